What follows belongs to an exercise in optimizing a design on an open flow for small area; a production flow would make more cautious choices. At most, simulation tests tie the RTL to the original design; equivalence was not proved. The runs stand in the order in which they began. Some may have run side by side, so a run need not build on the results above it, and the first need not be the original design. Not every run is shown, and edits may drop behaviour that the tests do not exercise. Function not checked in runs 3 and 4: the RTL went through the layout flow alone. Power is estimated from default activity; no workload was simulated.

$ cat run.sh
#!/bin/bash
# synth_recipe.tcl (not shown) runs the flow's synth.tcl, then flattens the netlist and writes it again
# the make line also repeats each setting of config.mk as NAME=value (left out here)
make -C /OpenROAD-flow-scripts/flow DESIGN_CONFIG=/design/flow/config.mk WORK_HOME=/design/flow/orfs CLKGATE_MAP_FILE= SYNTH_SCRIPT=/design/flow/synth_recipe.tcl finish
$ cat config.mk
export PLATFORM = sky130hd
export DESIGN_NAME = link_ctrl_top
export DESIGN_NICKNAME = link_ctrl_top
export VERILOG_FILES = /design/flow/design.v
export SDC_FILE = /design/flow/constraint.sdc
export NUM_CORES = 4
export LEC_CHECK = 0
export CAP_MARGIN = 20
export CORE_MARGIN = 2
export CORE_UTILIZATION = 40
export SLEW_MARGIN = 20
$ cat constraint.sdc
create_clock -name core_clock -period 5.0 [get_ports {ipb_clk}]
set_input_delay 1.0000 -clock core_clock [delete_from_list [all_inputs] [get_ports {ipb_clk}]]
set_output_delay 1.0000 -clock core_clock [all_outputs]
set_load 0.01 [all_outputs]
$ cat design.v
package link_ctrl_pkg;
  localparam int IPB_ADDR_W = 24;
  localparam int IPB_DATA_W = 32;
  localparam int TGT_LSB    = 20;             
  localparam int TGT_W      = 4;
  localparam int REG_IDX_W  = 2;              
  localparam int WR_COUNT_W = 16;
  localparam int BIT_IDX_W  = 5;
  localparam int CHANNEL_COUNT = 5;           
  localparam int SYNTH_TARGET  = 5;           
  localparam int SCLK_HALF  = 2;              
  localparam int SYNTH_BITS = 32;             
  localparam int SCLK_DIV_W = $clog2(SCLK_HALF);
  typedef logic [IPB_ADDR_W-1:0] ipb_addr_t;
  typedef logic [IPB_DATA_W-1:0] ipb_data_t;
  typedef logic [TGT_W-1:0]      target_t;
  typedef logic [REG_IDX_W-1:0]  reg_idx_t;
  typedef logic [WR_COUNT_W-1:0] wr_count_t;
  typedef logic [BIT_IDX_W-1:0]  bit_idx_t;
  localparam reg_idx_t CHAN_COUNT_REG = 2'd3;   
  localparam reg_idx_t SYNTH_WORD_REG = 2'd0;   
  localparam reg_idx_t SYNTH_STAT_REG = 2'd1;   
  localparam reg_idx_t SYNTH_CTRL_REG = 2'd2;   
  typedef enum logic [2:0] {
    st_idle,
    st_write,
    st_read,
    st_ack,
    st_hold
  } ipb_state_t;
endpackage
module ipb_io_fsm (
  input  logic ipb_clk,
  input  logic rst,
  input  logic ipb_strobe,   
  input  logic ipb_write,
  input  logic io_rd_ack,    
  output logic io_wr_en,
  output logic io_rd_en,
  output logic ipb_ack
);
  link_ctrl_pkg::ipb_state_t state;
  link_ctrl_pkg::ipb_state_t state_nxt;
  always_comb begin
    state_nxt = state;
    case (state)
      link_ctrl_pkg::st_idle: begin
        if (ipb_strobe) begin
          state_nxt = ipb_write ? link_ctrl_pkg::st_write : link_ctrl_pkg::st_read;
        end
      end
      link_ctrl_pkg::st_write: begin
        state_nxt = link_ctrl_pkg::st_ack;              
      end
      link_ctrl_pkg::st_read: begin
        if (io_rd_ack) begin             
          state_nxt = link_ctrl_pkg::st_ack;
        end
      end
      link_ctrl_pkg::st_ack: begin
        state_nxt = link_ctrl_pkg::st_hold;
      end
      link_ctrl_pkg::st_hold: begin
        if (!ipb_strobe) begin           
          state_nxt = link_ctrl_pkg::st_idle;
        end
      end
      default: begin
        state_nxt = link_ctrl_pkg::st_idle;
      end
    endcase
  end
  always_ff @(posedge ipb_clk) begin
    if (rst) begin
      state    <= link_ctrl_pkg::st_idle;
      io_wr_en <= 1'b0;
      io_rd_en <= 1'b0;
    end else begin
      state    <= state_nxt;
      io_wr_en <= (state == link_ctrl_pkg::st_idle) && ipb_strobe && ipb_write;    
      io_rd_en <= (state == link_ctrl_pkg::st_idle) && ipb_strobe && !ipb_write;   
    end
  end
  assign ipb_ack = (state == link_ctrl_pkg::st_ack);    
endmodule
module ipb_target_sel (
  input  logic ipb_clk,
  input  logic rst,
  input  link_ctrl_pkg::ipb_addr_t ipb_addr,
  input  logic io_wr_en,
  input  logic io_rd_en,
  output logic [link_ctrl_pkg::CHANNEL_COUNT-1:0] chan_wr,
  output logic [link_ctrl_pkg::CHANNEL_COUNT-1:0] chan_rd,
  output logic synth_wr,
  output logic synth_rd,
  input  logic [link_ctrl_pkg::CHANNEL_COUNT-1:0] chan_rd_ack,
  input  link_ctrl_pkg::ipb_data_t [link_ctrl_pkg::CHANNEL_COUNT-1:0] chan_rd_data,
  input  logic synth_rd_ack,
  input  link_ctrl_pkg::ipb_data_t synth_rd_data,
  output logic io_rd_ack,
  output link_ctrl_pkg::ipb_data_t ipb_rdata
);
  link_ctrl_pkg::target_t target;
  logic [link_ctrl_pkg::CHANNEL_COUNT-1:0] chan_sel;   
  logic synth_sel;
  logic unmapped_rd;                    
  logic rd_hit;
  link_ctrl_pkg::ipb_data_t rd_mux;
  assign target = ipb_addr[link_ctrl_pkg::TGT_LSB +: link_ctrl_pkg::TGT_W];
  always_comb begin
    for (int i = 0; i < link_ctrl_pkg::CHANNEL_COUNT; i++) begin
      chan_sel[i] = (target == link_ctrl_pkg::target_t'(i));
    end
  end
  assign synth_sel = (target == link_ctrl_pkg::target_t'(link_ctrl_pkg::SYNTH_TARGET));
  assign chan_wr   = chan_sel & {link_ctrl_pkg::CHANNEL_COUNT{io_wr_en}};
  assign chan_rd   = chan_sel & {link_ctrl_pkg::CHANNEL_COUNT{io_rd_en}};
  assign synth_wr  = synth_sel & io_wr_en;
  assign synth_rd  = synth_sel & io_rd_en;
  always_comb begin
    rd_mux = '0;                        
    if (synth_rd_ack) begin
      rd_mux = synth_rd_data;
    end
    for (int i = 0; i < link_ctrl_pkg::CHANNEL_COUNT; i++) begin
      if (chan_rd_ack[i]) begin
        rd_mux = chan_rd_data[i];
      end
    end
  end
  assign rd_hit = (|chan_rd_ack) | synth_rd_ack | unmapped_rd;
  always_ff @(posedge ipb_clk) begin
    if (rst) begin
      unmapped_rd <= 1'b0;
      io_rd_ack   <= 1'b0;
    end else begin
      unmapped_rd <= io_rd_en && !synth_sel && !(|chan_sel);   
      io_rd_ack   <= rd_hit;
    end
  end
  always_ff @(posedge ipb_clk) begin
    if (rd_hit) begin
      ipb_rdata <= rd_mux;              
    end
  end
endmodule
module chan_reg_bank #(
  parameter int chan_index = 0          
) (
  input  logic ipb_clk,
  input  logic rst,
  input  logic wr,                      
  input  logic rd,                      
  input  link_ctrl_pkg::reg_idx_t reg_idx,
  input  link_ctrl_pkg::ipb_data_t wr_data,
  output link_ctrl_pkg::ipb_data_t rd_data,
  output logic rd_ack
);
  link_ctrl_pkg::ipb_data_t reg0;
  link_ctrl_pkg::ipb_data_t reg1;
  link_ctrl_pkg::ipb_data_t reg2;
  link_ctrl_pkg::wr_count_t wr_count;                  
  always_ff @(posedge ipb_clk) begin
    if (rst) begin
      reg0     <= '0;
      reg1     <= '0;
      reg2     <= '0;
      wr_count <= '0;
    end else if (wr) begin
      case (reg_idx)
        2'd0:    reg0 <= wr_data;
        2'd1:    reg1 <= wr_data;
        2'd2:    reg2 <= wr_data;
        default: reg2 <= reg2;          
      endcase
      if (reg_idx != link_ctrl_pkg::CHAN_COUNT_REG) begin
        wr_count <= wr_count + link_ctrl_pkg::wr_count_t'(1);
      end
    end
  end
  always_ff @(posedge ipb_clk) begin
    if (rst) begin
      rd_ack <= 1'b0;
    end else begin
      rd_ack <= rd;
    end
  end
  always_ff @(posedge ipb_clk) begin
    if (rd) begin
      case (reg_idx)
        2'd0:    rd_data <= reg0;
        2'd1:    rd_data <= reg1;
        2'd2:    rd_data <= reg2;
        default: rd_data <= link_ctrl_pkg::ipb_data_t'(wr_count);   
      endcase
    end
  end
endmodule
module synth_bit_timer (
  input  logic ipb_clk,
  input  logic rst,
  input  logic start,                   
  output logic half_tick,               
  output logic last_bit,                
  output logic busy
);
  logic [link_ctrl_pkg::SCLK_DIV_W-1:0] div_cnt;       
  logic high_phase;                     
  link_ctrl_pkg::bit_idx_t bit_idx;
  assign half_tick = busy && (div_cnt == link_ctrl_pkg::SCLK_DIV_W'(link_ctrl_pkg::SCLK_HALF - 1));
  assign last_bit  = busy && (bit_idx == link_ctrl_pkg::bit_idx_t'(link_ctrl_pkg::SYNTH_BITS - 1));
  always_ff @(posedge ipb_clk) begin
    if (rst) begin
      busy       <= 1'b0;
      div_cnt    <= '0;
      high_phase <= 1'b0;
      bit_idx    <= '0;
    end else if (start && !busy) begin
      busy       <= 1'b1;               
      div_cnt    <= '0;
      high_phase <= 1'b0;
      bit_idx    <= '0;
    end else if (busy) begin
      if (half_tick) begin
        div_cnt    <= '0;
        high_phase <= !high_phase;
        if (high_phase) begin           
          if (last_bit) begin
            busy <= 1'b0;               
          end else begin
            bit_idx <= bit_idx + link_ctrl_pkg::bit_idx_t'(1);
          end
        end
      end else begin
        div_cnt <= div_cnt + link_ctrl_pkg::SCLK_DIV_W'(1);
      end
    end
  end
endmodule
module synth_serial_if (
  input  logic ipb_clk,
  input  logic rst,
  input  logic wr,
  input  logic rd,
  input  link_ctrl_pkg::reg_idx_t reg_idx,
  input  link_ctrl_pkg::ipb_data_t wr_data,
  output link_ctrl_pkg::ipb_data_t rd_data,
  output logic rd_ack,
  input  logic half_tick,
  input  logic last_bit,
  input  logic busy,
  output logic start,
  output logic dclk,
  output logic ddat,
  output logic dlen,
  output logic goe,
  output logic sync
);
  link_ctrl_pkg::ipb_data_t last_word;                 
  link_ctrl_pkg::ipb_data_t shift_q;                   
  logic load;
  assign load  = wr && (reg_idx == link_ctrl_pkg::SYNTH_WORD_REG) && !busy;   
  assign start = load;
  assign ddat  = shift_q[link_ctrl_pkg::SYNTH_BITS-1];
  always_ff @(posedge ipb_clk) begin
    if (rst) begin
      last_word <= '0;
      shift_q   <= '0;
      dclk      <= 1'b0;
      dlen      <= 1'b0;
      goe       <= 1'b0;
      sync      <= 1'b0;
    end else begin
      if (load) begin
        last_word <= wr_data;
        shift_q   <= wr_data;           
        dclk      <= 1'b0;
        dlen      <= 1'b1;
      end else if (half_tick) begin
        dclk <= !dclk;
        if (dclk) begin                 
          shift_q <= shift_q << 1;
          if (last_bit) begin
            dlen <= 1'b0;
          end
        end
      end
      if (wr && (reg_idx == link_ctrl_pkg::SYNTH_CTRL_REG)) begin
        goe  <= wr_data[0];
        sync <= wr_data[1];
      end
    end
  end
  always_ff @(posedge ipb_clk) begin
    if (rst) begin
      rd_ack <= 1'b0;
    end else begin
      rd_ack <= rd;
    end
  end
  always_ff @(posedge ipb_clk) begin
    if (rd) begin
      case (reg_idx)
        link_ctrl_pkg::SYNTH_WORD_REG: rd_data <= last_word;
        link_ctrl_pkg::SYNTH_STAT_REG: rd_data <= link_ctrl_pkg::ipb_data_t'(busy);
        link_ctrl_pkg::SYNTH_CTRL_REG: rd_data <= link_ctrl_pkg::ipb_data_t'({sync, goe});
        default:        rd_data <= '0;
      endcase
    end
  end
endmodule
module link_ctrl_top (
  input  logic ipb_clk,
  input  logic rst,
  input  logic ipb_strobe,
  input  logic ipb_write,
  input  link_ctrl_pkg::ipb_addr_t ipb_addr,
  input  link_ctrl_pkg::ipb_data_t ipb_wdata,
  output link_ctrl_pkg::ipb_data_t ipb_rdata,
  output logic ipb_ack,
  output logic adcclk_dclk,
  output logic adcclk_ddat,
  output logic adcclk_dlen,
  output logic adcclk_goe,
  output logic adcclk_sync
);
  logic io_wr_en;
  logic io_rd_en;
  logic io_rd_ack;                      
  logic [link_ctrl_pkg::CHANNEL_COUNT-1:0] chan_wr;
  logic [link_ctrl_pkg::CHANNEL_COUNT-1:0] chan_rd;
  logic [link_ctrl_pkg::CHANNEL_COUNT-1:0] chan_rd_ack;
  link_ctrl_pkg::ipb_data_t [link_ctrl_pkg::CHANNEL_COUNT-1:0] chan_rd_data;
  logic synth_wr;
  logic synth_rd;
  logic synth_rd_ack;
  link_ctrl_pkg::ipb_data_t synth_rd_data;
  logic half_tick;
  logic last_bit;
  logic busy;
  logic start;
  ipb_io_fsm i_ipb_io_fsm (
    .ipb_clk   (ipb_clk),
    .rst       (rst),
    .ipb_strobe(ipb_strobe),
    .ipb_write (ipb_write),
    .io_rd_ack (io_rd_ack),
    .io_wr_en  (io_wr_en),
    .io_rd_en  (io_rd_en),
    .ipb_ack   (ipb_ack)
  );
  ipb_target_sel i_ipb_target_sel (
    .ipb_clk      (ipb_clk),
    .rst          (rst),
    .ipb_addr     (ipb_addr),
    .io_wr_en     (io_wr_en),
    .io_rd_en     (io_rd_en),
    .chan_wr      (chan_wr),
    .chan_rd      (chan_rd),
    .synth_wr     (synth_wr),
    .synth_rd     (synth_rd),
    .chan_rd_ack  (chan_rd_ack),
    .chan_rd_data (chan_rd_data),
    .synth_rd_ack (synth_rd_ack),
    .synth_rd_data(synth_rd_data),
    .io_rd_ack    (io_rd_ack),
    .ipb_rdata    (ipb_rdata)
  );
  for (genvar i = 0; i < link_ctrl_pkg::CHANNEL_COUNT; i++) begin : g_chan
    chan_reg_bank #(
      .chan_index(i)
    ) i_chan_reg_bank (
      .ipb_clk(ipb_clk),
      .rst    (rst),
      .wr     (chan_wr[i]),
      .rd     (chan_rd[i]),
      .reg_idx(ipb_addr[link_ctrl_pkg::REG_IDX_W-1:0]),
      .wr_data(ipb_wdata),
      .rd_data(chan_rd_data[i]),
      .rd_ack (chan_rd_ack[i])
    );
  end
  synth_bit_timer i_synth_bit_timer (
    .ipb_clk  (ipb_clk),
    .rst      (rst),
    .start    (start),
    .half_tick(half_tick),
    .last_bit (last_bit),
    .busy     (busy)
  );
  synth_serial_if i_synth_serial_if (
    .ipb_clk  (ipb_clk),
    .rst      (rst),
    .wr       (synth_wr),
    .rd       (synth_rd),
    .reg_idx  (ipb_addr[link_ctrl_pkg::REG_IDX_W-1:0]),
    .wr_data  (ipb_wdata),
    .rd_data  (synth_rd_data),
    .rd_ack   (synth_rd_ack),
    .half_tick(half_tick),
    .last_bit (last_bit),
    .busy     (busy),
    .start    (start),
    .dclk     (adcclk_dclk),
    .ddat     (adcclk_ddat),
    .dlen     (adcclk_dlen),
    .goe      (adcclk_goe),
    .sync     (adcclk_sync)
  );
endmodule
==> impl_results.md, run 1 <==
* Leading cell types in the layout, fill and taps excluded: 1141 x nand2_1, 649 x dfxtp_1, 598 x a21oi_1
* Crit end category: flip-flop
* Hold Path Class: reg2reg
* Top routing layer in use: met4
* Num rows at 109
* Slowest stage delay, CP at 0.88 ns
* Area Growth Syn to Fin at 13.3%
* Transition time at the pin with the least slew margin at 1.14 ns
* Cell-by-cell trace of the critical path: clkdlybuf4s50_1 -> or3b_1 -> or4_1 -> or4_1 -> a21oi_1
* Arr. time, crit path at 3.85 ns
* Residual DRC count at 0
* Path type of the worst setup path: in2reg
* Setup TNS at 0 ns
* Detailed-router iteration count before antenna repair at 5
* Remaining global-route overflow at 0
* Final Slew Violations at 0
* Leading register cell type out of synthesis: dfxtp_1
* Number of global-route vias before repair at 26500
* Time the final worst path needs with I/O delays and setup at 3.29 ns
* Number of instances in the synthesized netlist at 3826
* Cts bufs inserted at 87
* Critical path's slowest cell: or4_1
* Longest Clk Path Bufs at 3
* Post-Synthesis Mean Instance Area at 9.30 sq um
* Gpl congestion at 0.858
* First-pass GRT wire length at 161000 um
* DRC violation total after the first TritonRoute iteration at 2469
* Area of the core region at 0.0882 sq mm
* Maximum net fanout on the critical path at 18
* Worst hold slack at 0.444 ns
* Placed wire-length estimate at 63600 um
* IR Drop Worst-Case VDD at 0.227 mV
* Number of hold violations in the final report at 0
* Asr flop ratio synth at 0
* Detailed-route wire length per cell at 21.3 um
* Metal1 wirelength at 45500 um
* Final ANT Viol Nets at 0
* Worst slew margin relative to its limit at 0.235
* Number of placed cells counting well taps at 4801
* Number of maximum-capacitance constraint violations at 0
* Fin nets at 3792
* Unrepaired setup endpoints after global routing: false
* Met2 WL at 49500 um
* TritonCTS clock tree: built
* Via count at 27600
* Initial core utilization at 0.403
* Input/output buffers at 79
* Maximum operating frequency at 0.304 GHz
* Crit path required time at 5.56 ns
* Clock transition at the registers of the reported paths at 0.06 ns
* Leakage power total at 13.4 nW
* Final-layout fill cell count at 8331
* Average vias per placed instance at 5.55
* Power density over cell area at 359 mW/mm^2
* Status: finished clean
* Netlist area before placement at 0.0356 sq mm
* Number of warnings issued by yosys at 9
* Library cell used as clock root buffer: clkbuf_16
* Post-CTS setup buffer count at 0
* Die H at 302 um
* Register bit count reported by yosys at 873
* Met3 wire length at 7540 um
* I/O pin cnt at 98
* Final Non-Filler Cells at 4968
* Kind of start point of the critical path: input pin
* Number of gates given a new drive strength after cts at 0
* Final cycle utilization of the critical path at 0.657
* Post-route core utilization at 0.457
* Sink Count at 873
* Register area share after synthesis at 0.554
* Htree depth at 3
* Share of final-layout standard cells stronger than drive strength 1 at 0.0992
* Clock Skew at 0.00960 ns
* Die area at 0.0913 sq mm
* Initial antenna violation count at 3
* Pin count of the biggest net entering global routing at 151
* DRT Wirelength at 106000 um
* Total routing usage reported by global routing at 0.230
* Horizontal extent of the die at 302 um
* EDFF count, synth at 224
* Commonest non-fill, non-tap cell in the layout: nand2_1
* Distinct cells, synth at 55
* Insertion delay to the later sink of the worst-skew pair at 0.64 ns
* Cts hold-fix bufs at 0
* Final setup violation count at 0
* Cell type with the highest occurrence count on the critical path: or4_1
[worst max-delay path: cells and delay by family]
kind	cells	cell delay [ns]
and+or+nand+nor	3	2.03
AOI/OAI and AO/OA	1	0.15
buffers and inverters	1	0.66
[kinds of logic (layout without fill, tap and decap cells)]
group	after synthesis	in the layout	share of synthesized area
buffers and inverters	363	336	0.0390
flip-flops	873	873	0.554
AND/OR/NAND/NOR	1473	1473	0.175
AO/OA/AOI/OAI	879	879	0.136
multiplexers	212	212	0.0881
XOR/XNOR	19	19	0.00468
other	0	4	0
adder cells (fa/ha/maj)	7	7	0.00246
[final timing paths]
| kind | from | end | slack, ns | cells past startpoint |
|---|---|---|---|---|
| max reg2reg | g_chan[0].i_chan_reg_bank.rd_ack | i_ipb_target_sel.ipb_rdata[14] | 2.14 | 6 |
| min reg2reg | i_synth_serial_if.last_word[21] | i_synth_serial_if.last_word[21] | 0.44 | 2 |
| max | ipb_addr[22] | g_chan[4].i_chan_reg_bank.wr_count[10] | 1.71 | 5 |
| min | i_synth_serial_if.last_word[21] | i_synth_serial_if.last_word[21] | 0.44 | 2 |
[where the power goes]
part / switching [mW] / internal, mW / total [mW]
combinational: 0.345 / 0.112 / 0.457
clock: 2.81 / 3.97 / 6.78
sequential: 0.00545 / 7.22 / 7.22
[registers in the layout, indices dropped and copies added (netlist names), 3 cells and up]
name / flops
g_chan.i_chan_reg_bank.rd_ack: 5
g_chan.i_chan_reg_bank.rd_data: 160
g_chan.i_chan_reg_bank.reg0: 160
g_chan.i_chan_reg_bank.reg1: 160
g_chan.i_chan_reg_bank.reg2: 160
g_chan.i_chan_reg_bank.wr_count: 80
i_ipb_io_fsm.state: 3
i_ipb_target_sel.ipb_rdata: 32
i_synth_bit_timer.bit_idx: 5
i_synth_serial_if.last_word: 32
i_synth_serial_if.rd_data: 32
i_synth_serial_if.shift_q: 32
[cell type report]
| class | count | area (sq um) | share of cell area |
|---|---|---|---|
| clock inverters | 33 | 352 | 0.00873 |
| clock buffers | 130 | 2610 | 0.0647 |
| multi-input cells | 2590 | 14600 | 0.363 |
| well taps | 1165 | 1460 | 0.0362 |
| repair buffers | 157 | 1460 | 0.0363 |
| inverters | 16 | 60.1 | 0.00149 |
| flip-flops and latches | 873 | 19700 | 0.489 |
| diodes | 4 | 10.0 | 0.000248 |
[synthesized netlist by cell type, types with 2 or more instances]
library cell  number  area (sq um)
nand2_1         1141          4280
dfxtp_1          649         13000
a21oi_1          598          2990
clkbuf_1         311          1170
edfxtp_1         224          6730
o21ai_0          139           696
mux2i_1          123          1230
mux4_2            80          1800
nor2_1            60           225
nand3_1           43           215
or4_1             42           315
o31ai_1           35           263
or2_2             34           213
and2_1            33           206
nor3_1            32           160
buf_1             27           101
a22oi_1           21           158
nand4_1           21           131
a221oi_1          20           175
o221ai_1          20           175
inv_1             16          60.1
or3_1             15          93.8
nor2b_1           14          87.6
a31oi_1           13          81.3
a221o_1           11           110
a22o_1            11          96.3
xnor2_1           11          96.3
mux2_2             9           101
nor4_1             8          50.1
xor2_1             8          70.1
and3_1             7          43.8
ha_1               7          87.6
and4_1             6          52.6
buf_2              6          30.0
nand2b_1           4          25.0
o31a_1             3          26.3
a31o_2             2          17.5
buf_6              2          22.5
nor3b_1            2          15.0
o21ba_2            2          20.0
or3b_1             2          17.5
[per-layer routing]
metal	GRT usage	vias to the layer above
met3	0.0326	182
met4	0.0785	0
met2	0.376	934
met5	0	-
met1	0.312	13400
li1	-	13100
[stage by stage]
step,setup WS (ns),instance area (sq um),total power [mW]
after detailed placement,1.10,37300,7.84
after global routing,1.56,40300,14.9
after global placement,1.11,37300,7.84
final,1.71,40300,14.5
after CTS,1.76,40300,14.6
after floorplan,1.41,35600,7.65
==> run 2, diff against run 1 <==
==> design.v (replaced) <==
package link_ctrl_pkg;
  localparam int IPB_ADDR_W = 24;
  localparam int IPB_DATA_W = 32;
  localparam int TGT_LSB    = 20;             
  localparam int TGT_W      = 4;
  localparam int REG_IDX_W  = 2;              
  localparam int WR_COUNT_W = 16;
  localparam int BIT_IDX_W  = 5;
  localparam int CHANNEL_COUNT = 5;           
  localparam int SYNTH_TARGET  = 5;           
  localparam int SYNTH_BITS = 32;
  localparam int SEQ_W      = 7;              
  typedef logic [IPB_ADDR_W-1:0] ipb_addr_t;
  typedef logic [IPB_DATA_W-1:0] ipb_data_t;
  typedef logic [TGT_W-1:0]      target_t;
  typedef logic [REG_IDX_W-1:0]  reg_idx_t;
  typedef logic [WR_COUNT_W-1:0] wr_count_t;
  typedef logic [BIT_IDX_W-1:0]  bit_idx_t;
  localparam reg_idx_t CHAN_COUNT_REG = 2'd3;   
  localparam reg_idx_t SYNTH_WORD_REG = 2'd0;   
  localparam reg_idx_t SYNTH_STAT_REG = 2'd1;   
  localparam reg_idx_t SYNTH_CTRL_REG = 2'd2;   
  typedef enum logic [2:0] {
    st_idle  = 3'd0,
    st_write = 3'd1,                          
    st_rd1   = 3'd2,                          
    st_rd2   = 3'd3,
    st_rd3   = 3'd4,
    st_ack   = 3'd5,
    st_hold  = 3'd6                           
  } ipb_state_t;
endpackage
module ipb_io_fsm (
  input  logic ipb_clk,
  input  logic rst,
  input  logic ipb_strobe,   
  input  logic ipb_write,
  output logic io_wr_en,     
  output logic io_rd1,       
  output logic ipb_ack
);
  link_ctrl_pkg::ipb_state_t state;
  link_ctrl_pkg::ipb_state_t state_nxt;
  always_comb begin
    case (state)
      link_ctrl_pkg::st_idle:  state_nxt = !ipb_strobe ? link_ctrl_pkg::st_idle :
                                           ipb_write ? link_ctrl_pkg::st_write : link_ctrl_pkg::st_rd1;
      link_ctrl_pkg::st_write: state_nxt = link_ctrl_pkg::st_ack;
      link_ctrl_pkg::st_rd1:   state_nxt = link_ctrl_pkg::st_rd2;
      link_ctrl_pkg::st_rd2:   state_nxt = link_ctrl_pkg::st_rd3;
      link_ctrl_pkg::st_rd3:   state_nxt = link_ctrl_pkg::st_ack;
      link_ctrl_pkg::st_ack:   state_nxt = link_ctrl_pkg::st_hold;
      link_ctrl_pkg::st_hold:  state_nxt = ipb_strobe ? link_ctrl_pkg::st_hold : link_ctrl_pkg::st_idle;
      default:                 state_nxt = link_ctrl_pkg::st_idle;
    endcase
  end
  always_ff @(posedge ipb_clk) begin
    if (rst) state <= link_ctrl_pkg::st_idle;
    else     state <= state_nxt;
  end
  assign io_wr_en = (state == link_ctrl_pkg::st_write);
  assign io_rd1   = (state == link_ctrl_pkg::st_rd1);
  assign ipb_ack  = (state == link_ctrl_pkg::st_ack);
endmodule
module ipb_target_sel (
  input  link_ctrl_pkg::ipb_addr_t ipb_addr,
  input  logic io_wr_en,
  output logic [link_ctrl_pkg::CHANNEL_COUNT-1:0] chan_wr,
  output logic synth_wr,
  input  link_ctrl_pkg::ipb_data_t [link_ctrl_pkg::CHANNEL_COUNT-1:0] chan_reg0,
  input  link_ctrl_pkg::ipb_data_t [link_ctrl_pkg::CHANNEL_COUNT-1:0] chan_reg1,
  input  link_ctrl_pkg::ipb_data_t [link_ctrl_pkg::CHANNEL_COUNT-1:0] chan_reg2,
  input  link_ctrl_pkg::wr_count_t [link_ctrl_pkg::CHANNEL_COUNT-1:0] chan_count,
  output link_ctrl_pkg::wr_count_t count_sel,   
  input  link_ctrl_pkg::ipb_data_t synth_rd_data,
  output link_ctrl_pkg::ipb_data_t ipb_rdata
);
  link_ctrl_pkg::target_t  target;
  link_ctrl_pkg::reg_idx_t idx;
  link_ctrl_pkg::ipb_data_t chan_data;
  assign target = ipb_addr[link_ctrl_pkg::TGT_LSB +: link_ctrl_pkg::TGT_W];
  assign idx    = ipb_addr[link_ctrl_pkg::REG_IDX_W-1:0];
  always_comb begin
    for (int i = 0; i < link_ctrl_pkg::CHANNEL_COUNT; i++) begin
      chan_wr[i] = io_wr_en && (target == link_ctrl_pkg::target_t'(i));
    end
  end
  assign synth_wr = io_wr_en && (target == link_ctrl_pkg::target_t'(link_ctrl_pkg::SYNTH_TARGET));
  always_comb begin
    case (target)
      4'd0:    count_sel = chan_count[0];
      4'd1:    count_sel = chan_count[1];
      4'd2:    count_sel = chan_count[2];
      4'd3:    count_sel = chan_count[3];
      default: count_sel = chan_count[4];
    endcase
  end
  always_comb begin
    case (target)
      4'd0:    chan_data = (idx == 2'd0) ? chan_reg0[0] : (idx == 2'd1) ? chan_reg1[0] : chan_reg2[0];
      4'd1:    chan_data = (idx == 2'd0) ? chan_reg0[1] : (idx == 2'd1) ? chan_reg1[1] : chan_reg2[1];
      4'd2:    chan_data = (idx == 2'd0) ? chan_reg0[2] : (idx == 2'd1) ? chan_reg1[2] : chan_reg2[2];
      4'd3:    chan_data = (idx == 2'd0) ? chan_reg0[3] : (idx == 2'd1) ? chan_reg1[3] : chan_reg2[3];
      default: chan_data = (idx == 2'd0) ? chan_reg0[4] : (idx == 2'd1) ? chan_reg1[4] : chan_reg2[4];
    endcase
    if (idx == link_ctrl_pkg::CHAN_COUNT_REG) chan_data = link_ctrl_pkg::ipb_data_t'(count_sel);
  end
  always_comb begin
    if (target < link_ctrl_pkg::target_t'(link_ctrl_pkg::CHANNEL_COUNT)) begin
      ipb_rdata = chan_data;
    end else if (target == link_ctrl_pkg::target_t'(link_ctrl_pkg::SYNTH_TARGET)) begin
      ipb_rdata = synth_rd_data;
    end else begin
      ipb_rdata = '0;                   
    end
  end
endmodule
module chan_reg_bank (
  input  logic ipb_clk,
  input  logic rst,
  input  logic wr,                      
  input  link_ctrl_pkg::reg_idx_t reg_idx,
  input  link_ctrl_pkg::ipb_data_t wr_data,    
  input  link_ctrl_pkg::wr_count_t cnt_nxt,    
  output link_ctrl_pkg::ipb_data_t reg0,
  output link_ctrl_pkg::ipb_data_t reg1,
  output link_ctrl_pkg::ipb_data_t reg2,
  output link_ctrl_pkg::wr_count_t wr_count
);
  always_ff @(posedge ipb_clk) begin
    if (rst || (wr && reg_idx == 2'd0)) reg0 <= wr_data;
  end
  always_ff @(posedge ipb_clk) begin
    if (rst || (wr && reg_idx == 2'd1)) reg1 <= wr_data;
  end
  always_ff @(posedge ipb_clk) begin
    if (rst || (wr && reg_idx == 2'd2)) reg2 <= wr_data;
  end
  always_ff @(posedge ipb_clk) begin
    if (rst || (wr && reg_idx != link_ctrl_pkg::CHAN_COUNT_REG)) wr_count <= cnt_nxt;
  end
endmodule
module synth_bit_timer (
  input  logic ipb_clk,
  input  logic rst,
  input  logic start,                   
  output logic [link_ctrl_pkg::SEQ_W-1:0] seq,
  output logic busy
);
  always_ff @(posedge ipb_clk) begin
    if (rst) begin
      busy <= 1'b0;
      seq  <= '0;
    end else begin
      if (start) begin
        busy <= 1'b1;
      end else if (seq == '1) begin
        busy <= 1'b0;                   
      end
      if (busy) begin
        seq <= seq + link_ctrl_pkg::SEQ_W'(1);
      end
    end
  end
endmodule
module synth_serial_if (
  input  logic ipb_clk,
  input  logic rst,
  input  logic wr,                      
  input  logic rd1,                     
  input  link_ctrl_pkg::reg_idx_t reg_idx,
  input  link_ctrl_pkg::ipb_data_t wr_data,    
  output link_ctrl_pkg::ipb_data_t rd_data,
  input  logic [link_ctrl_pkg::SEQ_W-1:0] seq,
  input  logic busy,
  output logic start,
  output logic dclk,
  output logic ddat,
  output logic dlen,
  output logic goe,
  output logic sync
);
  link_ctrl_pkg::ipb_data_t last_word;         
  link_ctrl_pkg::bit_idx_t  bit_idx;
  logic busy_rd;                                
  assign start   = wr && (reg_idx == link_ctrl_pkg::SYNTH_WORD_REG) && !busy;   
  assign bit_idx = seq[link_ctrl_pkg::SEQ_W-1 -: link_ctrl_pkg::BIT_IDX_W];
  assign dclk    = seq[1];
  assign dlen    = busy;
  assign ddat    = busy && last_word[~bit_idx];   
  always_ff @(posedge ipb_clk) begin
    if (rst || start) last_word <= wr_data;
  end
  always_ff @(posedge ipb_clk) begin
    if (rst || (wr && reg_idx == link_ctrl_pkg::SYNTH_CTRL_REG)) begin
      goe  <= wr_data[0];
      sync <= wr_data[1];
    end
  end
  always_ff @(posedge ipb_clk) begin
    if (rd1) busy_rd <= busy;
  end
  always_comb begin
    case (reg_idx)
      link_ctrl_pkg::SYNTH_WORD_REG: rd_data = last_word;
      link_ctrl_pkg::SYNTH_STAT_REG: rd_data = link_ctrl_pkg::ipb_data_t'(busy_rd);
      link_ctrl_pkg::SYNTH_CTRL_REG: rd_data = link_ctrl_pkg::ipb_data_t'({sync, goe});
      default:                       rd_data = '0;
    endcase
  end
endmodule
module link_ctrl_top (
  input  logic ipb_clk,
  input  logic rst,
  input  logic ipb_strobe,
  input  logic ipb_write,
  input  link_ctrl_pkg::ipb_addr_t ipb_addr,
  input  link_ctrl_pkg::ipb_data_t ipb_wdata,
  output link_ctrl_pkg::ipb_data_t ipb_rdata,
  output logic ipb_ack,
  output logic adcclk_dclk,
  output logic adcclk_ddat,
  output logic adcclk_dlen,
  output logic adcclk_goe,
  output logic adcclk_sync
);
  logic io_wr_en;
  logic io_rd1;
  logic [link_ctrl_pkg::CHANNEL_COUNT-1:0] chan_wr;
  link_ctrl_pkg::ipb_data_t [link_ctrl_pkg::CHANNEL_COUNT-1:0] chan_reg0;
  link_ctrl_pkg::ipb_data_t [link_ctrl_pkg::CHANNEL_COUNT-1:0] chan_reg1;
  link_ctrl_pkg::ipb_data_t [link_ctrl_pkg::CHANNEL_COUNT-1:0] chan_reg2;
  link_ctrl_pkg::wr_count_t [link_ctrl_pkg::CHANNEL_COUNT-1:0] chan_count;
  link_ctrl_pkg::wr_count_t count_sel;
  link_ctrl_pkg::wr_count_t cnt_nxt;
  link_ctrl_pkg::ipb_data_t wr_data;
  link_ctrl_pkg::ipb_data_t synth_rd_data;
  logic synth_wr;
  logic [link_ctrl_pkg::SEQ_W-1:0] seq;
  logic busy;
  logic start;
  assign wr_data = ipb_wdata & {link_ctrl_pkg::IPB_DATA_W{!rst}};
  assign cnt_nxt = (count_sel + link_ctrl_pkg::wr_count_t'(1)) & {link_ctrl_pkg::WR_COUNT_W{!rst}};
  ipb_io_fsm i_ipb_io_fsm (
    .ipb_clk   (ipb_clk),
    .rst       (rst),
    .ipb_strobe(ipb_strobe),
    .ipb_write (ipb_write),
    .io_wr_en  (io_wr_en),
    .io_rd1    (io_rd1),
    .ipb_ack   (ipb_ack)
  );
  ipb_target_sel i_ipb_target_sel (
    .ipb_addr     (ipb_addr),
    .io_wr_en     (io_wr_en),
    .chan_wr      (chan_wr),
    .synth_wr     (synth_wr),
    .chan_reg0    (chan_reg0),
    .chan_reg1    (chan_reg1),
    .chan_reg2    (chan_reg2),
    .chan_count   (chan_count),
    .count_sel    (count_sel),
    .synth_rd_data(synth_rd_data),
    .ipb_rdata    (ipb_rdata)
  );
  for (genvar i = 0; i < link_ctrl_pkg::CHANNEL_COUNT; i++) begin : g_chan
    chan_reg_bank i_chan_reg_bank (
      .ipb_clk (ipb_clk),
      .rst     (rst),
      .wr      (chan_wr[i]),
      .reg_idx (ipb_addr[link_ctrl_pkg::REG_IDX_W-1:0]),
      .wr_data (wr_data),
      .cnt_nxt (cnt_nxt),
      .reg0    (chan_reg0[i]),
      .reg1    (chan_reg1[i]),
      .reg2    (chan_reg2[i]),
      .wr_count(chan_count[i])
    );
  end
  synth_bit_timer i_synth_bit_timer (
    .ipb_clk(ipb_clk),
    .rst    (rst),
    .start  (start),
    .seq    (seq),
    .busy   (busy)
  );
  synth_serial_if i_synth_serial_if (
    .ipb_clk(ipb_clk),
    .rst    (rst),
    .wr     (synth_wr),
    .rd1    (io_rd1),
    .reg_idx(ipb_addr[link_ctrl_pkg::REG_IDX_W-1:0]),
    .wr_data(wr_data),
    .rd_data(synth_rd_data),
    .seq    (seq),
    .busy   (busy),
    .start  (start),
    .dclk   (adcclk_dclk),
    .ddat   (adcclk_ddat),
    .dlen   (adcclk_dlen),
    .goe    (adcclk_goe),
    .sync   (adcclk_sync)
  );
endmodule
==> impl_results.md, run 2 <==
* Status: finished clean
* Most repeated cell in the gate-level netlist after synthesis: edfxtp_1
* Registers with the most flip-flops: g_chan.i_chan_reg_bank.reg0 x160, g_chan.i_chan_reg_bank.reg1 x160, g_chan.i_chan_reg_bank.reg2 x160
* Final Non-Filler Cells at 2349 (-53%)
* Number of inserted diodes at 0 (-4)
* Transition time at the pin with the least slew margin at 1.08 ns (-0.0615 ns)
* Gpl congestion at 0.777 (-9.5%)
* Post-Synthesis Mean Instance Area at 17.9 sq um (+92%)
* Asr flop ratio synth at 0 (unchanged)
* Via count at 13300 (-52%)
* Maximum operating frequency at 0.207 GHz (-32%)
* EDFF count, synth at 595 (+170%)
* Horizontal extent of the die at 253 um (-16%)
* First-pass GRT wire length at 86500 um (-46%)
* Slowest stage delay, CP at 0.79 ns (-0.09 ns)
* Leading register cell type out of synthesis: edfxtp_1
* Commonest non-fill, non-tap cell in the layout: edfxtp_1
* Register area share after synthesis at 0.730 (+0.175)
* DRT Wirelength at 59100 um (-44%)
* Top cells by instance count after synthesis: 595 x edfxtp_1, 98 x mux2i_1, 89 x nand2_1
* Longest Clk Path Bufs at 3 (unchanged)
* Num rows at 91 (-17%)
* Largest delay share family, worst path: buffers and inverters
* Distinct cells, synth at 63 (+15%)
* Worst slew margin relative to its limit at 0.277 (+0.0419)
* DRC violation total after the first TritonRoute iteration at 1109 (-55%)
* Detailed-route wire length per cell at 25.2 um (+18%)
* Post-CTS setup buffer count at 0 (unchanged)
* Residual DRC count at 0 (unchanged)
* Register bit count reported by yosys at 606 (-31%)
* Cts bufs inserted at 61 (-30%)
* Clock Skew at 0.0230 ns (+0.0134 ns)
* Htree depth at 2 (-1)
* Number of warnings issued by yosys at 5 (-4)
* Cts hold-fix bufs at 0 (unchanged)
* Power density over cell area at 388 mW/mm^2 (+8.1%)
* Power, Total at 11.2 mW (-22%)
* Total routing usage reported by global routing at 0.185 (-0.0450)
* Maximum net fanout on the critical path at 22 (+4)
* Number of maximum-capacitance constraint violations at 0 (unchanged)
* Remaining global-route overflow at 0 (unchanged)
* Number of hold violations in the final report at 0 (unchanged)
* Arr. time, crit path at 3.83 ns (-0.02 ns)
* Fin nets at 1575 (-58%)
* Critical path's slowest cell: clkdlybuf4s50_1
* Time the final worst path needs with I/O delays and setup at 4.83 ns (+1.55 ns)
* Top cells by area, synth: edfxtp_1 72%, mux4_2 7.1%, mux2i_1 4.0%, mux2_2 1.6%, o21ai_0 1.4%
* Initial core utilization at 0.403 (about the same)
* Number of global-route vias before repair at 13100 (-50%)
* Share of final-layout standard cells stronger than drive strength 1 at 0.207 (+0.108)
* Number of placed cells counting well taps at 2239 (-53%)
* Clock transition at the registers of the reported paths at 0.06 ns (about the same)
* Input/output buffers at 79 (unchanged)
* TritonCTS clock tree: built
* Pin count of the biggest net entering global routing at 109 (-28%)
* Initial antenna violation count at 0 (-3)
* Final ANT Viol Nets at 0 (unchanged)
* Cell count of the worst hold path at 1 (-1)
* Top cell type's share of synthesized area at 0.721 (+0.356)
* Detailed-router iteration count before antenna repair at 5 (unchanged)
* Unrepaired setup endpoints after global routing: false
* IR Drop Worst-Case VDD at 0.285 mV (+26%)
* Sink Count at 606 (-31%)
* Hold Path Class: reg2reg
* Insertion delay to the later sink of the worst-skew pair at 0.63 ns (about the same)
* Area of the core region at 0.0615 sq mm (-30%)
* Number of instances in the synthesized netlist at 1388 (-64%)
* Crit end category: output port
* Leading cell types in the layout, fill and taps excluded: 595 x edfxtp_1, 98 x mux2i_1, 89 x nand2_1
* Average vias per placed instance at 5.65 (+1.8%)
* Setup TNS at 0 ns (unchanged)
* Path type of the worst setup path: in2out
* Leakage power total at 10.2 nW (-24%)
* Netlist area before placement at 0.0248 sq mm (-30%)
* Crit path depth at 8 (+3)
* Final cycle utilization of the critical path at 0.966 (+0.309)
* Buffer and inverter count on the worst path at 4 (+3)
* Kind of start point of the critical path: input pin
* Area Growth Syn to Fin at 17.0%
* Die H at 253 um (-16%)
* Final Slew Violations at 0 (unchanged)
* Die area at 0.0640 sq mm (-30%)
* Final setup violation count at 0 (unchanged)
* Number of gates given a new drive strength after cts at 0 (unchanged)
* Cell-by-cell trace of the critical path: clkdlybuf4s50_1 -> or2_2 -> buf_4 -> buf_4 -> o211ai_1 -> o21ai_0 -> a22o_1 -> clkdlybuf4s50_1
* Post-synthesis cell type with the largest combined area: edfxtp_1
* Reg2Reg Depth at 6 (unchanged)
* Placed wire-length estimate at 34500 um (-46%)
* I/O pin cnt at 98 (unchanged)
* Library cell used as clock root buffer: clkbuf_16
* Crit path required time at 4.00 ns (-1.56 ns)
## run 2: power breakdown
part	leakage [nW]	switching (mW)	total [mW]	internal (mW)
registers	6.22	0.0790	6.01	5.93
logic	3.04	0.586	0.980	0.394
clock network	0.898	1.85	4.26	2.41
total	10.2	2.52	11.2	8.73
## run 2: layer usage
layer / global-route usage / share of wire / up-vias
li1: - / - / 5830
met1: 0.266 / 0.44 / 6944
met2: 0.296 / 0.48 / 426
met3: 0.0295 / 0.063 / 79
met4: 0.0441 / 0.020 / 0
met5: 0 / 0 / -
## run 2: area by class of cell
class	instances	area, sq um
Timing Repair Buffer	151	1600
Sequential cell	606	18100
Clock buffer	76	1600
Inverter	4	15.0
Tap cell	790	988
Fill cell	5124	32500
Clock inverter	32	249
Multi-Input combinational cell	690	6440
## run 2: worst paths after layout
check	endpoint	startpoint	slack [ns]
hold / removal	i_synth_bit_timer.busy	i_synth_bit_timer.seq[6]	0.52
hold reg to reg	i_synth_bit_timer.busy	i_synth_bit_timer.seq[6]	0.52
setup / recovery	ipb_rdata[26]	ipb_addr[22]	0.17
setup reg to reg	g_chan[3].i_chan_reg_bank.reg2[22]	i_ipb_io_fsm.state[0]	2.41
## run 2: through the flow
step | util | setup WS [ns] | area (sq um) | hold WS (ns)
final | 0.471 | 0.168 | 29000 | 0.518
after global routing | 0.471 | 0.0250 | 29000 | 0.552
after CTS | 0.471 | 0.190 | 28900 | 0.518
after detailed placement | 0.441 | 0.251 | 27100 | 0.505
after global placement | 0.441 | 0.225 | 27100 | 0.494
after floorplan | - | 0.786 | 24800 | 0.482
## run 2: kinds of logic after synthesis
group,after synthesis,synth area share
flops,606,0.730
compound gates,237,0.0665
mux,221,0.136
simple gates,219,0.0451
buf+inv,92,0.0176
xor+xnor,12,0.00424
fa+ha+maj,1,0.000505
## run 2: worst reg2reg max path: stages (launching register included)
cell,delay [ns]
dfxtp_1,0.42
nor3b_1,0.23
buf_4,0.19
and2_1,0.19
nand3_1,0.34
o21bai_4,0.23
buf_4,0.60
==> run 3, diff against run 2 <==
--- a/design.v
+++ b/design.v
@@ -79,3 +79,2 @@
   link_ctrl_pkg::reg_idx_t idx;
-  link_ctrl_pkg::ipb_data_t chan_data;
   assign target = ipb_addr[link_ctrl_pkg::TGT_LSB +: link_ctrl_pkg::TGT_W];
@@ -88,28 +87,29 @@
   assign synth_wr = io_wr_en && (target == link_ctrl_pkg::target_t'(link_ctrl_pkg::SYNTH_TARGET));
+  logic [link_ctrl_pkg::CHANNEL_COUNT-1:0] chan_sel;
+  logic [link_ctrl_pkg::CHANNEL_COUNT-1:0] sel0, sel1, sel2;
+  logic sel_cnt, synth_sel;
   always_comb begin
-    case (target)
-      4'd0:    count_sel = chan_count[0];
-      4'd1:    count_sel = chan_count[1];
-      4'd2:    count_sel = chan_count[2];
-      4'd3:    count_sel = chan_count[3];
-      default: count_sel = chan_count[4];
-    endcase
+    for (int i = 0; i < link_ctrl_pkg::CHANNEL_COUNT; i++) begin
+      chan_sel[i] = (target == link_ctrl_pkg::target_t'(i));
+    end
   end
+  assign synth_sel = (target == link_ctrl_pkg::target_t'(link_ctrl_pkg::SYNTH_TARGET));
+  assign sel0      = chan_sel & {link_ctrl_pkg::CHANNEL_COUNT{idx == 2'd0}};
+  assign sel1      = chan_sel & {link_ctrl_pkg::CHANNEL_COUNT{idx == 2'd1}};
+  assign sel2      = chan_sel & {link_ctrl_pkg::CHANNEL_COUNT{idx == 2'd2}};
+  assign sel_cnt   = (|chan_sel) && (idx == link_ctrl_pkg::CHAN_COUNT_REG);
   always_comb begin
-    case (target)
-      4'd0:    chan_data = (idx == 2'd0) ? chan_reg0[0] : (idx == 2'd1) ? chan_reg1[0] : chan_reg2[0];
-      4'd1:    chan_data = (idx == 2'd0) ? chan_reg0[1] : (idx == 2'd1) ? chan_reg1[1] : chan_reg2[1];
-      4'd2:    chan_data = (idx == 2'd0) ? chan_reg0[2] : (idx == 2'd1) ? chan_reg1[2] : chan_reg2[2];
-      4'd3:    chan_data = (idx == 2'd0) ? chan_reg0[3] : (idx == 2'd1) ? chan_reg1[3] : chan_reg2[3];
-      default: chan_data = (idx == 2'd0) ? chan_reg0[4] : (idx == 2'd1) ? chan_reg1[4] : chan_reg2[4];
-    endcase
-    if (idx == link_ctrl_pkg::CHAN_COUNT_REG) chan_data = link_ctrl_pkg::ipb_data_t'(count_sel);
+    count_sel = '0;
+    for (int i = 0; i < link_ctrl_pkg::CHANNEL_COUNT; i++) begin
+      count_sel = count_sel | (chan_count[i] & {link_ctrl_pkg::WR_COUNT_W{chan_sel[i]}});
+    end
   end
   always_comb begin
-    if (target < link_ctrl_pkg::target_t'(link_ctrl_pkg::CHANNEL_COUNT)) begin
-      ipb_rdata = chan_data;
-    end else if (target == link_ctrl_pkg::target_t'(link_ctrl_pkg::SYNTH_TARGET)) begin
-      ipb_rdata = synth_rd_data;
-    end else begin
-      ipb_rdata = '0;                   
+    ipb_rdata = (synth_rd_data & {link_ctrl_pkg::IPB_DATA_W{synth_sel}})
+              | (link_ctrl_pkg::ipb_data_t'(count_sel) & {link_ctrl_pkg::IPB_DATA_W{sel_cnt}});
+    for (int i = 0; i < link_ctrl_pkg::CHANNEL_COUNT; i++) begin
+      ipb_rdata = ipb_rdata
+                | (chan_reg0[i] & {link_ctrl_pkg::IPB_DATA_W{sel0[i]}})
+                | (chan_reg1[i] & {link_ctrl_pkg::IPB_DATA_W{sel1[i]}})
+                | (chan_reg2[i] & {link_ctrl_pkg::IPB_DATA_W{sel2[i]}});
     end
--- a/config.mk
+++ b/config.mk
@@ -10,2 +10,3 @@
 export CORE_UTILIZATION = 40
+export CTS_BUF_LIST = sky130_fd_sc_hd__clkbuf_4
 export SLEW_MARGIN = 20
==> impl_results.md, run 3 <==
* Status: finished clean
* Num rows at 88 (-3.3%)
* Total internal power at 8.25 mW (-5.5%)
* Top cells by area, synth: edfxtp_1 77%, a22oi_1 4.6%, a222oi_1 2.5%, mux2i_1 1.7%, nand2_1 1.3%
* Longest Clk Path Bufs at 3 (unchanged)
* Leading register cell type out of synthesis: edfxtp_1
* Reg-to-reg critical path startpoint: g_chan[2].i_chan_reg_bank.wr_count[0]
* Sequential share of power at 0.557 (+0.023)
* Sink Count at 606 (unchanged)
* Crit end category: output port
* Initial antenna violation count at 2 (+2)
* Placed wire-length estimate at 39800 um (+15%)
* Die H at 245 um (-3.1%)
* Final setup violation count at 0 (unchanged)
* Post-Synthesis Mean Instance Area at 16.9 sq um (-5.2%)
* Combinational share of power at 0.058 (-0.029)
* Top routing layer in use: met4
* Area Growth Syn to Fin at 21.0%
* Netlist area before placement at 0.0232 sq mm (-6.3%)
* Met3 wire length at 5470 um (+48%)
* Average vias per placed instance at 5.67 (+0.27%)
* Final Slew Violations at 0 (unchanged)
* Area of the core region at 0.0576 sq mm (-6.3%)
* Die area at 0.0600 sq mm (-6.2%)
* Number of maximum-capacitance constraint violations at 0 (unchanged)
* Maximum operating frequency at 0.203 GHz (-1.9%)
* Critical Path Sink: ipb_rdata[9]
* Number of hold violations in the final report at 0 (unchanged)
* NetSw at 2.56 mW (+1.6%)
* Register area share after synthesis at 0.779 (+0.0490)
* R2R setup slack at 2.12 ns (-0.29 ns)
* Total routing usage reported by global routing at 0.219 (+0.0344)
* Cts bufs inserted at 157 (+160%)
* Final cycle utilization of the critical path at 0.985 (+0.0191)
* Post-CTS setup buffer count at 0 (unchanged)
* Leakage power total at 10.1 nW (-0.69%)
* Slowest stage delay, CP at 0.78 ns (about the same)
* Number of instances in the synthesized netlist at 1372 (-1.2%)
* Asr flop ratio synth at 0 (unchanged)
* Htree depth at 4 (+2)
* Post-route core utilization at 0.488 (+0.0164)
* Crit path depth at 10 (+2)
* DRT Wirelength at 65400 um (+11%)
* Unrepaired setup endpoints after global routing: false
* Largest delay share family, worst path: buffers and inverters
* Post-synthesis cell type with the largest combined area: edfxtp_1
* Distinct cells, synth at 63 (unchanged)
* Residual DRC count at 0 (unchanged)
* Path type of the worst setup path: in2out
* Insertion delay to the later sink of the worst-skew pair at 0.98 ns (+0.35 ns)
* Cell-by-cell trace of the critical path: clkdlybuf4s50_1 -> or4b_2 -> nor2_2 -> buf_4 -> nand2_1 -> o21ai_0 -> a2111oi_0 -> buf_4 -> o21ai_0 -> clkdlybuf4s50_1
* Input/output buffers at 79 (unchanged)
* Switching power as a share of total power at 0.237 (+0.0129)
* Cts hold-fix bufs at 0 (unchanged)
* First-pass GRT wire length at 94800 um (+9.6%)
* Arr. time, crit path at 3.93 ns (+0.10 ns)
* Final ANT Viol Nets at 0 (unchanged)
* Critical path's slowest cell: or4b_2
* Detailed-route wire length per cell at 25.7 um (+2.1%)
* Clock transition at the registers of the reported paths at 0.06 ns (about the same)
* Buffer and inverter count on the worst path at 4 (unchanged)
* Power density over cell area at 385 mW/mm^2 (-0.86%)
* I/O pin cnt at 98 (unchanged)
* Most repeated cell in the gate-level netlist after synthesis: edfxtp_1
* Register bit count reported by yosys at 606 (unchanged)
* Leading cell types in the layout, fill and taps excluded: 595 x edfxtp_1, 220 x clkbuf_4, 142 x a22oi_1
* Metal1 wirelength at 27200 um (+5.3%)
* Clock Skew at 0.0649 ns (+0.0419 ns)
* Top cells by instance count after synthesis: 595 x edfxtp_1, 142 x a22oi_1, 81 x nand2_1
* Reg2Reg Depth at 9 (+3)
* Hold Path Class: reg2reg
* Setup TNS at 0 ns (unchanged)
* Kind of start point of the critical path: input pin
* Commonest non-fill, non-tap cell in the layout: edfxtp_1
* Crit path required time at 4.00 ns (about the same)
* Start point of the critical path: ipb_addr[23]
* Worst hold slack at 0.500 ns (-0.0182 ns)
* Via count at 14400 (+8.7%)
* Met2 WL at 31300 um (+10%)
* Fraction of power consumed by the clock network at 0.385 (+0.006)
* Gpl congestion at 0.817 (+5.1%)
* Number of gates given a new drive strength after cts at 4 (+4)
* Fin nets at 1721 (+9.3%)
* Time the final worst path needs with I/O delays and setup at 4.93 ns (+0.0955 ns)
* Worst flop-to-flop path endpoint: g_chan[1].i_chan_reg_bank.wr_count[10]
* Remaining global-route overflow at 0 (unchanged)
* Detailed-router iteration count before antenna repair at 8 (+3)
* IR Drop Worst-Case VDD at 0.196 mV (-31%)
* Pin count of the biggest net entering global routing at 65 (-40%)
* EDFF count, synth at 595 (unchanged)
* Top cell type's share of synthesized area at 0.769 (+0.0484)
* Registers with the most flip-flops: g_chan.i_chan_reg_bank.reg0 x160, g_chan.i_chan_reg_bank.reg1 x160, g_chan.i_chan_reg_bank.reg2 x160
* Transition time at the pin with the least slew margin at 1.14 ns (+0.0566 ns)
* Initial core utilization at 0.403 (about the same)
* Number of warnings issued by yosys at 5 (unchanged)
* Number of global-route vias before repair at 14600 (+11%)
* DRC violation total after the first TritonRoute iteration at 1608 (+45%)
* Share of final-layout standard cells stronger than drive strength 1 at 0.253 (+0.0456)
* Library cell used as clock root buffer: clkbuf_4
* Horizontal extent of the die at 245 um (-3.1%)
* Worst slew margin relative to its limit at 0.239 (-0.0378)
* Maximum net fanout on the critical path at 7 (-68%)
* TritonCTS clock tree: built
==> run 3: changes by cell type after synthesis, sizes merged, moves of 29 or more <==
| cell | delta |
|---|---|
| mux2i | -59 |
| o21ai | -48 |
| mux4 | -76 |
| a22oi | +136 |
| o211ai | -34 |
| a222oi | +57 |
| mux2 | -29 |
==> run 3: layer usage <==
metal | up-vias | GRT usage
li1 | 6322 | -
met1 | 7356 | 0.292
met2 | 656 | 0.347
met3 | 97 | 0.0579
met4 | 0 | 0.0802
met5 | - | 0
==> run 3: metrics by stage <==
stage	instance area (sq um)	cells	setup WS (ns)	total power [mW]
floorplan	23200	1372	0.475	6.39
global placement	26100	2265	-0.0566	6.72
detailed placement	26100	2265	-0.0642	6.75
CTS	28000	2541	0.0389	10.9
global route	28100	2544	0.00803	11.2
finish	28100	2546	0.0727	10.8
==> run 3: worst min-delay path by stage <==
stage | from | end | cells after the start
after floorplan | i_synth_bit_timer.seq[6] | i_synth_bit_timer.busy | 1
after global placement | i_synth_bit_timer.seq[6] | i_synth_bit_timer.busy | 1
after detailed placement | i_synth_bit_timer.seq[6] | i_synth_bit_timer.busy | 1
after CTS | i_synth_bit_timer.seq[6] | i_synth_bit_timer.busy | 1
after global routing | i_synth_bit_timer.seq[6] | i_synth_bit_timer.busy | 1
final | i_synth_bit_timer.seq[6] | i_synth_bit_timer.busy | 1
==> run 3: worst reg2reg max path, cell delays in order, from the launching register on <==
cell	delay (ns)
edfxtp_1	0.32
mux2i_1	0.06
nand2_1	0.07
a32oi_1	0.22
inv_1	0.23
ha_1	0.19
buf_4	0.13
nor4b_1	0.56
a21boi_0	0.19
nor3_1	0.55
==> run 3: logic make-up after synthesis <==
kind of cell	share of synthesized area
compound gates	0.106
xor+xnor	0.00302
fa+ha+maj	0.00108
buf+inv	0.0164
flops	0.779
mux	0.0309
simple gates	0.0640
==> run 3: area by class of cell <==
| type | count | area, sq um |
|---|---|---|
| Fill cell | 4948 | 29500 |
| Sequential cell | 606 | 18100 |
| Multi-Input combinational cell | 678 | 4920 |
| Timing Repair Buffer | 212 | 2130 |
| Clock buffer | 220 | 1650 |
| Tap cell | 765 | 957 |
| Clock inverter | 56 | 319 |
| Inverter | 4 | 15.0 |
| Antenna cell | 5 | 12.5 |
==> run 3: power by group through the flow <==
stage               Clock [mW]  Sequential [mW]  Combinational (mW)
floorplan                    0             6.09               0.300
global placement             0             6.11               0.609
detailed placement           0             6.13               0.619
CTS                       4.26             6.02               0.623
global route              4.53             6.04               0.661
finish                    4.17             6.02               0.622
==> run 4, diff against run 3 <==
--- a/design.v
+++ b/design.v
@@ -65,2 +65,3 @@
 module ipb_target_sel (
+  input  logic ipb_clk,
   input  link_ctrl_pkg::ipb_addr_t ipb_addr,
@@ -69,2 +70,3 @@
   output logic synth_wr,
+  output logic [3:0] reg_sel,                   
   input  link_ctrl_pkg::ipb_data_t [link_ctrl_pkg::CHANNEL_COUNT-1:0] chan_reg0,
@@ -79,23 +81,17 @@
   link_ctrl_pkg::reg_idx_t idx;
+  logic [link_ctrl_pkg::CHANNEL_COUNT-1:0] chan_sel;    
+  logic synth_sel;
   assign target = ipb_addr[link_ctrl_pkg::TGT_LSB +: link_ctrl_pkg::TGT_W];
   assign idx    = ipb_addr[link_ctrl_pkg::REG_IDX_W-1:0];
-  always_comb begin
+  always_ff @(posedge ipb_clk) begin
     for (int i = 0; i < link_ctrl_pkg::CHANNEL_COUNT; i++) begin
-      chan_wr[i] = io_wr_en && (target == link_ctrl_pkg::target_t'(i));
+      chan_sel[i] <= (target == link_ctrl_pkg::target_t'(i));
     end
-  end
-  assign synth_wr = io_wr_en && (target == link_ctrl_pkg::target_t'(link_ctrl_pkg::SYNTH_TARGET));
-  logic [link_ctrl_pkg::CHANNEL_COUNT-1:0] chan_sel;
-  logic [link_ctrl_pkg::CHANNEL_COUNT-1:0] sel0, sel1, sel2;
-  logic sel_cnt, synth_sel;
-  always_comb begin
-    for (int i = 0; i < link_ctrl_pkg::CHANNEL_COUNT; i++) begin
-      chan_sel[i] = (target == link_ctrl_pkg::target_t'(i));
+    synth_sel <= (target == link_ctrl_pkg::target_t'(link_ctrl_pkg::SYNTH_TARGET));
+    for (int i = 0; i < 4; i++) begin
+      reg_sel[i] <= (idx == link_ctrl_pkg::reg_idx_t'(i));
     end
   end
-  assign synth_sel = (target == link_ctrl_pkg::target_t'(link_ctrl_pkg::SYNTH_TARGET));
-  assign sel0      = chan_sel & {link_ctrl_pkg::CHANNEL_COUNT{idx == 2'd0}};
-  assign sel1      = chan_sel & {link_ctrl_pkg::CHANNEL_COUNT{idx == 2'd1}};
-  assign sel2      = chan_sel & {link_ctrl_pkg::CHANNEL_COUNT{idx == 2'd2}};
-  assign sel_cnt   = (|chan_sel) && (idx == link_ctrl_pkg::CHAN_COUNT_REG);
+  assign chan_wr  = chan_sel & {link_ctrl_pkg::CHANNEL_COUNT{io_wr_en}};
+  assign synth_wr = synth_sel & io_wr_en;
   always_comb begin
@@ -108,8 +104,8 @@
     ipb_rdata = (synth_rd_data & {link_ctrl_pkg::IPB_DATA_W{synth_sel}})
-              | (link_ctrl_pkg::ipb_data_t'(count_sel) & {link_ctrl_pkg::IPB_DATA_W{sel_cnt}});
+              | (link_ctrl_pkg::ipb_data_t'(count_sel) & {link_ctrl_pkg::IPB_DATA_W{reg_sel[3]}});
     for (int i = 0; i < link_ctrl_pkg::CHANNEL_COUNT; i++) begin
       ipb_rdata = ipb_rdata
-                | (chan_reg0[i] & {link_ctrl_pkg::IPB_DATA_W{sel0[i]}})
-                | (chan_reg1[i] & {link_ctrl_pkg::IPB_DATA_W{sel1[i]}})
-                | (chan_reg2[i] & {link_ctrl_pkg::IPB_DATA_W{sel2[i]}});
+                | (chan_reg0[i] & {link_ctrl_pkg::IPB_DATA_W{chan_sel[i] & reg_sel[0]}})
+                | (chan_reg1[i] & {link_ctrl_pkg::IPB_DATA_W{chan_sel[i] & reg_sel[1]}})
+                | (chan_reg2[i] & {link_ctrl_pkg::IPB_DATA_W{chan_sel[i] & reg_sel[2]}});
     end
@@ -121,3 +117,3 @@
   input  logic wr,                      
-  input  link_ctrl_pkg::reg_idx_t reg_idx,
+  input  logic [3:0] reg_sel,           
   input  link_ctrl_pkg::ipb_data_t wr_data,    
@@ -130,12 +126,12 @@
   always_ff @(posedge ipb_clk) begin
-    if (rst || (wr && reg_idx == 2'd0)) reg0 <= wr_data;
+    if (rst || (wr && reg_sel[0])) reg0 <= wr_data;
   end
   always_ff @(posedge ipb_clk) begin
-    if (rst || (wr && reg_idx == 2'd1)) reg1 <= wr_data;
+    if (rst || (wr && reg_sel[1])) reg1 <= wr_data;
   end
   always_ff @(posedge ipb_clk) begin
-    if (rst || (wr && reg_idx == 2'd2)) reg2 <= wr_data;
+    if (rst || (wr && reg_sel[2])) reg2 <= wr_data;
   end
   always_ff @(posedge ipb_clk) begin
-    if (rst || (wr && reg_idx != link_ctrl_pkg::CHAN_COUNT_REG)) wr_count <= cnt_nxt;
+    if (rst || (wr && !reg_sel[link_ctrl_pkg::CHAN_COUNT_REG])) wr_count <= cnt_nxt;
   end
@@ -170,3 +166,3 @@
   input  logic rd1,                     
-  input  link_ctrl_pkg::reg_idx_t reg_idx,
+  input  logic [3:0] reg_sel,           
   input  link_ctrl_pkg::ipb_data_t wr_data,    
@@ -185,3 +181,3 @@
   logic busy_rd;                                
-  assign start   = wr && (reg_idx == link_ctrl_pkg::SYNTH_WORD_REG) && !busy;   
+  assign start   = wr && reg_sel[link_ctrl_pkg::SYNTH_WORD_REG] && !busy;   
   assign bit_idx = seq[link_ctrl_pkg::SEQ_W-1 -: link_ctrl_pkg::BIT_IDX_W];
@@ -194,3 +190,3 @@
   always_ff @(posedge ipb_clk) begin
-    if (rst || (wr && reg_idx == link_ctrl_pkg::SYNTH_CTRL_REG)) begin
+    if (rst || (wr && reg_sel[link_ctrl_pkg::SYNTH_CTRL_REG])) begin
       goe  <= wr_data[0];
@@ -203,8 +199,5 @@
   always_comb begin
-    case (reg_idx)
-      link_ctrl_pkg::SYNTH_WORD_REG: rd_data = last_word;
-      link_ctrl_pkg::SYNTH_STAT_REG: rd_data = link_ctrl_pkg::ipb_data_t'(busy_rd);
-      link_ctrl_pkg::SYNTH_CTRL_REG: rd_data = link_ctrl_pkg::ipb_data_t'({sync, goe});
-      default:                       rd_data = '0;
-    endcase
+    rd_data = (last_word & {link_ctrl_pkg::IPB_DATA_W{reg_sel[link_ctrl_pkg::SYNTH_WORD_REG]}})
+            | link_ctrl_pkg::ipb_data_t'(busy_rd && reg_sel[link_ctrl_pkg::SYNTH_STAT_REG])
+            | link_ctrl_pkg::ipb_data_t'({sync, goe} & {2{reg_sel[link_ctrl_pkg::SYNTH_CTRL_REG]}});
   end
@@ -241,2 +234,3 @@
   logic start;
+  logic [3:0] reg_sel;                  
   assign wr_data = ipb_wdata & {link_ctrl_pkg::IPB_DATA_W{!rst}};
@@ -253,2 +247,3 @@
   ipb_target_sel i_ipb_target_sel (
+    .ipb_clk      (ipb_clk),
     .ipb_addr     (ipb_addr),
@@ -257,2 +252,3 @@
     .synth_wr     (synth_wr),
+    .reg_sel      (reg_sel),
     .chan_reg0    (chan_reg0),
@@ -270,3 +266,3 @@
       .wr      (chan_wr[i]),
-      .reg_idx (ipb_addr[link_ctrl_pkg::REG_IDX_W-1:0]),
+      .reg_sel (reg_sel),
       .wr_data (wr_data),
@@ -291,3 +287,3 @@
     .rd1    (io_rd1),
-    .reg_idx(ipb_addr[link_ctrl_pkg::REG_IDX_W-1:0]),
+    .reg_sel(reg_sel),
     .wr_data(wr_data),
==> flow/run.sh (new file) <==
#!/bin/bash
# Own layout flow: the standard ORFS flow (standard.sh, unchanged
# synthesis) with a few ORFS variables set on the make command line:
#  - port buffers use a plain buf_2 instead of the default pick
#  - buffers left by abc are removed at floorplan; repair_design re-buffers
#  - larger clock sink clusters, and no dummy loads in the clock tree
#  - non-critical gates are downsized after global routing
# make's full output goes to flow_make.log here; ORFS's per-step logs stay
# under orfs/logs.
set -euo pipefail
bash standard.sh \
  "BUFFER_PORTS_ARGS=-buffer_cell sky130_fd_sc_hd__buf_2" \
  "REMOVE_ABC_BUFFERS=1" \
  "CTS_ARGS=-sink_clustering_enable -repair_clock_nets -sink_clustering_size 30 -sink_clustering_max_diameter 60 -dont_use_dummy_load" \
  "RECOVER_POWER=100" \
  finish > flow_make.log 2>&1
==> standard.sh (new file) <==
#!/bin/bash
# synth_recipe.tcl (not shown) runs the flow's synth.tcl, then flattens the netlist and writes it again
# the make line also repeats each setting of config.mk as NAME=value (left out here)
make -C /OpenROAD-flow-scripts/flow DESIGN_CONFIG=/design/flow/config.mk WORK_HOME=/design/flow/orfs CLKGATE_MAP_FILE= SYNTH_SCRIPT=/design/flow/synth_recipe.tcl "${@:-finish}"
--- a/config.mk
+++ b/config.mk
@@ -9,4 +9,3 @@
 export CORE_MARGIN = 2
-export CORE_UTILIZATION = 40
-export CTS_BUF_LIST = sky130_fd_sc_hd__clkbuf_4
+export CORE_UTILIZATION = 65
 export SLEW_MARGIN = 20
removed: run.sh
==> impl_results.md, run 4 <==
* EDFF count, synth at 595 (unchanged)
* Pin count of the biggest net entering global routing at 35 (-46%)
* Asr flop ratio synth at 0 (unchanged)
* IR Drop Worst-Case VDD at 0.316 mV (+61%)
* Crit path required time at 4.00 ns (about the same)
* Path type of the worst setup path: reg2out
* Top cell type's share of synthesized area at 0.770 (+0.000871)
* Leakage power total at 8.55 nW (-15%)
* Layout Check Failures: capacitance limit, slew limit
* Clock transition at the registers of the reported paths at 0.07 ns (about the same)
* Transition time at the pin with the least slew margin at 2.38 ns (+1.24 ns)
* Sink Count at 616 (+1.7%)
* Number of global-route vias before repair at 13000 (-10%)
* Remaining global-route overflow at 0 (unchanged)
* Htree depth at 2 (-2)
* Fin nets at 1472 (-14%)
* Worst hold slack at 0.545 ns (+0.0446 ns)
* Fraction of the mapped netlist area in compound gates at 0.121 (+0.0147)
* Buffer and inverter count on the worst path at 3 (-1)
* Average vias per placed instance at 7.35 (+30%)
* Cts bufs inserted at 37 (-76%)
* Input/output buffers at 79 (unchanged)
* Largest family of logic cells by synthesized area: compound AO/OA/AOI/OAI gates
* Library cell used as clock root buffer: clkbuf_16
* Post-synthesis simple-gate area fraction at 0.0544 (-0.00969)
* Setup TNS at 0 ns (unchanged)
* Top cells by instance count after synthesis: 595 x edfxtp_1, 115 x a22oi_1, 76 x a222oi_1
* I/O pin cnt at 98 (unchanged)
* Leading cell types in the layout, fill and taps excluded: 595 x edfxtp_1, 115 x a22oi_1, 76 x a222oi_1
* Slowest stage delay, CP at 1.03 ns (+0.25 ns)
* Number of inserted diodes at 0 (-5)
* Horizontal extent of the die at 193 um (-21%)
* Unrepaired setup endpoints after global routing: false
* Number of instances in the synthesized netlist at 1334 (-2.8%)
* Final std cell area, no fill at 0.0250 sq mm (-11%)
* Num rows at 69 (-22%)
* Arr. time, crit path at 3.64 ns (-0.29 ns)
* Time the final worst path needs with I/O delays and setup at 4.64 ns (-0.285 ns)
* DRC violation total after the first TritonRoute iteration at 1938 (+21%)
* Post-synthesis cell type with the largest combined area: edfxtp_1
* Register bit count reported by yosys at 616 (+1.7%)
* Number of maximum-capacitance constraint violations at 12 (+12)
* Register area share after synthesis at 0.788 (+0.00951)
* Post-CTS setup buffer count at 0 (unchanged)
* Detailed-router iteration count before antenna repair at 7 (-1)
* Insertion delay to the later sink of the worst-skew pair at 0.57 ns (-0.41 ns)
* Detailed-route wire length per cell at 33.5 um (+30%)
* Leading register cell type out of synthesis: edfxtp_1
* Netlist area before placement at 0.0232 sq mm (-0.11%)
* Xor and xnor fraction of the mapped netlist area at 0.00377 (+0.000758)
* Final Slew Violations at 263 (+263)
* Distinct cells, synth at 51 (-19%)
* Final cycle utilization of the critical path at 0.928 (-0.0570)
* Kind of start point of the critical path: flip-flop
* Number of warnings issued by yosys at 5 (unchanged)
* Cts hold-fix bufs at 0 (unchanged)
* Via count at 13700 (-4.8%)
* Most repeated cell in the gate-level netlist after synthesis: edfxtp_1
* Post-Synthesis Mean Instance Area at 17.4 sq um (+2.7%)
* Commonest non-fill, non-tap cell in the layout: edfxtp_1
* Hold Path Class: reg2reg
* Placed wire-length estimate at 36800 um (-7.4%)
* Area share of fa/ha/maj cells after synthesis at 0.00108 (+0.00000122)
* Residual DRC count at 0 (unchanged)
* Top cells by area, synth: edfxtp_1 77%, a22oi_1 3.7%, a222oi_1 3.3%, a22o_1 2.0%, dfxtp_1 1.8%
* Cell type with the highest occurrence count on the critical path: buf_4
* First-pass GRT wire length at 89200 um (-5.8%)
* Final-layout fill cell count at 2367 (-52%)
* Longest Clk Path Bufs at 3 (unchanged)
* Area of the core region at 0.0354 sq mm (-39%)
* Total cell area at the placement stage at 0.0242 sq mm (-7.1%)
* Crit end category: output port
* Maximum operating frequency at 0.215 GHz (+6.1%)
* Power density over cell area at 378 mW/mm^2 (-1.7%)
* Area Growth Syn to Fin at 7.67%
* Number of gates given a new drive strength after cts at 0 (-4)
* Total routing usage reported by global routing at 0.343 (+0.124)
* TritonCTS clock tree: built
* Status: complete, but fails checks
* DRT Wirelength at 62600 um (-4.3%)
* Gpl congestion at 0.804 (-1.5%)
* Cell-by-cell trace of the critical path: buf_4 -> and2_0 -> buf_4 -> a222oi_1 -> o2111ai_1 -> a211o_1 -> clkbuf_1
* Registers with the most flip-flops: g_chan.i_chan_reg_bank.reg0 x160, g_chan.i_chan_reg_bank.reg1 x160, g_chan.i_chan_reg_bank.reg2 x160
* Die H at 193 um (-21%)
* Final setup violation count at 0 (unchanged)
* Critical path's slowest cell: and2_0
* Number of hold violations in the final report at 0 (unchanged)
* Final ANT Viol Nets at 0 (unchanged)
* Initial core utilization at 0.655 (+0.252)
* Maximum net fanout on the critical path at 13 (+6)
* Die area at 0.0372 sq mm (-38%)
* Worst slew margin relative to its limit at -0.586 (-0.825)
* Initial antenna violation count at 0 (-2)
* Largest delay share family, worst path: simple AND/OR/NAND/NOR gates
* Post-synthesis mux area share at 0.0111 (-0.0198)
* Clock Skew at 0.0312 ns (-0.0337 ns)
* Share of final-layout standard cells stronger than drive strength 1 at 0.0916 (-0.161)
run 4: cell count changes in the layout (fill, tap and decap cells not counted), moves of 27 or more:
cell             before  now
buf_2                 1   40
a22o_1               10   52
mux2i_1              39    2
clkinv_1             35    1
a22oi_1             142  115
clkbuf_16             0   37
buf_4               106   30
clkbuf_1              0   56
clkbuf_4            220    0
clkdlybuf4s50_1      75    0
run 4: per-stage QoR:
step / utilization / cells / setup WS [ns] / power [mW]
5_1_grt: 0.706 / 1869 / 0.330 / 9.67
3_5_place_dp: 0.684 / 1831 / 1.32 / 6.73
6_report: 0.706 / 1869 / 0.358 / 9.44
3_3_place_gp: 0.684 / 1831 / 1.34 / 6.70
2_1_floorplan: - / 1238 / 0.716 / 6.43
4_1_cts: 0.710 / 1868 / 0.729 / 9.46
run 4: cell families after synthesis:
kind of cell	count (synthesis)
AO/OA/AOI/OAI	337
adder cells (fa/ha/maj)	2
buffers and inverters	110
AND/OR/NAND/NOR	245
flip-flops	616
XOR/XNOR	10
multiplexers	14
run 4: report_power, final:
group | internal, mW | switching [mW]
clock | 1.32 | 1.51
sequential | 6.00 | 0.113
combinational | 0.109 | 0.386
run 4: final timing paths:
check / end / slack (ns) / cells after the start / startpoint
worst max register to register: g_chan[4].i_chan_reg_bank.reg1[14] / 0.42 / 6 / i_ipb_target_sel.reg_sel[1]
worst min-delay path: i_synth_bit_timer.busy / 0.54 / 1 / i_synth_bit_timer.seq[6]
worst min register to register: i_synth_bit_timer.busy / 0.54 / 1 / i_synth_bit_timer.seq[6]
worst max-delay path: ipb_rdata[4] / 0.36 / 7 / i_ipb_target_sel.reg_sel[1]
run 4: cell type report:
type	instances	area (sq um)	share of cell area
flip-flops and latches	616	18300	0.732
multi-input cells	608	4430	0.177
clock buffers	37	926	0.0371
repair buffers	133	701	0.0280
well taps	461	577	0.0231
inverters	14	52.6	0.00210
run 4: worst register-to-register path, delay by kind of cell, from the launching register on:
| kind | cells | cell delay [ns] |
|---|---|---|
| buf+inv | 3 | 2.21 |
| flops | 1 | 0.63 |
| simple gates | 3 | 1.30 |
run 4: per-layer routing:
layer | global-route usage | routed length (um) | up-vias
li1 | - | - | 5681
met1 | 0.489 | 23300 | 6978
met2 | 0.556 | 30200 | 928
met3 | 0.0474 | 6760 | 155
met4 | 0.119 | 2350 | 0
met5 | 0 | 0 | -
==> run 5, diff against run 4 <==
--- a/design.v
+++ b/design.v
@@ -118,3 +118,3 @@
   input  logic [3:0] reg_sel,           
-  input  link_ctrl_pkg::ipb_data_t wr_data,    
+  input  link_ctrl_pkg::ipb_data_t wr_data,
   input  link_ctrl_pkg::wr_count_t cnt_nxt,    
@@ -125,13 +125,16 @@
 );
-  always_ff @(posedge ipb_clk) begin
-    if (rst || (wr && reg_sel[0])) reg0 <= wr_data;
-  end
-  always_ff @(posedge ipb_clk) begin
-    if (rst || (wr && reg_sel[1])) reg1 <= wr_data;
-  end
-  always_ff @(posedge ipb_clk) begin
-    if (rst || (wr && reg_sel[2])) reg2 <= wr_data;
-  end
-  always_ff @(posedge ipb_clk) begin
-    if (rst || (wr && !reg_sel[link_ctrl_pkg::CHAN_COUNT_REG])) wr_count <= cnt_nxt;
+  logic [3:0] load;                     
+  logic [3:0] keep;
+  logic [3:0] hit;
+  assign hit[0] = wr && reg_sel[0];
+  assign hit[1] = wr && reg_sel[1];
+  assign hit[2] = wr && reg_sel[2];
+  assign hit[3] = wr && !reg_sel[link_ctrl_pkg::CHAN_COUNT_REG];   
+  assign load   = hit & {4{!rst}};
+  assign keep   = ~hit & {4{!rst}};
+  always_ff @(posedge ipb_clk) begin
+    reg0     <= (wr_data & {32{load[0]}}) | (reg0 & {32{keep[0]}});
+    reg1     <= (wr_data & {32{load[1]}}) | (reg1 & {32{keep[1]}});
+    reg2     <= (wr_data & {32{load[2]}}) | (reg2 & {32{keep[2]}});
+    wr_count <= (cnt_nxt & {16{load[3]}}) | (wr_count & {16{keep[3]}});
   end
@@ -167,3 +170,3 @@
   input  logic [3:0] reg_sel,           
-  input  link_ctrl_pkg::ipb_data_t wr_data,    
+  input  link_ctrl_pkg::ipb_data_t wr_data,
   output link_ctrl_pkg::ipb_data_t rd_data,
@@ -186,10 +189,11 @@
   assign ddat    = busy && last_word[~bit_idx];   
-  always_ff @(posedge ipb_clk) begin
-    if (rst || start) last_word <= wr_data;
-  end
-  always_ff @(posedge ipb_clk) begin
-    if (rst || (wr && reg_sel[link_ctrl_pkg::SYNTH_CTRL_REG])) begin
-      goe  <= wr_data[0];
-      sync <= wr_data[1];
-    end
+  logic word_load, word_keep, ctrl_load, ctrl_keep;
+  assign word_load = start && !rst;
+  assign word_keep = !start && !rst;
+  assign ctrl_load = wr && reg_sel[link_ctrl_pkg::SYNTH_CTRL_REG] && !rst;
+  assign ctrl_keep = !(wr && reg_sel[link_ctrl_pkg::SYNTH_CTRL_REG]) && !rst;
+  always_ff @(posedge ipb_clk) begin
+    last_word <= (wr_data & {link_ctrl_pkg::IPB_DATA_W{word_load}}) | (last_word & {link_ctrl_pkg::IPB_DATA_W{word_keep}});
+    goe       <= (wr_data[0] && ctrl_load) || (goe && ctrl_keep);
+    sync      <= (wr_data[1] && ctrl_load) || (sync && ctrl_keep);
   end
@@ -235,4 +239,4 @@
   logic [3:0] reg_sel;                  
-  assign wr_data = ipb_wdata & {link_ctrl_pkg::IPB_DATA_W{!rst}};
-  assign cnt_nxt = (count_sel + link_ctrl_pkg::wr_count_t'(1)) & {link_ctrl_pkg::WR_COUNT_W{!rst}};
+  assign wr_data = ipb_wdata;
+  assign cnt_nxt = count_sel + link_ctrl_pkg::wr_count_t'(1);
   ipb_io_fsm i_ipb_io_fsm (
--- a/flow/run.sh
+++ b/flow/run.sh
@@ -6,3 +6,2 @@
 #  - larger clock sink clusters, and no dummy loads in the clock tree
-#  - non-critical gates are downsized after global routing
 # make's full output goes to flow_make.log here; ORFS's per-step logs stay
@@ -14,3 +13,2 @@
   "CTS_ARGS=-sink_clustering_enable -repair_clock_nets -sink_clustering_size 30 -sink_clustering_max_diameter 60 -dont_use_dummy_load" \
-  "RECOVER_POWER=100" \
   finish > flow_make.log 2>&1
==> impl_results.md, run 5 <==
* Kind of start point of the critical path: flip-flop
* Via count at 19500 (+42%)
* Hold_sp: g_chan[0].i_chan_reg_bank.wr_count[13]
* Cts bufs inserted at 37 (unchanged)
* Clock Skew at 0.0592 ns (+0.0281 ns)
* Area share of fa/ha/maj cells after synthesis at 0.00108 (+0.00000608)
* Fin nets at 2063 (+40%)
* Final cycle utilization of the critical path at 0.878 (-0.0510)
* Crit path depth at 7 (unchanged)
* Post-route core utilization at 0.705 (-0.000803)
* Remaining global-route overflow at 0 (unchanged)
* Final setup violation count at 0 (unchanged)
* Netlist area before placement at 0.0231 sq mm (-0.56%)
* Die area at 0.0370 sq mm (-0.55%)
* Number of global-route vias before repair at 18200 (+39%)
* Path type of the worst setup path: reg2out
* Commonest non-fill, non-tap cell in the layout: a22o_1
* Residual DRC count at 0 (unchanged)
* Top cells by area, synth: dfxtp_1 53%, a22o_1 25%, a222oi_1 3.0%, a22oi_1 3.0%, clkbuf_1 2.6%
* Power density over cell area at 333 mW/mm^2 (-12%)
* Horizontal extent of the die at 192 um (-0.28%)
* Average vias per placed instance at 7.92 (+7.7%)
* Leading cell types in the layout, fill and taps excluded: 651 x a22o_1, 607 x dfxtp_1, 91 x a22oi_1
* Number of maximum-capacitance constraint violations at 0 (-12)
* Distinct cells, synth at 55 (+7.8%)
* Hold Path Class: reg2reg
* Maximum net fanout on the critical path at 19 (+6)
* Number of gates given a new drive strength after cts at 0 (unchanged)
* Largest delay share family, worst path: simple AND/OR/NAND/NOR gates
* R2R setup slack at 1.65 ns (+1.23 ns)
* Post-synthesis cell type with the largest combined area: dfxtp_1
* Detailed-route wire length per cell at 33.5 um (about the same)
* Die H at 192 um (-0.28%)
* Cell-by-cell trace of the critical path: and2_1 -> buf_4 -> a22oi_1 -> nand3_1 -> a21oi_1 -> nand4_1 -> buf_2
* Registers with the most flip-flops: g_chan.i_chan_reg_bank.reg0 x160, g_chan.i_chan_reg_bank.reg1 x160, g_chan.i_chan_reg_bank.reg2 x160
* Total routing usage reported by global routing at 0.438 (+0.0946)
* Sink Count at 616 (unchanged)
* Power, Total at 8.27 mW (-12%)
* Top cell type's share of synthesized area at 0.534 (-0.236)
* Number of warnings issued by yosys at 5 (unchanged)
* Library cell used as clock root buffer: clkbuf_16
* DRT Wirelength at 82500 um (+32%)
* Detailed-router iteration count before antenna repair at 8 (+1)
* Total cell area at the placement stage at 0.0238 sq mm (-1.5%)
* Register area share after synthesis at 0.535 (-0.253)
* Htree depth at 2 (unchanged)
* Time the final worst path needs with I/O delays and setup at 4.39 ns (-0.255 ns)
* Unrepaired setup endpoints after global routing: false
* Share of final-layout standard cells stronger than drive strength 1 at 0.140 (+0.0480)
* Worst slew margin relative to its limit at 0.160 (+0.746)
* Clock transition at the registers of the reported paths at 0.08 ns (about the same)
* Initial antenna violation count at 4 (+4)
* Critical path's slowest cell: and2_1
* Transition time at the pin with the least slew margin at 1.26 ns (-1.12 ns)
* Arr. time, crit path at 3.39 ns (-0.25 ns)
* Gpl congestion at 0.866 (+7.6%)
* Final std cell area, no fill at 0.0248 sq mm (-0.60%)
* Post-place setup slack at 1.40 ns (+0.0714 ns)
* Largest family of logic cells by synthesized area: compound AO/OA/AOI/OAI gates
* Number of instances in the synthesized netlist at 2064 (+55%)
* Asr flop ratio synth at 0 (unchanged)
* Reg-to-reg critical path startpoint: i_ipb_target_sel.chan_sel[0]
* EDFF count, synth at 1 (-99.8%)
* Post-synthesis simple-gate area fraction at 0.0521 (-0.00224)
* Reg2Reg Depth at 9 (+3)
* Setup TNS at 0 ns (unchanged)
* Minimum setup slack in the final design at 0.612 ns (+0.255 ns)
* Post-synthesis mux area share at 0.0118 (+0.000767)
* Crit end category: output port
* Post-CTS setup buffer count at 0 (unchanged)
* Placed wire-length estimate at 48600 um (+32%)
* Slowest stage delay, CP at 1.07 ns (+0.04 ns)
* Leading register cell type out of synthesis: dfxtp_1
* Post-Synthesis Mean Instance Area at 11.2 sq um (-36%)
* Maximum operating frequency at 0.228 GHz (+5.8%)
* Num rows at 69 (unchanged)
* Pin count of the biggest net entering global routing at 41 (+17%)
* Initial core utilization at 0.655 (about the same)
* IR Drop Worst-Case VDD at 0.357 mV (+13%)
* Top cells by instance count after synthesis: 651 x a22o_1, 615 x dfxtp_1, 160 x clkbuf_1
* Worst flop-to-flop path endpoint: g_chan[1].i_chan_reg_bank.wr_count[8]
* Register bit count reported by yosys at 616 (unchanged)
* TritonCTS clock tree: built
* Final ANT Viol Nets at 0 (unchanged)
* Insertion delay to the later sink of the worst-skew pair at 0.60 ns (+0.03 ns)
* Most repeated cell in the gate-level netlist after synthesis: a22o_1
* Number of hold violations in the final report at 0 (unchanged)
* Crit path required time at 4.00 ns (about the same)
* Cell count of the worst hold path at 1 (unchanged)
* DRC violation total after the first TritonRoute iteration at 2833 (+46%)
* Leakage power total at 9.64 nW (+13%)
* Fraction of the mapped netlist area in compound gates at 0.343 (+0.222)
* Area of the core region at 0.0352 sq mm (-0.49%)
* Number of placed cells counting well taps at 2421 (+32%)
* Status: finished clean
* Final Non-Filler Cells at 2462 (+32%)
* Area Growth Syn to Fin at 7.63% (about the same)
* Worst hold slack at 0.476 ns (-0.0690 ns)
* Buffer and inverter count on the worst path at 2 (-1)
* Final Slew Violations at 0 (-100%)
* Hold worst-path end: g_chan[0].i_chan_reg_bank.wr_count[13]
* I/O pin cnt at 98 (unchanged)
* Cts hold-fix bufs at 0 (unchanged)
* First-pass GRT wire length at 120000 um (+34%)
* Longest Clk Path Bufs at 3 (unchanged)
* Xor and xnor fraction of the mapped netlist area at 0.00678 (+0.00300)
* Input/output buffers at 79 (unchanged)
==> run 5: cell types whose count changed after synthesis, sizes merged, moves of 14 or more <==
cell | previous run | this run
a22o | 52 | 651
a22oi | 115 | 93
edfxtp | 595 | 1
nor2 | 26 | 41
clkbuf | 65 | 160
buf | 31 | 100
a221oi | 33 | 47
dfxtp | 21 | 615
nor2b | 38 | 5
nand3 | 40 | 21
==> run 5: worst reg2reg max path: stages, from the launching register on <==
cell and delay [ns]:
dfxtp_2 0.60, buf_4 0.62, a222oi_1 0.24, and3_1 0.26, inv_2 0.21, ha_1 0.43
nand2_1 0.14, nor3_1 0.25, xor2_1 0.37, a22o_1 0.21
==> run 5: cell type report <==
cell class	count	area, sq um
multi-input cells	1170	9860
fillers	2621	10400
flip-flops and latches	616	12400
clock buffers	37	926
diodes	2	5.00
repair buffers	158	1040
well taps	461	577
inverters	18	67.6
==> run 5: worst max path at each step <==
stage | from | end | slack (ns)
6_report | i_ipb_target_sel.reg_sel[1] | ipb_rdata[26] | 0.61
5_1_grt | i_ipb_target_sel.reg_sel[1] | ipb_rdata[26] | 0.66
4_1_cts | i_ipb_target_sel.reg_sel[1] | ipb_rdata[13] | 0.78
3_5_place_dp | i_ipb_target_sel.reg_sel[1] | ipb_rdata[13] | 1.40
3_3_place_gp | i_ipb_target_sel.reg_sel[1] | ipb_rdata[26] | 1.40
2_1_floorplan | i_ipb_target_sel.chan_sel[2] | ipb_rdata[0] | 1.64
==> run 5: cell families (layout without fill, tap and decap cells) <==
kind of cell / Yosys count / after routing
AO/OA/AOI/OAI: 921 / 921
other: 0 / 2
adder cells (fa/ha/maj): 2 / 2
buffers and inverters: 278 / 213
AND/OR/NAND/NOR: 214 / 214
XOR/XNOR: 17 / 17
multiplexers: 16 / 16
flip-flops: 616 / 616
==> run 5: per-layer routing <==
| layer | wire length (um) | global-route usage | share of wire |
|---|---|---|---|
| met5 | 26 | 0 | 0.00032 |
| met4 | 4530 | 0.232 | 0.055 |
| met3 | 11400 | 0.108 | 0.14 |
| met2 | 35900 | 0.663 | 0.44 |
| met1 | 30600 | 0.578 | 0.37 |
==> run 5: power by group <==
group | leakage (nW) | total, mW | switching (mW) | internal, mW
sequential | 4.97 | 4.97 | 0.0423 | 4.92
combinational | 4.21 | 0.382 | 0.316 | 0.0657
clock | 0.456 | 2.92 | 1.60 | 1.32
==> run 6, diff against run 5 <==
==> flow/run.sh (replaced) <==
#!/bin/bash
# Own layout flow: the standard ORFS flow (standard.sh, unchanged
# synthesis) with a few ORFS variables set on the make command line:
#  - port buffers use a plain buf_1 instead of the default pick
#  - buffers left by abc are removed at floorplan; repair_design re-buffers
#  - larger clock sink clusters, and no dummy loads in the clock tree
# make's full output goes to flow_make.log here; ORFS's per-step logs stay
# under orfs/logs.
set -euo pipefail
bash standard.sh \
  "BUFFER_PORTS_ARGS=-buffer_cell sky130_fd_sc_hd__buf_1" \
  "REMOVE_ABC_BUFFERS=1" \
  "CTS_ARGS=-sink_clustering_enable -repair_clock_nets -sink_clustering_size 15 -sink_clustering_max_diameter 45 -dont_use_dummy_load -buf_list sky130_fd_sc_hd__clkbuf_8" \
  finish > flow_make.log 2>&1
--- a/config.mk
+++ b/config.mk
@@ -7,5 +7,6 @@
 export LEC_CHECK = 0
-export CAP_MARGIN = 20
+export CAP_MARGIN = 0
 export CORE_MARGIN = 2
 export CORE_UTILIZATION = 65
-export SLEW_MARGIN = 20
+export GPL_TIMING_DRIVEN = 0
+export SLEW_MARGIN = 0
==> impl_results.md, run 6 <==
* Htree depth at 2 (unchanged)
* Initial core utilization at 0.655 (unchanged)
* Kind of start point of the critical path: flip-flop
* Number of placed cells counting well taps at 2386 (-1.4%)
* Detailed-router iteration count before antenna repair at 7 (-1)
* Maximum operating frequency at 0.212 GHz (-6.9%)
* Registers with the most flip-flops: g_chan.i_chan_reg_bank.reg0 x160, g_chan.i_chan_reg_bank.reg1 x160, g_chan.i_chan_reg_bank.reg2 x160
* Sink Count at 616 (unchanged)
* Num rows at 69 (unchanged)
* Area Growth Syn to Fin at 7.89%
* Crit end category: output port
* Crit path required time at 4.00 ns (about the same)
* Commonest non-fill, non-tap cell in the layout: a22o_1
* Final Slew Violations at 21 (+21)
* Total routing usage reported by global routing at 0.440 (+0.00254)
* Initial antenna violation count at 1 (-3)
* Hold Path Class: reg2reg
* Leakage power total at 9.29 nW (-3.6%)
* Top cells by area, synth: dfxtp_1 53%, a22o_1 25%, a222oi_1 3.0%, a22oi_1 3.0%, clkbuf_1 2.6%
* Final cycle utilization of the critical path at 0.943 (+0.0653)
* Number of hold violations in the final report at 0 (unchanged)
* Most repeated cell in the gate-level netlist after synthesis: a22o_1
* DRT Wirelength at 82000 um (-0.62%)
* Total cell area at the placement stage at 0.0241 sq mm (+1.1%)
* First-pass GRT wire length at 121000 um (+1.0%)
* Path type of the worst setup path: reg2out
* Worst slew margin relative to its limit at -0.0390 (-0.199)
* Leading register cell type out of synthesis: dfxtp_1
* Die H at 192 um (unchanged)
* Fin nets at 2045 (-0.87%)
* Seq. cell area at 0.0124 sq mm (unchanged)
* Die area at 0.0370 sq mm (unchanged)
* Detailed-route wire length per cell at 33.6 um (+0.19%)
* Post-CTS setup buffer count at 0 (unchanged)
* Final std cell area, no fill at 0.0249 sq mm (+0.24%)
* Number of inserted diodes at 0 (-2)
* Transition time at the pin with the least slew margin at 1.56 ns (+0.298 ns)
* Distinct cells, synth at 55 (unchanged)
* Remaining global-route overflow at 0 (unchanged)
* Gpl congestion at 0.795 (-8.2%)
* IR Drop Worst-Case VDD at 0.292 mV (-18%)
* Arr. time, crit path at 3.71 ns (+0.32 ns)
* Number of warnings issued by yosys at 5 (unchanged)
* Residual DRC count at 0 (unchanged)
* Status: complete, but fails checks
* Number of maximum-capacitance constraint violations at 1 (+1)
* Cts bufs inserted at 54 (+46%)
* Cts hold-fix bufs at 0 (unchanged)
* Final ANT Viol Nets at 0 (unchanged)
* Time the final worst path needs with I/O delays and setup at 4.71 ns (+0.326 ns)
* Layout Check Failures: capacitance limit, slew limit
* EDFF count, synth at 1 (unchanged)
* Final Non-Filler Cells at 2442 (-0.81%)
* Worst hold slack at 0.477 ns (+0.000860 ns)
* Asr flop ratio synth at 0 (unchanged)
* Input/output buffers at 79 (unchanged)
* Placed wire-length estimate at 47900 um (-1.4%)
* Unrepaired setup endpoints after global routing: false
* Post-Synthesis Mean Instance Area at 11.2 sq um (unchanged)
* Longest Clk Path Bufs at 3 (unchanged)
* Pin count of the biggest net entering global routing at 36 (-12%)
* Setup TNS at 0 ns (unchanged)
* Top cell type's share of synthesized area at 0.534 (unchanged)
* Post-place setup slack at 1.14 ns (-0.258 ns)
* Multi-input gate area in the final layout at 0.00988 sq mm (+0.19%)
* Number of instances in the synthesized netlist at 2064 (unchanged)
* I/O pin cnt at 98 (unchanged)
* Final setup violation count at 0 (unchanged)
* DRC violation total after the first TritonRoute iteration at 2843 (+0.35%)
* Post-synthesis cell type with the largest combined area: dfxtp_1
* Library cell used as clock root buffer: clkbuf_8
* Number of global-route vias before repair at 18800 (+3.5%)
* Power density over cell area at 319 mW/mm^2 (-4.3%)
* Share of final-layout standard cells stronger than drive strength 1 at 0.0984 (-0.0411)
* Register area share after synthesis at 0.535 (unchanged)
* Area of the core region at 0.0352 sq mm (unchanged)
* Netlist area before placement at 0.0231 sq mm (unchanged)
* Leading cell types in the layout, fill and taps excluded: 651 x a22o_1, 607 x dfxtp_1, 91 x a22oi_1
* Post-route core utilization at 0.707 (+0.00167)
* Power, Total at 7.93 mW (-4.0%)
* Average vias per placed instance at 8.00 (+1.0%)
* Maximum net fanout on the critical path at 27 (+8)
* TritonCTS clock tree: built
* Minimum setup slack in the final design at 0.286 ns (-0.326 ns)
* Register bit count reported by yosys at 616 (unchanged)
* Clock transition at the registers of the reported paths at 0.07 ns (about the same)
* Final-layout fill cell count at 2609 (-0.46%)
* Number of gates given a new drive strength after cts at 0 (unchanged)
* Clock Skew at 0.0788 ns (+0.0196 ns)
* Insertion delay to the later sink of the worst-skew pair at 0.72 ns (+0.12 ns)
* Horizontal extent of the die at 192 um (unchanged)
* Via count at 19500 (+0.20%)
* Top cells by instance count after synthesis: 651 x a22o_1, 615 x dfxtp_1, 160 x clkbuf_1
[run 6: kinds of logic after synthesis]
family | Yosys count | share of synthesized area
AOI/OAI and AO/OA | 921 | 0.343
xor gates and xnor gates | 17 | 0.00678
adders and majority gates | 2 | 0.00108
buffers and inverters | 278 | 0.0502
DFF | 616 | 0.535
muxes | 16 | 0.0118
and+or+nand+nor | 214 | 0.0521
[run 6: path summary, 6_finish.rpt]
kind                                          start                                      to  slack [ns]  cells past startpoint
max                     i_ipb_target_sel.reg_sel[0]                            ipb_rdata[0]        0.29                      7
min          g_chan[2].i_chan_reg_bank.wr_count[14]  g_chan[2].i_chan_reg_bank.wr_count[14]        0.48                      1
max reg2reg             i_ipb_target_sel.reg_sel[0]         i_synth_serial_if.last_word[17]        1.78                      6
min reg2reg  g_chan[2].i_chan_reg_bank.wr_count[14]  g_chan[2].i_chan_reg_bank.wr_count[14]        0.48                      1
[run 6: metal layers]
layer  share of wire  track usage
met1            0.38        0.582
met2            0.44        0.664
met3            0.13        0.114
met4           0.052        0.230
met5         0.00012            0
[run 6: critical path, cell delays in order (launching register included)]
cell	delay, ns
dfxtp_2	0.62
buf_12	0.29
and2_1	1.22
a22oi_1	0.15
and3_1	0.30
nand3_1	0.10
a221o_1	0.17
buf_1	0.16
[run 6: layout make-up]
type                            count  share of cell area
Clock buffer                       54              0.0299
Tap cell                          461              0.0232
Multi-Input combinational cell   1170               0.397
Inverter                           18             0.00271
Timing Repair Buffer              123              0.0510
Sequential cell                   616               0.496
[run 6: where the power goes]
group	total (mW)	leakage (nW)	internal, mW	switching (mW)
registers	4.96	4.97	4.92	0.0374
clock network	2.56	0.388	0.960	1.60
logic	0.410	3.94	0.0850	0.325
total	7.93	9.29	5.97	1.96
==> run 7, diff against run 6 <==
--- a/flow/run.sh
+++ b/flow/run.sh
@@ -12,3 +12,3 @@
   "REMOVE_ABC_BUFFERS=1" \
-  "CTS_ARGS=-sink_clustering_enable -repair_clock_nets -sink_clustering_size 15 -sink_clustering_max_diameter 45 -dont_use_dummy_load -buf_list sky130_fd_sc_hd__clkbuf_8" \
+  "CTS_ARGS=-sink_clustering_enable -repair_clock_nets -sink_clustering_size 10 -sink_clustering_max_diameter 35 -dont_use_dummy_load -buf_list sky130_fd_sc_hd__clkbuf_4 -root_buf sky130_fd_sc_hd__clkbuf_16" \
   finish > flow_make.log 2>&1
--- a/config.mk
+++ b/config.mk
@@ -10,3 +10,2 @@
 export CORE_UTILIZATION = 65
-export GPL_TIMING_DRIVEN = 0
 export SLEW_MARGIN = 0
==> impl_results.md, run 7 <==
* Final setup violation count at 0 (unchanged)
* Final-layout fill cell count at 2743 (+5.1%)
* Horizontal extent of the die at 192 um (unchanged)
* IR Drop Worst-Case VDD at 0.216 mV (-26%)
* Buffer and inverter count on the worst path at 2 (unchanged)
* Num rows at 69 (unchanged)
* Register area share after synthesis at 0.535 (unchanged)
* Area of the core region at 0.0352 sq mm (unchanged)
* Share of final-layout standard cells stronger than drive strength 1 at 0.120 (+0.0215)
* Number of global-route vias before repair at 18700 (-0.52%)
* Total internal power at 6.08 mW (+1.9%)
* Kind of start point of the critical path: flip-flop
* Detailed-route wire length per cell at 33.3 um (-0.92%)
* Initial antenna violation count at 2 (+1)
* Registers with the most flip-flops: g_chan.i_chan_reg_bank.reg0 x160, g_chan.i_chan_reg_bank.reg1 x160, g_chan.i_chan_reg_bank.reg2 x160
* Detailed-router iteration count before antenna repair at 7 (unchanged)
* Initial core utilization at 0.655 (unchanged)
* Final cycle utilization of the critical path at 0.903 (-0.0400)
* Slowest stage delay, CP at 1.06 ns (-0.16 ns)
* Die H at 192 um (unchanged)
* Final Slew Violations at 0 (-100%)
* Commonest non-fill, non-tap cell in the layout: a22o_1
* Insertion delay to the later sink of the worst-skew pair at 0.58 ns (-0.14 ns)
* Sink Count at 616 (unchanged)
* Total routing usage reported by global routing at 0.445 (+0.00463)
* Number of hold violations in the final report at 0 (unchanged)
* Register bit count reported by yosys at 616 (unchanged)
* Most repeated cell in the gate-level netlist after synthesis: a22o_1
* Multi-input gate area in the final layout at 0.00986 sq mm (-0.19%)
* Largest delay share family, worst path: simple AND/OR/NAND/NOR gates
* Gpl congestion at 0.870 (+9.5%)
* Crit path required time at 4.00 ns (about the same)
* Leakage power total at 9.32 nW (+0.32%)
* Clock Skew at 0.0641 ns (-0.0147 ns)
* Combinational share of power at 0.047 (-0.005)
* Die area at 0.0370 sq mm (unchanged)
* Critical path's slowest cell: and2_1
* Post-Synthesis Mean Instance Area at 11.2 sq um (unchanged)
* Final ANT Viol Nets at 0 (unchanged)
* Number of instances in the synthesized netlist at 2064 (unchanged)
* Residual DRC count at 0 (unchanged)
* Transition time at the pin with the least slew margin at 1.32 ns (-0.234 ns)
* Fraction of power consumed by the clock network at 0.341 (+0.018)
* Time the final worst path needs with I/O delays and setup at 4.51 ns (-0.200 ns)
* First-pass GRT wire length at 121000 um (+0.58%)
* Placed wire-length estimate at 47600 um (-0.59%)
* EDFF count, synth at 1 (unchanged)
* Cell-by-cell trace of the critical path: and2_1 -> buf_4 -> a222oi_1 -> nand3_1 -> nor2_1 -> o21ai_0 -> buf_1
* Sequential share of power at 0.613 (-0.012)
* Cts bufs inserted at 93 (+72%)
* Maximum operating frequency at 0.222 GHz (+4.4%)
* Status: finished clean
* DRT Wirelength at 83300 um (+1.6%)
* Fin nets at 2107 (+3.0%)
* TritonCTS clock tree: built
* Htree depth at 3 (+1)
* Average vias per placed instance at 7.83 (-2.1%)
* Switching power as a share of total power at 0.249 (+0.00133)
* Maximum net fanout on the critical path at 22 (-19%)
* Arr. time, crit path at 3.51 ns (-0.20 ns)
* Leading register cell type out of synthesis: dfxtp_1
* Longest Clk Path Bufs at 3 (unchanged)
* Input/output buffers at 79 (unchanged)
* NetSw at 2.02 mW (+2.7%)
* Leading cell types in the layout, fill and taps excluded: 651 x a22o_1, 607 x dfxtp_1, 91 x a22oi_1
* Post-synthesis cell type with the largest combined area: dfxtp_1
* Number of gates given a new drive strength after cts at 0 (unchanged)
* Area Growth Syn to Fin at 6.33%
* Power, Total at 8.10 mW (+2.1%)
* Netlist area before placement at 0.0231 sq mm (unchanged)
* Asr flop ratio synth at 0 (unchanged)
* Path type of the worst setup path: reg2out
* Number of maximum-capacitance constraint violations at 0 (-1)
* Hold Path Class: reg2reg
* Seq. cell area at 0.0124 sq mm (unchanged)
* Worst slew margin relative to its limit at 0.117 (+0.156)
* Distinct cells, synth at 55 (unchanged)
* Unrepaired setup endpoints after global routing: false
* Crit end category: output port
* Setup TNS at 0 ns (unchanged)
* Top cells by area, synth: dfxtp_1 53%, a22o_1 25%, a222oi_1 3.0%, a22oi_1 3.0%, clkbuf_1 2.6%
* I/O pin cnt at 98 (unchanged)
* Via count at 19600 (+0.41%)
* Cts hold-fix bufs at 0 (unchanged)
* Top cells by instance count after synthesis: 651 x a22o_1, 615 x dfxtp_1, 160 x clkbuf_1
* Top cell type's share of synthesized area at 0.534 (unchanged)
* Number of warnings issued by yosys at 5 (unchanged)
* Power density over cell area at 330 mW/mm^2 (+3.6%)
* Pin count of the biggest net entering global routing at 38 (+5.6%)
* Remaining global-route overflow at 0 (unchanged)
* Post-CTS setup buffer count at 0 (unchanged)
* DRC violation total after the first TritonRoute iteration at 2715 (-4.5%)
* Clock transition at the registers of the reported paths at 0.08 ns (about the same)
* Library cell used as clock root buffer: clkbuf_16
run 7: changes by cell type in the layout (fill, tap and decap cells not counted), sizes merged:
cell / before / now
clkbuf: 54 / 94
diode: 0 / 1
buf: 123 / 145
run 7: power by group through the flow:
stage	registers, mW	logic [mW]	clock network, mW
after global routing	4.96	0.377	2.96
after CTS	4.96	0.355	2.75
after floorplan	5.07	0.100	0
final	4.96	0.379	2.76
after detailed placement	5.07	0.354	0
after global placement	5.07	0.350	0
run 7: through the flow:
step | worst slack, ns | hold slack, ns | utilization | instance area (sq um) | instances
2_1_floorplan | 1.64 | 0.442 | - | 22000 | 1804
3_3_place_gp | 1.31 | 0.452 | 0.672 | 23700 | 2411
3_5_place_dp | 1.30 | 0.455 | 0.672 | 23700 | 2411
4_1_cts | 0.684 | 0.468 | 0.696 | 24500 | 2504
5_1_grt | 0.504 | 0.489 | 0.696 | 24500 | 2504
6_report | 0.486 | 0.466 | 0.696 | 24500 | 2505
run 7: logic make-up (layout without fill, tap and decap cells):
logic type,after synthesis,in the layout,share of synthesized area
AOI/OAI and AO/OA,921,921,0.343
xor gates and xnor gates,17,17,0.00678
adders and majority gates,2,2,0.00108
buffers and inverters,278,257,0.0502
DFF,616,616,0.535
muxes,16,16,0.0118
other,0,1,0
and+or+nand+nor,214,214,0.0521
run 7: worst paths after layout:
path / startpoint / end / slack (ns) / cells past startpoint
hold reg to reg: g_chan[2].i_chan_reg_bank.wr_count[15] / g_chan[2].i_chan_reg_bank.wr_count[15] / 0.47 / 1
hold / removal: g_chan[2].i_chan_reg_bank.wr_count[15] / g_chan[2].i_chan_reg_bank.wr_count[15] / 0.47 / 1
setup / recovery: i_ipb_target_sel.reg_sel[0] / ipb_rdata[20] / 0.49 / 7
setup reg to reg: i_ipb_target_sel.reg_sel[0] / i_synth_serial_if.last_word[21] / 1.74 / 5
run 7: layer usage:
| metal | part of all wire | up-vias | GRT usage |
|---|---|---|---|
| li1 | - | 8096 | - |
| met1 | 0.37 | 9627 | 0.582 |
| met2 | 0.43 | 1552 | 0.659 |
| met3 | 0.14 | 342 | 0.126 |
| met4 | 0.059 | 2 | 0.256 |
| met5 | 0.00011 | - | 0 |
run 7: area by class of cell:
cell class                      instances  share of cell area
Multi-Input combinational cell       1170               0.402
Inverter                               18             0.00275
Antenna cell                            1            0.000102
Timing Repair Buffer                  146              0.0332
Tap cell                              461              0.0235
Sequential cell                       616               0.503
Clock buffer                           93              0.0349
==> run 8, diff against run 7 <==
--- a/flow/run.sh
+++ b/flow/run.sh
@@ -12,3 +12,3 @@
   "REMOVE_ABC_BUFFERS=1" \
-  "CTS_ARGS=-sink_clustering_enable -repair_clock_nets -sink_clustering_size 10 -sink_clustering_max_diameter 35 -dont_use_dummy_load -buf_list sky130_fd_sc_hd__clkbuf_4 -root_buf sky130_fd_sc_hd__clkbuf_16" \
+  "CTS_ARGS=-sink_clustering_enable -repair_clock_nets -sink_clustering_size 15 -sink_clustering_max_diameter 45 -dont_use_dummy_load -buf_list sky130_fd_sc_hd__clkbuf_8" \
   finish > flow_make.log 2>&1
--- a/config.mk
+++ b/config.mk
@@ -7,5 +7,6 @@
 export LEC_CHECK = 0
-export CAP_MARGIN = 0
+export CAP_MARGIN = 10
 export CORE_MARGIN = 2
-export CORE_UTILIZATION = 65
-export SLEW_MARGIN = 0
+export CORE_UTILIZATION = 75
+export PLACE_DENSITY = 0.8
+export SLEW_MARGIN = 5
==> impl_results.md, run 8 <==
* Final cycle utilization of the critical path at 0.882 (-0.0206)
* Multi-input gate area in the final layout at 0.00986 sq mm (about the same)
* Arr. time, crit path at 3.41 ns (-0.10 ns)
* Number of gates given a new drive strength after cts at 0 (unchanged)
* Pin count of the biggest net entering global routing at 38 (unchanged)
* EDFF count, synth at 1 (unchanged)
* Power density over cell area at 321 mW/mm^2 (-2.9%)
* Worst slew margin relative to its limit at 0.0624 (-0.0545)
* Leakage power total at 9.22 nW (-1.1%)
* Register bit count reported by yosys at 616 (unchanged)
* Area Growth Syn to Fin at 5.52%
* Seq. cell area at 0.0124 sq mm (about the same)
* Start point of the critical path: i_ipb_target_sel.chan_sel[3]
* Total routing usage reported by global routing at 0.485 (+0.0404)
* Setup TNS at 0 ns (unchanged)
* Transition time at the pin with the least slew margin at 1.40 ns (+0.0784 ns)
* Average vias per placed instance at 8.29 (+5.8%)
* Detailed-route wire length per cell at 33.3 um (+0.24%)
* Crit path required time at 4.00 ns (about the same)
* Hold_sp: g_chan[0].i_chan_reg_bank.wr_count[14]
* Leading register cell type out of synthesis: dfxtp_1
* Hold Path Class: reg2reg
* Status: finished clean
* Die H at 179 um (-6.8%)
* Library cell used as clock root buffer: clkbuf_8
* GR Util met2 at 0.724 (+0.0649)
* Remaining global-route overflow at 0 (unchanged)
* Post-synthesis cell type with the largest combined area: dfxtp_1
* Top cells by instance count after synthesis: 651 x a22o_1, 615 x dfxtp_1, 160 x clkbuf_1
* DRC violation total after the first TritonRoute iteration at 3188 (+17%)
* DRT Wirelength at 80100 um (-3.8%)
* Clock Skew at 0.0357 ns (-0.0284 ns)
* Registers with the most flip-flops: g_chan.i_chan_reg_bank.reg0 x160, g_chan.i_chan_reg_bank.reg1 x160, g_chan.i_chan_reg_bank.reg2 x160
* Htree depth at 2 (-1)
* Horizontal extent of the die at 179 um (-6.8%)
* Via count at 19900 (+1.5%)
* Cts bufs inserted at 52 (-44%)
* Met3 usage in global routing at 0.150 (+0.0239)
* Path type of the worst setup path: reg2out
* Number of maximum-capacitance constraint violations at 0 (unchanged)
* Leading cell types in the layout, fill and taps excluded: 651 x a22o_1, 608 x dfxtp_1, 91 x a22oi_1
* Number of global-route vias before repair at 19200 (+2.7%)
* Register area share after synthesis at 0.535 (unchanged)
* Top cell type's share of synthesized area at 0.534 (unchanged)
* TritonCTS clock tree: built
* Post-CTS setup buffer count at 0 (unchanged)
* Crit end category: output port
* Num rows at 64 (-7.2%)
* Initial antenna violation count at 2 (unchanged)
* Detailed-router iteration count before antenna repair at 9 (+2)
* Unrepaired setup endpoints after global routing: false
* Most repeated cell in the gate-level netlist after synthesis: a22o_1
* IR Drop Worst-Case VDD at 0.271 mV (+26%)
* Largest delay share family, worst path: simple AND/OR/NAND/NOR gates
* Met1 usage in global routing at 0.605 (+0.0225)
* Number of instances in the synthesized netlist at 2064 (unchanged)
* Die area at 0.0322 sq mm (-13%)
* Distinct cells, synth at 55 (unchanged)
* Share of final-layout standard cells stronger than drive strength 1 at 0.104 (-0.0162)
* Post-Synthesis Mean Instance Area at 11.2 sq um (unchanged)
* Buffer and inverter count on the worst path at 2 (unchanged)
* Final setup violation count at 0 (unchanged)
* Placed wire-length estimate at 45700 um (-4.0%)
* Asr flop ratio synth at 0 (unchanged)
* Time the final worst path needs with I/O delays and setup at 4.41 ns (-0.103 ns)
* Area of the core region at 0.0304 sq mm (-14%)
* Commonest non-fill, non-tap cell in the layout: a22o_1
* Residual DRC count at 0 (unchanged)
* Number of warnings issued by yosys at 5 (unchanged)
* Initial core utilization at 0.758 (+0.103)
* Critical path's slowest cell: dfxtp_2
* Cell-by-cell trace of the critical path: and2_1 -> buf_4 -> a22oi_1 -> nand2_1 -> a21oi_1 -> nand4_1 -> a221o_1 -> buf_1
* Insertion delay to the later sink of the worst-skew pair at 0.66 ns (+0.08 ns)
* Longest Clk Path Bufs at 3 (unchanged)
* Netlist area before placement at 0.0231 sq mm (unchanged)
* Sink Count at 616 (unchanged)
* Slowest stage delay, CP at 0.80 ns (-0.26 ns)
* Maximum net fanout on the critical path at 22 (unchanged)
* Gpl congestion at 0.904 (+3.8%)
* First-pass GRT wire length at 117000 um (-4.0%)
* Top cells by area, synth: dfxtp_1 53%, a22o_1 25%, a222oi_1 3.0%, a22oi_1 3.0%, clkbuf_1 2.6%
* Maximum operating frequency at 0.227 GHz (+2.3%)
* I/O pin cnt at 98 (unchanged)
* Kind of start point of the critical path: flip-flop
* Power, Total at 7.80 mW (-3.6%)
* Final-layout fill cell count at 1987 (-28%)
* Number of hold violations in the final report at 0 (unchanged)
* Final ANT Viol Nets at 0 (unchanged)
* Cts hold-fix bufs at 0 (unchanged)
* Input/output buffers at 79 (unchanged)
* Reg-to-reg critical path startpoint: i_ipb_target_sel.synth_sel
* Final Slew Violations at 0 (unchanged)
* Fin nets at 2070 (-1.8%)
* Clock transition at the registers of the reported paths at 0.08 ns (about the same)
* Most Used Layer, Global Route: met2
[run 8: stage by stage]
stage / cell area, sq um / std cells / hold WS [ns] / worst slack (ns) / util
CTS: 24300 / 2401 / 0.479 / 0.699 / 0.799
global placement: 23600 / 2349 / 0.451 / 1.39 / 0.776
finish: 24300 / 2403 / 0.478 / 0.589 / 0.800
floorplan: 22000 / 1804 / 0.442 / 1.64 / -
global route: 24300 / 2403 / 0.496 / 0.617 / 0.800
detailed placement: 23600 / 2349 / 0.455 / 1.39 / 0.776
[run 8: path summary, 6_finish.rpt]
kind | end | slack, ns | cells after the start
min reg2reg | g_chan[0].i_chan_reg_bank.wr_count[14] | 0.48 | 1
max reg2reg | i_synth_serial_if.last_word[2] | 1.54 | 5
max | ipb_rdata[6] | 0.59 | 8
min | g_chan[0].i_chan_reg_bank.wr_count[14] | 0.48 | 1
[run 8: kinds of logic (layout without fill, tap and decap cells)]
| kind of cell | Yosys count | count (layout) | share of synthesized area |
|---|---|---|---|
| mux | 16 | 16 | 0.0118 |
| compound gates | 921 | 921 | 0.343 |
| xor+xnor | 17 | 17 | 0.00678 |
| other cells | 0 | 1 | 0 |
| fa+ha+maj | 2 | 2 | 0.00108 |
| buf+inv | 278 | 220 | 0.0502 |
| simple gates | 214 | 214 | 0.0521 |
| flops | 616 | 616 | 0.535 |
[run 8: worst reg2reg max path, stage by stage, from the launching register on]
cell and delay [ns]:
dfxtp_1 0.84, and2_2 0.88, nor2b_1 0.31, and3_1 0.72, buf_4 0.43, a22o_1 0.20
[run 8: final cells by class]
class                           instances  share of cell area
Antenna cell                            1            0.000103
Tap cell                              396              0.0204
Timing Repair Buffer                  150              0.0352
Sequential cell                       616               0.507
Inverter                               18             0.00278
Clock buffer                           52              0.0294
Multi-Input combinational cell       1170               0.405
[run 8: metal layers]
layer,up-vias,part of all wire
li1,8005,-
met1,9552,0.34
met2,1877,0.43
met3,473,0.16
met4,2,0.075
met5,-,0.00016
[run 8: power by group]
group | internal [mW] | leakage [nW] | total [mW] | switching (mW)
clock | 0.926 | 0.374 | 2.47 | 1.54
sequential | 4.92 | 4.97 | 4.96 | 0.0368
combinational | 0.0576 | 3.88 | 0.374 | 0.317
==> run 9, diff against run 8 <==
--- a/config.mk
+++ b/config.mk
@@ -7,6 +7,5 @@
 export LEC_CHECK = 0
-export CAP_MARGIN = 10
+export CAP_MARGIN = 0
 export CORE_MARGIN = 2
-export CORE_UTILIZATION = 75
-export PLACE_DENSITY = 0.8
-export SLEW_MARGIN = 5
+export CORE_UTILIZATION = 65
+export SLEW_MARGIN = 0
==> impl_results.md, run 9 <==
* Total routing usage reported by global routing at 0.442 (-0.0429)
* DRT Wirelength at 82800 um (+3.4%)
* Via count at 19400 (-2.4%)
* Pin count of the biggest net entering global routing at 38 (unchanged)
* Number of instances in the synthesized netlist at 2064 (unchanged)
* Final Slew Violations at 0 (unchanged)
* Remaining global-route overflow at 0 (unchanged)
* Top cells by instance count after synthesis: 651 x a22o_1, 615 x dfxtp_1, 160 x clkbuf_1
* Post-synthesis cell type with the largest combined area: dfxtp_1
* Status: finished clean
* Leading register cell type out of synthesis: dfxtp_1
* Cts hold-fix bufs at 0 (unchanged)
* Top cell type's share of synthesized area at 0.534 (unchanged)
* Initial core utilization at 0.655 (-0.103)
* Transition time at the pin with the least slew margin at 1.31 ns (-0.0896 ns)
* Initial antenna violation count at 3 (+1)
* Area of the core region at 0.0352 sq mm (+16%)
* Leakage power total at 9.21 nW (about the same)
* Time the final worst path needs with I/O delays and setup at 4.63 ns (+0.223 ns)
* Critical path's slowest cell: and2_1
* Asr flop ratio synth at 0 (unchanged)
* Unrepaired setup endpoints after global routing: false
* Maximum operating frequency at 0.216 GHz (-4.8%)
* Clock Skew at 0.0753 ns (+0.0396 ns)
* Number of gates given a new drive strength after cts at 0 (unchanged)
* Netlist area before placement at 0.0231 sq mm (unchanged)
* Registers with the most flip-flops: g_chan.i_chan_reg_bank.reg0 x160, g_chan.i_chan_reg_bank.reg1 x160, g_chan.i_chan_reg_bank.reg2 x160
* Kind of start point of the critical path: flip-flop
* Num rows at 69 (+7.8%)
* Post-Synthesis Mean Instance Area at 11.2 sq um (unchanged)
* Metal1 wirelength at 31100 um (+13%)
* TritonCTS clock tree: built
* Longest Clk Path Bufs at 3 (unchanged)
* EDFF count, synth at 1 (unchanged)
* Residual DRC count at 0 (unchanged)
* Distinct cells, synth at 55 (unchanged)
* First-pass GRT wire length at 120000 um (+3.3%)
* Met3 wire length at 11300 um (-10%)
* Arr. time, crit path at 3.63 ns (+0.22 ns)
* Register area share after synthesis at 0.535 (unchanged)
* Clock transition at the registers of the reported paths at 0.09 ns (about the same)
* Sink Count at 616 (unchanged)
* Number of maximum-capacitance constraint violations at 0 (unchanged)
* Final-layout fill cell count at 2727 (+37%)
* Die H at 192 um (+7.2%)
* Crit end category: output port
* Area Growth Syn to Fin at 5.84%
* Detailed-router iteration count before antenna repair at 9 (unchanged)
* Fin nets at 2068 (-0.097%)
* Number of global-route vias before repair at 18500 (-3.8%)
* Crit path required time at 4.00 ns (about the same)
* Htree depth at 2 (unchanged)
* Top cells by area, synth: dfxtp_1 53%, a22o_1 25%, a222oi_1 3.0%, a22oi_1 3.0%, clkbuf_1 2.6%
* Met2 WL at 35700 um (+4.5%)
* DRC violation total after the first TritonRoute iteration at 2830 (-11%)
* Final setup violation count at 0 (unchanged)
* Leading cell types in the layout, fill and taps excluded: 651 x a22o_1, 607 x dfxtp_1, 91 x a22oi_1
* Horizontal extent of the die at 192 um (+7.2%)
* IR Drop Worst-Case VDD at 0.247 mV (-8.8%)
* Path type of the worst setup path: reg2out
* Number of hold violations in the final report at 0 (unchanged)
* Share of final-layout standard cells stronger than drive strength 1 at 0.103 (-0.000895)
* Power density over cell area at 323 mW/mm^2 (+0.82%)
* Library cell used as clock root buffer: clkbuf_8
* Average vias per placed instance at 7.88 (-4.9%)
* Gpl congestion at 0.870 (-3.7%)
* Final std cell area, no fill at 0.0244 sq mm (+0.30%)
* Cell-by-cell trace of the critical path: and2_1 -> buf_4 -> a222oi_1 -> nand3_1 -> nor2_1 -> o21ai_0 -> buf_1
* I/O pin cnt at 98 (unchanged)
* Slowest stage delay, CP at 1.09 ns (+0.29 ns)
* Detailed-route wire length per cell at 33.6 um (+0.76%)
* Final ANT Viol Nets at 0 (unchanged)
* Placed wire-length estimate at 47600 um (+4.1%)
* Top routing layer in use: met5
* Worst slew margin relative to its limit at 0.124 (+0.0620)
* Maximum net fanout on the critical path at 22 (unchanged)
* Die area at 0.0370 sq mm (+15%)
* Hold Path Class: reg2reg
* Insertion delay to the later sink of the worst-skew pair at 0.72 ns (+0.06 ns)
* Register bit count reported by yosys at 616 (unchanged)
* Most repeated cell in the gate-level netlist after synthesis: a22o_1
* Commonest non-fill, non-tap cell in the layout: a22o_1
* Input/output buffers at 79 (unchanged)
* Cts bufs inserted at 54 (+3.8%)
* Number of warnings issued by yosys at 5 (unchanged)
* Final cycle utilization of the critical path at 0.927 (+0.0446)
* Total cell area at the placement stage at 0.0237 sq mm (+0.28%)
* Post-CTS setup buffer count at 0 (unchanged)
* Setup TNS at 0 ns (unchanged)
==> run 9: cell counts after synthesis <==
No cell type changed its count.
==> run 9: worst paths after layout <==
kind | endpoint | start | cells after the start | slack (ns)
worst min register to register | g_chan[4].i_chan_reg_bank.wr_count[15] | g_chan[4].i_chan_reg_bank.wr_count[15] | 1 | 0.47
worst max register to register | g_chan[2].i_chan_reg_bank.wr_count[8] | i_ipb_target_sel.chan_sel[4] | 9 | 1.76
worst max-delay path | ipb_rdata[20] | i_ipb_target_sel.reg_sel[0] | 7 | 0.37
worst min-delay path | g_chan[4].i_chan_reg_bank.wr_count[15] | g_chan[4].i_chan_reg_bank.wr_count[15] | 1 | 0.47
==> run 9: report_power, final <==
part | switching, mW | total, mW | internal, mW
combinational | 0.321 | 0.378 | 0.0565
sequential | 0.0357 | 4.96 | 4.92
clock | 1.60 | 2.56 | 0.960
==> run 9: area by class of cell <==
class	count	area [sq um]	area share
clock buffers	54	743	0.0304
repair buffers	146	813	0.0333
diodes	1	2.50	0.000102
well taps	461	577	0.0236
flip-flops and latches	616	12400	0.506
multi-input cells	1170	9860	0.404
inverters	18	67.6	0.00277
==> run 9: layer usage <==
metal | GRT usage | vias up
met2 | 0.660 | 1545
met5 | 0 | -
met1 | 0.582 | 9541
met4 | 0.243 | 4
met3 | 0.122 | 341
li1 | - | 7991
==> run 9: cells by family after synthesis <==
group,Yosys count,share of synthesized area
and+or+nand+nor,214,0.0521
adders and majority gates,2,0.00108
AOI/OAI and AO/OA,921,0.343
DFF,616,0.535
buffers and inverters,278,0.0502
muxes,16,0.0118
xor gates and xnor gates,17,0.00678
==> run 9: through the flow <==
| step | hold slack (ns) | power [mW] | util | setup WS, ns | cells |
|---|---|---|---|---|---|
| 6_report | 0.467 | 7.89 | 0.693 | 0.366 | 2466 |
| 3_5_place_dp | 0.455 | 5.43 | 0.672 | 1.30 | 2411 |
| 4_1_cts | 0.470 | 7.85 | 0.693 | 0.567 | 2465 |
| 2_1_floorplan | 0.442 | 5.17 | - | 1.64 | 1804 |
| 5_1_grt | 0.482 | 8.07 | 0.693 | 0.381 | 2465 |
| 3_3_place_gp | 0.452 | 5.42 | 0.672 | 1.31 | 2411 |
==> run 9: critical path, delay by kind of cell, from the launching register on <==
family          cells  cell delay, ns
simple gates        3            1.28
flops               1            0.79
buf+inv             2            0.58
compound gates      2            0.29
==> run 10, diff against run 9 <==
--- a/flow/run.sh
+++ b/flow/run.sh
@@ -12,3 +12,3 @@
   "REMOVE_ABC_BUFFERS=1" \
-  "CTS_ARGS=-sink_clustering_enable -repair_clock_nets -sink_clustering_size 15 -sink_clustering_max_diameter 45 -dont_use_dummy_load -buf_list sky130_fd_sc_hd__clkbuf_8" \
+  "CTS_ARGS=-sink_clustering_enable -repair_clock_nets -sink_clustering_size 18 -sink_clustering_max_diameter 40 -dont_use_dummy_load -buf_list sky130_fd_sc_hd__clkbuf_8" \
   finish > flow_make.log 2>&1
==> impl_results.md, run 10 <==
* Area of the core region at 0.0352 sq mm (unchanged)
* Post-Synthesis Mean Instance Area at 11.2 sq um (unchanged)
* Top cells by area, synth: dfxtp_1 53%, a22o_1 25%, a222oi_1 3.0%, a22oi_1 3.0%, clkbuf_1 2.6%
* Average vias per placed instance at 7.93 (+0.69%)
* I/O pin cnt at 98 (unchanged)
* Top cell type's share of synthesized area at 0.534 (unchanged)
* Residual DRC count at 0 (unchanged)
* Distinct cells, synth at 55 (unchanged)
* Post-synthesis cell type with the largest combined area: dfxtp_1
* TritonCTS clock tree: built
* Final std cell area, no fill at 0.0247 sq mm (+1.0%)
* Largest delay share family, worst path: simple AND/OR/NAND/NOR gates
* Horizontal extent of the die at 192 um (unchanged)
* Final Slew Violations at 0 (unchanged)
* Kind of start point of the critical path: flip-flop
* Leading register cell type out of synthesis: dfxtp_1
* Detailed-router iteration count before antenna repair at 9 (unchanged)
* Critical path's slowest cell: and2_1
* Input/output buffers at 79 (unchanged)
* Transition time at the pin with the least slew margin at 1.31 ns (-0.00402 ns)
* Number of gates given a new drive strength after cts at 0 (unchanged)
* Register bit count reported by yosys at 616 (unchanged)
* Power, Total at 8.29 mW (+5.1%)
* Detailed-route wire length per cell at 33.5 um (-0.25%)
* Post-synthesis simple-gate area fraction at 0.0521 (unchanged)
* EDFF count, synth at 1 (unchanged)
* Sink Count at 616 (unchanged)
* Number of warnings issued by yosys at 5 (unchanged)
* IR Drop Worst-Case VDD at 0.284 mV (+15%)
* Library cell used as clock root buffer: clkbuf_8
* Final cycle utilization of the critical path at 0.916 (-0.0109)
* Largest family of logic cells by synthesized area: compound AO/OA/AOI/OAI gates
* Total cell area at the placement stage at 0.0237 sq mm (unchanged)
* Post-CTS setup buffer count at 0 (unchanged)
* Share of final-layout standard cells stronger than drive strength 1 at 0.111 (+0.00799)
* Number of global-route vias before repair at 18700 (+1.3%)
* Leading cell types in the layout, fill and taps excluded: 651 x a22o_1, 607 x dfxtp_1, 91 x a22oi_1
* Area Growth Syn to Fin at 6.93%
* Initial core utilization at 0.655 (unchanged)
* Status: finished clean
* Number of instances in the synthesized netlist at 2064 (unchanged)
* Path type of the worst setup path: reg2out
* Fin nets at 2086 (+0.87%)
* Leakage power total at 9.34 nW (+1.4%)
* Hold Path Class: reg2reg
* Most repeated cell in the gate-level netlist after synthesis: a22o_1
* Die H at 192 um (unchanged)
* Number of hold violations in the final report at 0 (unchanged)
* First-pass GRT wire length at 121000 um (+0.62%)
* Unrepaired setup endpoints after global routing: false
* Initial antenna violation count at 4 (+1)
* Power density over cell area at 336 mW/mm^2 (+4.0%)
* Netlist area before placement at 0.0231 sq mm (unchanged)
* DRT Wirelength at 83300 um (+0.52%)
* R2R setup slack at 1.74 ns (-0.02 ns)
* Final setup violation count at 0 (unchanged)
* DRC violation total after the first TritonRoute iteration at 2748 (-2.9%)
* Top cells by instance count after synthesis: 651 x a22o_1, 615 x dfxtp_1, 160 x clkbuf_1
* Arr. time, crit path at 3.58 ns (-0.05 ns)
* Htree depth at 3 (+1)
* Num rows at 69 (unchanged)
* Worst slew margin relative to its limit at 0.127 (+0.00268)
* Clock Skew at 0.0586 ns (-0.0166 ns)
* Gpl congestion at 0.870 (unchanged)
* Cts bufs inserted at 72 (+33%)
* Placed wire-length estimate at 47600 um (unchanged)
* Xor and xnor fraction of the mapped netlist area at 0.00678 (unchanged)
* Fraction of the mapped netlist area in compound gates at 0.343 (unchanged)
* Crit path required time at 4.00 ns (about the same)
* Worst hold slack at 0.472 ns (+0.00470 ns)
* Insertion delay to the later sink of the worst-skew pair at 0.67 ns (-0.05 ns)
* Area share of fa/ha/maj cells after synthesis at 0.00108 (unchanged)
* Crit end category: output port
* Die area at 0.0370 sq mm (unchanged)
* Number of maximum-capacitance constraint violations at 0 (unchanged)
* Clock transition at the registers of the reported paths at 0.07 ns (-0.02 ns)
* Commonest non-fill, non-tap cell in the layout: a22o_1
* Post-synthesis mux area share at 0.0118 (unchanged)
* Maximum operating frequency at 0.218 GHz (+1.2%)
* Register area share after synthesis at 0.535 (unchanged)
* Via count at 19700 (+1.5%)
* Cell-by-cell trace of the critical path: and2_1 -> buf_4 -> a222oi_1 -> nand3_1 -> nor2_1 -> o21ai_0 -> buf_1
* Remaining global-route overflow at 0 (unchanged)
* Pin count of the biggest net entering global routing at 38 (unchanged)
* Final ANT Viol Nets at 0 (unchanged)
* Slowest stage delay, CP at 1.08 ns (about the same)
* Registers with the most flip-flops: g_chan.i_chan_reg_bank.reg0 x160, g_chan.i_chan_reg_bank.reg1 x160, g_chan.i_chan_reg_bank.reg2 x160
* Setup TNS at 0 ns (unchanged)
* Longest Clk Path Bufs at 3 (unchanged)
* Total routing usage reported by global routing at 0.444 (+0.00214)
* Buffer and inverter count on the worst path at 2 (unchanged)
* Cts hold-fix bufs at 0 (unchanged)
* Maximum net fanout on the critical path at 22 (unchanged)
* Time the final worst path needs with I/O delays and setup at 4.58 ns (-0.0544 ns)
* Asr flop ratio synth at 0 (unchanged)
run 10: cell counts after synthesis:
No cell type changed its count.
run 10: logic make-up after synthesis:
| kind of cell | count (synthesis) |
|---|---|
| buffers and inverters | 278 |
| DFF | 616 |
| and+or+nand+nor | 214 |
| xor gates and xnor gates | 17 |
| adders and majority gates | 2 |
| muxes | 16 |
| AOI/OAI and AO/OA | 921 |
run 10: through the flow:
step / setup slack (ns) / util / instances
2_1_floorplan: 1.64 / - / 1804
3_3_place_gp: 1.31 / 0.672 / 2411
3_5_place_dp: 1.30 / 0.672 / 2411
4_1_cts: 0.622 / 0.700 / 2483
5_1_grt: 0.447 / 0.700 / 2483
6_report: 0.421 / 0.700 / 2485
run 10: worst paths after layout:
kind | start | end | cells after the start
setup / recovery | i_ipb_target_sel.reg_sel[0] | ipb_rdata[20] | 7
hold / removal | g_chan[2].i_chan_reg_bank.wr_count[15] | g_chan[2].i_chan_reg_bank.wr_count[15] | 1
setup reg to reg | i_ipb_target_sel.chan_sel[4] | g_chan[3].i_chan_reg_bank.wr_count[14] | 8
hold reg to reg | g_chan[2].i_chan_reg_bank.wr_count[15] | g_chan[2].i_chan_reg_bank.wr_count[15] | 1
run 10: power breakdown:
| group | internal [mW] | total (mW) | switching [mW] |
|---|---|---|---|
| registers | 4.93 | 4.96 | 0.0360 |
| clock network | 1.28 | 2.95 | 1.67 |
| logic | 0.0565 | 0.380 | 0.323 |
run 10: area by class of cell:
type	count	area, sq um
Antenna cell	2	5.00
Clock buffer	72	991
Fill cell	2708	10600
Inverter	18	67.6
Multi-Input combinational cell	1170	9860
Sequential cell	616	12400
Tap cell	461	577
Timing Repair Buffer	146	813
run 10: layer usage:
| metal | share of wire | up-vias | routed length [um] | track usage |
|---|---|---|---|---|
| met5 | 0.00032 | - | 27 | 0 |
| met4 | 0.061 | 4 | 5110 | 0.261 |
| met3 | 0.14 | 381 | 11300 | 0.127 |
| met2 | 0.43 | 1592 | 35800 | 0.657 |
| met1 | 0.37 | 9690 | 31000 | 0.579 |
| li1 | - | 8040 | - | - |

[afterwards: timing with drivers on the ports]
The results above use ideal ports. As a check the final layouts listed here were re-extracted and re-timed, cells and wires unchanged. Step 1 (the two cells are an assumption about what drives the block):
set clk [get_ports {ipb_clk}]
set_driving_cell -lib_cell sky130_fd_sc_hd__clkbuf_16 $clk
set_driving_cell -lib_cell sky130_fd_sc_hd__buf_2 [delete_from_list [all_inputs] $clk]
Step 2 moves the port delays by t, midway between the first and last clock arrival at a register: inputs arrive t later, outputs are due t later. That takes back most of the time a late clock gives input paths. a / b / c = ideal ports / drivers / drivers and shift; a / b = the first two.
run | t, ns | setup slack, ns | hold WS [ns] | worst setup path after step 2
run 1 | 0.695 | 1.713 / 1.735 / 1.040 | 0.444 / 0.444 / 0.444 | input to register
run 2 | 0.677 | 0.168 / 0.139 / 0.139 | 0.518 / 0.518 / 0.518 | input to output
run 3 | 1.020 | 0.073 / 0.048 / 0.048 | 0.500 / 0.500 / 0.500 | input to output
run 4 | 0.603 | 0.358 / 0.300 / 0.063 | 0.545 / 0.545 / 0.545 | input to register
run 5 | 0.626 | 0.612 / 0.555 / 1.181 | 0.476 / 0.476 / 0.476 | register to output
run 6 | 0.736 | 0.286 / 0.233 / 0.968 | 0.477 / 0.477 / 0.477 | register to output
run 7 | 0.612 | 0.486 / 0.426 / 1.038 | 0.466 / 0.466 / 0.466 | register to output
run 8 | 0.686 | 0.589 / 0.537 / 1.223 | 0.478 / 0.478 / 0.478 | register to output
run 9 | 0.733 | 0.366 / 0.312 / 1.045 | 0.467 / 0.467 / 0.467 | register to output
run 10 | 0.695 | 0.421 / 0.366 / 1.061 | 0.472 / 0.472 / 0.472 | register to output
For run 1, which loses most, drivers alone change the setup slack by +0.022 ns; drivers and shift together by -0.673 ns.
